This design comes from an exercise in tuning for small area, a short achievable clock period and few clock cycles per item on the open sky130 flow, not from production work. Function was checked by simulation only, so behaviour that the tests miss may differ from the original. Runs are listed by start time; runs that overlapped did not see each other's results, and the first one shown may already differ from the original design. Not every run is shown, and edits may drop behaviour that the tests do not exercise. Power figures rest on the tool's default switching activity, not on a simulated workload.

===== flow/constraint.sdc =====
create_clock -name core_clock -period 10.0 [get_ports {i_clk}]
set_input_delay 2.0000 -clock core_clock [delete_from_list [all_inputs] [get_ports {i_clk}]]
set_output_delay 2.0000 -clock core_clock [all_outputs]
set_load 0.01 [all_outputs]

===== flow/config.mk =====
export PLATFORM = sky130hd
export DESIGN_NAME = frame_bitmap_allocator_core
export DESIGN_NICKNAME = frame_bitmap_allocator_core
export VERILOG_FILES = /design/flow/design.v
export SDC_FILE = /design/flow/constraint.sdc
export NUM_CORES = 4
export LEC_CHECK = 0
export CAP_MARGIN = 20
export CORE_MARGIN = 2
export CORE_UTILIZATION = 40
export SLEW_MARGIN = 20

===== flow/run.sh =====
#!/bin/bash
# synth_recipe.tcl (not shown) runs the flow's synth.tcl, then flattens the netlist and writes it again
# the make line also repeats each setting of config.mk as NAME=value (left out here)
make -C /OpenROAD-flow-scripts/flow DESIGN_CONFIG=/design/flow/config.mk WORK_HOME=/design/flow/orfs CLKGATE_MAP_FILE= SYNTH_SCRIPT=/design/flow/synth_recipe.tcl finish

===== flow/design.v =====
`timescale 1ns / 1ps
package fba_pkg;
    localparam int REQ_W    = 2;
    localparam int FRAME_W  = 10;
    localparam int STATUS_W = 3;
    localparam int CFG_W    = 11;
    localparam logic [CFG_W-1:0] CFG_RESET = 11'd1024;
    typedef logic [REQ_W-1:0]    t_req_type;
    typedef logic [STATUS_W-1:0] t_status;
    localparam t_req_type REQ_ALLOC = 2'd0;
    localparam t_req_type REQ_FREE  = 2'd1;
    localparam t_req_type REQ_TEST  = 2'd2;
    localparam t_status ST_ALLOCATED = 3'd0;
    localparam t_status ST_MAPPED    = 3'd1;
    localparam t_status ST_NO_FRAME  = 3'd2;
    localparam t_status ST_FREED     = 3'd3;
    localparam t_status ST_NOTHING   = 3'd4;
    localparam t_status ST_TESTED    = 3'd5;
    typedef struct packed {
        t_status              status;
        logic [FRAME_W-1:0]   frame_out;
        logic                 bit_is_set;
        logic                 entry_present;
        logic                 entry_writable;
        logic                 entry_user;
    } t_rsp;
endpackage
`timescale 1ns / 1ps
module fba_ram #(
    parameter int WIDTH = 32,
    parameter int DEPTH = 32
) (
    input  logic                i_clk,
    input  logic                i_we,
    input  logic [((DEPTH > 1) ? $clog2(DEPTH) : 1)-1:0] i_waddr,
    input  logic [WIDTH-1:0]    i_wdata,
    input  logic [((DEPTH > 1) ? $clog2(DEPTH) : 1)-1:0] i_raddr,
    output logic [WIDTH-1:0]    o_rdata
);
    logic [WIDTH-1:0] r_mem [DEPTH];
    always_ff @(posedge i_clk) begin
        if (i_we) begin
            r_mem[i_waddr] <= i_wdata;
        end
        o_rdata <= r_mem[i_raddr];
    end
endmodule
`timescale 1ns / 1ps
module frame_bitmap_allocator_core #(
    parameter int NUM_FRAMES = 1024,
    parameter int WORD_BITS  = 32
) (
    input  logic             i_clk,
    input  logic             i_rst_n,
    input  logic             i_cfg_we,
    input  logic [fba_pkg::CFG_W-1:0] i_cfg_wdata,
    input  logic               i_req_valid,
    output logic               o_req_ready,
    input  logic [fba_pkg::REQ_W-1:0]   i_req_type,
    input  logic [fba_pkg::FRAME_W-1:0] i_req_frame_index,
    input  logic               i_req_user_page,
    input  logic               i_req_writable_page,
    output logic               o_rsp_valid,
    input  logic               i_rsp_ready,
    output logic [fba_pkg::STATUS_W-1:0] o_rsp_status,
    output logic [fba_pkg::FRAME_W-1:0] o_rsp_frame_out,
    output logic               o_rsp_bit_is_set,
    output logic               o_rsp_entry_present,
    output logic               o_rsp_entry_writable,
    output logic               o_rsp_entry_user
);
    localparam int WORD_COUNT = (NUM_FRAMES + WORD_BITS - 1) / WORD_BITS;
    localparam int AW         = (WORD_COUNT > 1) ? $clog2(WORD_COUNT) : 1;
    localparam int BW         = $clog2(WORD_BITS);
    localparam int CNT_W      = $clog2(NUM_FRAMES + 1);
    localparam int LW         = (CNT_W > fba_pkg::CFG_W) ? CNT_W : fba_pkg::CFG_W;
    localparam int DIV_SH     = 20;
    localparam int PW         = fba_pkg::FRAME_W + DIV_SH;
    localparam int RECIP      = ((1 << DIV_SH) + WORD_BITS - 1) / WORD_BITS;
    localparam logic [AW-1:0] LAST_ADDR = AW'(WORD_COUNT - 1);
    localparam logic [LW-1:0] NUM_L     = LW'(NUM_FRAMES);
    localparam logic [LW-1:0] WB_L      = LW'(WORD_BITS);
    typedef enum logic [2:0] {
        S_CLEAR,
        S_IDLE,
        S_DIV,
        S_RD,
        S_RMW,
        S_SCAN,
        S_DONE
    } t_state;
    t_state             r_state;
    logic [fba_pkg::CFG_W-1:0]   r_frame_count;
    logic [AW-1:0]      r_addr;
    logic [BW-1:0]      r_bit;
    logic [fba_pkg::FRAME_W-1:0] r_fidx;
    logic [fba_pkg::FRAME_W-1:0] r_q;
    logic [LW-1:0]      r_base;
    logic [LW-1:0]      r_remain;
    logic               r_free;
    logic               r_user;
    logic               r_wr;
    fba_pkg::t_rsp      r_res;
    fba_pkg::t_rsp      r_out;
    logic               r_out_valid;
    logic [LW-1:0]        w_limit;
    logic                 w_accept;
    logic                 w_out_room;
    logic [PW-1:0]        w_prod;
    logic [fba_pkg::FRAME_W-1:0]   w_rem;
    logic                 w_idx_oob;
    logic [WORD_BITS-1:0] w_rdata;
    logic [WORD_BITS-1:0] w_bit_mask;
    logic [WORD_BITS-1:0] w_free_bits;
    logic [BW-1:0]        w_idx;
    logic                 w_found;
    logic                 w_last;
    logic [LW-1:0]        w_got;
    logic                 w_we;
    logic [AW-1:0]        w_waddr;
    logic [WORD_BITS-1:0] w_wdata;
    logic [AW-1:0]        w_raddr;
    fba_ram #(
        .WIDTH (WORD_BITS),
        .DEPTH (WORD_COUNT)
    ) u_bitmap (
        .i_clk   (i_clk),
        .i_we    (w_we),
        .i_waddr (w_waddr),
        .i_wdata (w_wdata),
        .i_raddr (w_raddr),
        .o_rdata (w_rdata)
    );
    assign w_limit    = (LW'(r_frame_count) > NUM_L) ? NUM_L : LW'(r_frame_count);
    assign w_accept   = i_req_valid && o_req_ready;
    assign w_out_room = !r_out_valid || i_rsp_ready;
    assign w_idx_oob  = LW'(i_req_frame_index) >= NUM_L;
    assign w_prod     = PW'(r_fidx) * PW'(RECIP);
    assign w_rem      = r_fidx - fba_pkg::FRAME_W'(r_q * fba_pkg::FRAME_W'(WORD_BITS));
    assign w_bit_mask = {{(WORD_BITS-1){1'b0}}, 1'b1} << r_bit;
    always_comb begin
        for (int b = 0; b < WORD_BITS; b++) begin
            w_free_bits[b] = !w_rdata[b] && (LW'(b) < r_remain);
        end
        w_idx = '0;
        for (int b = WORD_BITS - 1; b >= 0; b--) begin
            if (w_free_bits[b]) begin
                w_idx = BW'(b);
            end
        end
    end
    assign w_found = |w_free_bits;
    assign w_last  = (r_addr == LAST_ADDR) || (r_remain <= WB_L);
    assign w_got   = r_base + LW'(w_idx);
    always_comb begin
        w_we    = 1'b0;
        w_waddr = r_addr;
        w_wdata = '0;
        w_raddr = r_addr;
        case (r_state)
            S_CLEAR: begin
                w_we = 1'b1;
            end
            S_IDLE: begin
                w_raddr = '0;
            end
            S_RMW: begin
                w_we    = r_free;
                w_wdata = w_rdata & ~w_bit_mask;
            end
            S_SCAN: begin
                w_we    = w_found;
                w_wdata = w_rdata | ({{(WORD_BITS-1){1'b0}}, 1'b1} << w_idx);
                w_raddr = r_addr + AW'(1);
            end
            default: begin
            end
        endcase
    end
    always_ff @(posedge i_clk) begin
        if (!i_rst_n) begin
            r_state       <= S_CLEAR;
            r_addr        <= '0;
            r_frame_count <= fba_pkg::CFG_RESET;
            r_out_valid   <= 1'b0;
        end else begin
            if (i_cfg_we) begin
                r_frame_count <= i_cfg_wdata;
            end
            if (r_out_valid && i_rsp_ready && (r_state != S_DONE)) begin
                r_out_valid <= 1'b0;
            end
            case (r_state)
                S_CLEAR: begin
                    if (r_addr == LAST_ADDR) begin
                        r_state <= S_IDLE;
                    end else begin
                        r_addr <= r_addr + AW'(1);
                    end
                end
                S_IDLE: begin
                    if (w_accept) begin
                        r_res.frame_out      <= '0;
                        r_res.bit_is_set     <= 1'b0;
                        r_res.entry_present  <= 1'b0;
                        r_res.entry_writable <= 1'b0;
                        r_res.entry_user     <= 1'b0;
                        r_fidx  <= i_req_frame_index;
                        r_user  <= i_req_user_page;
                        r_wr    <= i_req_writable_page;
                        r_free  <= (i_req_type == fba_pkg::REQ_FREE);
                        if (i_req_type == fba_pkg::REQ_ALLOC) begin
                            if (i_req_frame_index != '0) begin
                                r_res.status <= fba_pkg::ST_MAPPED;
                                r_state      <= S_DONE;
                            end else if (w_limit == '0) begin
                                r_res.status <= fba_pkg::ST_NO_FRAME;
                                r_state      <= S_DONE;
                            end else begin
                                r_addr   <= '0;
                                r_base   <= '0;
                                r_remain <= w_limit;
                                r_state  <= S_SCAN;
                            end
                        end else if (i_req_type == fba_pkg::REQ_FREE) begin
                            if (i_req_frame_index == '0) begin
                                r_res.status <= fba_pkg::ST_NOTHING;
                                r_state      <= S_DONE;
                            end else begin
                                r_res.status <= fba_pkg::ST_FREED;
                                r_state      <= w_idx_oob ? S_DONE : S_DIV;
                            end
                        end else begin
                            r_res.status <= fba_pkg::ST_TESTED;
                            r_state      <= w_idx_oob ? S_DONE : S_DIV;
                        end
                    end
                end
                S_DIV: begin
                    r_q     <= w_prod[PW-1:DIV_SH];
                    r_addr  <= AW'(w_prod[PW-1:DIV_SH]);
                    r_state <= S_RD;
                end
                S_RD: begin
                    r_bit   <= BW'(w_rem);
                    r_state <= S_RMW;
                end
                S_RMW: begin
                    r_res.bit_is_set <= !r_free && |(w_rdata & w_bit_mask);
                    r_state          <= S_DONE;
                end
                S_SCAN: begin
                    if (w_found) begin
                        r_res.status         <= fba_pkg::ST_ALLOCATED;
                        r_res.frame_out      <= fba_pkg::FRAME_W'(w_got);
                        r_res.entry_present  <= 1'b1;
                        r_res.entry_writable <= r_wr;
                        r_res.entry_user     <= r_user;
                        r_state              <= S_DONE;
                    end else if (w_last) begin
                        r_res.status <= fba_pkg::ST_NO_FRAME;
                        r_state      <= S_DONE;
                    end else begin
                        r_addr   <= r_addr + AW'(1);
                        r_base   <= r_base + WB_L;
                        r_remain <= r_remain - WB_L;
                    end
                end
                S_DONE: begin
                    if (w_out_room) begin
                        r_out       <= r_res;
                        r_out_valid <= 1'b1;
                        r_state     <= S_IDLE;
                    end
                end
                default: begin
                    r_state <= S_IDLE;
                end
            endcase
        end
    end
    assign o_req_ready          = (r_state == S_IDLE);
    assign o_rsp_valid          = r_out_valid;
    assign o_rsp_status         = r_out.status;
    assign o_rsp_frame_out      = r_out.frame_out;
    assign o_rsp_bit_is_set     = r_out.bit_is_set;
    assign o_rsp_entry_present  = r_out.entry_present;
    assign o_rsp_entry_writable = r_out.entry_writable;
    assign o_rsp_entry_user     = r_out.entry_user;
endmodule

==> reports/results.txt, run 1 <==
Synth Flop Type = edfxtp_1
Routed Wire Length = 121000 um
maximum cell stage delay along the critical path = 0.84 ns
Die Ht = 343 um
RSZ-0062 raised after global routing = no
total gr overflow = 0
post-route DRC violation count = 0
clock buffer depth = 3
I/O Pins = 49
initial antenna violation count = 2
post-CTS resize count = 0
setup violators final = 0
worst reg2reg endpoint = u_bitmap.o_rdata[4]$_DFF_P_
Die ar. = 118000 sq um
Synth Instances = 2443
port bufs = 48
max-cap violation count = 0
syn_nets = 2482
number of cells on the worst reg-to-reg path = 12
r2r startpoint = r_state[1]$_SDFFE_PN0P_
sequential fraction of the synthesis area = 73.4%
status = timing/DRC/antenna clean
Max stage delay cell, worst path = dfxtp_1
delay-heaviest family, CP = buffers and inverters
hold bufs inserted after CTS = 0
hold endpoint = r_bit[2]$_DFFE_PP_
first-pass GRT wire length = 176000 um
starting density of the core = 40.3%
initial drt markers = 2864
routed len/inst = 29.1 um
largest net degree at the start of global routing = 88
pwr/cell area = 197 nW/um^2
Synth cell types = 83
most frequent CP cell = buf_4
CTS Root Buffer Type = clkbuf_16
Final nets = 2577
Vias = 24500
CP Max Fanout = 46
gpl congestion = 0.880
CTS tree = done
Total GRT Usage = 20.6%
critical-path cell list = nor2b_1 > nand2_1 > buf_4 > inv_1 > a21oi_4 > buf_4 > buf_4 > buf_4 > mux4_2 > mux2_2 > o21ai_0 > o21ai_0
Slew @ Worst Pin = 1.11 ns
Die W = 343 um
Lkg Pwr = 15.2 nW
max-slew violations = 0
Synth Register Bits = 1144
Core Area = 114000 sq um
Area Overhead vs Synth = 15.0%
worst skew pair latency = 0.72 ns
antenna-violating nets left = 0
Vias/cell = 5.90
clock sink count = 1144
post-CTS setup buffer count = 0
Post-synth ARST share = 0%
clk slew on worst S/H paths = 0.06 ns
Max IR drop VDD = 0.157 mV
Crit path required time = 10.54 ns
vias in the first global route = 25000
syn avg cell area = 18.9 sq um
Max Freq = 0.177 GHz
arrival time worst endpoint = 6.20 ns
Worst Hold Depth = 0
Post-Route Utilization = 46.4%
Worst Skew = 0.0416 ns
FILL cells = 9479
Fin Setup TNS = 0 ns
DR pass1 iterations = 5
Hold Crit Class = flop to flop
critical path class = flop to flop
Rows = 124
CP Buf/Inv Count = 5
Final HPWL DP = 67200 um
total CTS buffers = 113
diode count = 0
htree depth = 3
number of synthesized flops with an enable pin = 1092
Worst Min Path Start = r_fidx[2]$_DFFE_PP_
CP Capture Type = flop
share of cells above drive strength 1 = 24.9%
period utilization = 56.6%
Reg2Reg Setup Slack = 4.34 ns
yosys warns = 2
crit path launch type = flop
relative slew slack = 26.2%
Mapped Area = 46100 sq um
final hold viol count = 0
Tmin final = 5.66 ns
[per-layer routing]
metal,up-vias,wire (um),global-route usage [%]
met4,0,3280,6.39
li1,10200,-,-
met3,205,9100,3.27
met1,13000,51000,29.0
met5,-,0,0
met2,1073,57400,33.0
[state kept, by name (all words and copies together), names as in the netlist]
name,flops
u_bitmap.r_mem,1024
u_bitmap.o_rdata,32
r_out,17
r_res,17
r_frame_count,11
r_remain,11
r_fidx,10
r_addr,5
r_base,5
r_bit,5
r_state,3
r_free,1
r_out_valid,1
r_user,1
r_wr,1
[cell usage in the layout (no fill, tap or decap), types with 41 or more instances in the layout]
master / n
edfxtp_1: 1092
mux4_2: 258
nand2_1: 117
clkbuf_16: 114
o21ai_0: 99
mux2i_1: 81
nor2_1: 66
mux2_2: 65
buf_4: 64
dfxtp_1: 52
clkdlybuf4s50_1: 48
o211ai_1: 45
a21oi_1: 41
[worst max path at each step]
| stage | start | cells past startpoint | end |
|---|---|---|---|
| finish | r_state[1]$_SDFFE_PN0P_ | 12 | u_bitmap.o_rdata[4]$_DFF_P_ |
| global route | r_state[1]$_SDFFE_PN0P_ | 12 | u_bitmap.o_rdata[20]$_DFF_P_ |
| CTS | r_state[1]$_SDFFE_PN0P_ | 12 | u_bitmap.o_rdata[4]$_DFF_P_ |
| detailed placement | r_state[1]$_SDFFE_PN0P_ | 12 | u_bitmap.o_rdata[4]$_DFF_P_ |
| global placement | r_state[1]$_SDFFE_PN0P_ | 12 | u_bitmap.o_rdata[20]$_DFF_P_ |
| floorplan | i_rst_n | 3 | r_out[0]$_DFFE_PP_ |
[synth_stat cells (4+ instances only)]
cell | n | area share, %
clkbuf_1 | 88 | 0.72
o21a_1 | 7 | 0.11
o22ai_1 | 13 | 0.18
a221oi_1 | 6 | 0.11
o311ai_0 | 8 | 0.15
a22oi_1 | 5 | 0.081
xor2_1 | 5 | 0.095
nor2_1 | 99 | 0.81
nand4_1 | 4 | 0.054
o211ai_1 | 45 | 0.73
and2_1 | 14 | 0.19
a21o_1 | 9 | 0.15
nor3_1 | 19 | 0.21
nor2b_1 | 21 | 0.29
mux2_2 | 65 | 1.6
a21oi_1 | 49 | 0.53
edfxtp_1 | 1092 | 71
o31ai_1 | 9 | 0.15
a211oi_1 | 14 | 0.23
nand2b_1 | 15 | 0.20
buf_1 | 18 | 0.15
a31oi_1 | 16 | 0.22
nor4_1 | 8 | 0.11
o21ai_0 | 111 | 1.2
nand3b_1 | 14 | 0.23
dfxtp_1 | 52 | 2.3
ha_1 | 9 | 0.24
o22a_1 | 5 | 0.095
nand2_1 | 117 | 0.95
nand3_1 | 24 | 0.26
mux4_2 | 258 | 13
and3_1 | 15 | 0.20
buf_2 | 33 | 0.36
inv_1 | 23 | 0.19
a22o_1 | 5 | 0.095
mux2i_1 | 81 | 1.8
[through the flow]
stage | power, W | instance area (sq um) | std cells | setup WS [ns] | hold slack (ns)
finish | 0.0105 | 53000 | 4148 | 4.34 | 0.419
floorplan | 0.00582 | 46100 | 2443 | 5.29 | 0.400
global placement | 0.00607 | 48800 | 3929 | 4.33 | 0.402
global route | 0.0108 | 53000 | 4148 | 3.85 | 0.424
CTS | 0.0105 | 53000 | 4147 | 4.24 | 0.419
detailed placement | 0.00608 | 49000 | 3934 | 4.27 | 0.405
[area by class of cell]
cell class,instances,area [sq um],area share (%)
clock buffers,136,3010,5.67
well taps,1512,1890,3.57
inverters,24,90.1,0.170
flip-flops and latches,1144,33800,63.8
multi-input cells,1135,12100,22.9
clock inverters,77,943,1.78
repair buffers,120,1100,2.07
[where the power goes]
| part | internal, W | switching (W) |
|---|---|---|
| sequential | 0.00526 | 0.000115 |
| clock | 0.00264 | 0.00182 |
| combinational | 0.000260 | 0.000348 |
[cells by family (layout without fill, tap and decap cells)]
| group | Yosys count | after routing | synth area share [%] |
|---|---|---|---|
| buffers and inverters | 164 | 357 | 1.43 |
| flip-flops | 1144 | 1144 | 73.4 |
| AND/OR/NAND/NOR | 370 | 370 | 3.92 |
| XOR/XNOR | 8 | 8 | 0.152 |
| adder cells (fa/ha/maj) | 10 | 10 | 0.266 |
| multiplexers | 404 | 404 | 16.0 |
| AO/OA/AOI/OAI | 343 | 343 | 4.84 |
Testbench counts, summed over its fixed seeds: cycles 196,157, items 24,000.
==> inputs of run 2 (changes only) <==
==> flow/design.v (replaced) <==
`timescale 1ns / 1ps
package fba_pkg;
    localparam int REQ_W    = 2;
    localparam int FRAME_W  = 10;
    localparam int STATUS_W = 3;
    localparam int CFG_W    = 11;
    localparam logic [CFG_W-1:0] CFG_RESET = 11'd1024;
    typedef logic [REQ_W-1:0]    t_req_type;
    typedef logic [STATUS_W-1:0] t_status;
    localparam t_req_type REQ_ALLOC = 2'd0;
    localparam t_req_type REQ_FREE  = 2'd1;
    localparam t_req_type REQ_TEST  = 2'd2;
    localparam t_status ST_ALLOCATED = 3'd0;
    localparam t_status ST_MAPPED    = 3'd1;
    localparam t_status ST_NO_FRAME  = 3'd2;
    localparam t_status ST_FREED     = 3'd3;
    localparam t_status ST_NOTHING   = 3'd4;
    localparam t_status ST_TESTED    = 3'd5;
    typedef struct packed {
        t_status              status;
        logic [FRAME_W-1:0]   frame_out;
        logic                 bit_is_set;
        logic                 entry_present;
        logic                 entry_writable;
        logic                 entry_user;
    } t_rsp;
endpackage
`timescale 1ns / 1ps
module fba_ram #(
    parameter int WIDTH = 32,
    parameter int DEPTH = 32
) (
    input  logic                i_clk,
    input  logic                i_we,
    input  logic [((DEPTH > 1) ? $clog2(DEPTH) : 1)-1:0] i_waddr,
    input  logic [WIDTH-1:0]    i_wdata,
    input  logic [((DEPTH > 1) ? $clog2(DEPTH) : 1)-1:0] i_raddr,
    output logic [WIDTH-1:0]    o_rdata
);
    logic [WIDTH-1:0] r_mem [DEPTH];
    always_ff @(posedge i_clk) begin
        if (i_we) begin
            r_mem[i_waddr] <= i_wdata;
        end
        o_rdata <= r_mem[i_raddr];
    end
endmodule
`timescale 1ns / 1ps
module frame_bitmap_allocator_core #(
    parameter int NUM_FRAMES = 1024,
    parameter int WORD_BITS  = 32
) (
    input  logic             i_clk,
    input  logic             i_rst_n,
    input  logic             i_cfg_we,
    input  logic [fba_pkg::CFG_W-1:0] i_cfg_wdata,
    input  logic               i_req_valid,
    output logic               o_req_ready,
    input  logic [fba_pkg::REQ_W-1:0]   i_req_type,
    input  logic [fba_pkg::FRAME_W-1:0] i_req_frame_index,
    input  logic               i_req_user_page,
    input  logic               i_req_writable_page,
    output logic               o_rsp_valid,
    input  logic               i_rsp_ready,
    output logic [fba_pkg::STATUS_W-1:0] o_rsp_status,
    output logic [fba_pkg::FRAME_W-1:0] o_rsp_frame_out,
    output logic               o_rsp_bit_is_set,
    output logic               o_rsp_entry_present,
    output logic               o_rsp_entry_writable,
    output logic               o_rsp_entry_user
);
    localparam int NR = 32;
    localparam int NC = 32;
    logic [NC-1:0]  r_bits [NR];
    logic [NR-1:0]  r_full;
    logic [NR-1:0]  r_ptr;
    logic [fba_pkg::CFG_W-1:0] r_frame_count;
    logic           r_q_valid;
    logic [1:0]     r_q_type;
    logic [9:0]     r_q_idx;
    logic           r_q_user;
    logic           r_q_wr;
    fba_pkg::t_rsp  r_out;
    logic           r_out_valid;
    fba_pkg::t_rsp  r_r2;
    logic           r_r2_valid;
    logic           w_exec;
    logic           w_is_alloc, w_is_free, w_is_test, w_idx_zero;
    logic [NR-1:0]  w_dec_r;
    logic [NC-1:0]  w_dec_c;
    assign w_exec     = r_q_valid && !r_r2_valid && i_rst_n;
    assign w_idx_zero = (r_q_idx == 10'd0);
    assign w_is_alloc = (r_q_type == fba_pkg::REQ_ALLOC);
    assign w_is_free  = (r_q_type == fba_pkg::REQ_FREE);
    assign w_is_test  = r_q_type[1];
    always_comb begin
        for (int r = 0; r < NR; r++) w_dec_r[r] = (r_q_idx[9:5] == 5'(r));
        for (int c = 0; c < NC; c++) w_dec_c[c] = (r_q_idx[4:0] == 5'(c));
    end
    logic           w_lbig;
    logic [NR-1:0]  w_row_lt;      
    logic [NR-1:0]  w_row_eq;      
    logic [NC-1:0]  w_col_ge;      
    logic           w_p_below, w_p_bnd;
    assign w_lbig = r_frame_count[10];
    always_comb begin
        for (int r = 0; r < NR; r++) begin
            w_row_lt[r] = w_lbig || (5'(r) < r_frame_count[9:5]);
            w_row_eq[r] = !w_lbig && (5'(r) == r_frame_count[9:5]);
        end
        for (int c = 0; c < NC; c++) w_col_ge[c] = (5'(c) >= r_frame_count[4:0]);
    end
    assign w_p_below = |(r_ptr & w_row_lt);
    assign w_p_bnd   = |(r_ptr & w_row_eq);
    logic [NR-1:0]  w_rsel;
    logic [NC-1:0]  w_word;
    assign w_rsel = (w_is_alloc ? r_ptr : '0) | (w_is_test ? w_dec_r : '0);
    always_comb begin
        w_word = '0;
        for (int r = 0; r < NR; r++) w_word = w_word | (r_bits[r] & {NC{w_rsel[r]}});
    end
    logic [NC-1:0]  w_zero;        
    logic [NC-1:0]  w_below;       
    logic [NC-1:0]  w_csel;        
    logic [4:0]     w_cidx;
    logic           w_found;
    logic           w_two;         
    logic           w_any0;
    assign w_zero = ~w_word & ~(w_p_bnd ? w_col_ge : '0);
    always_comb begin
        w_below[0] = 1'b0;
        for (int c = 1; c < NC; c++) w_below[c] = w_below[c-1] | w_zero[c-1];
    end
    assign w_csel  = w_zero & ~w_below;
    assign w_found = |w_zero;
    always_comb begin
        w_cidx = '0;
        for (int c = 0; c < NC; c++) w_cidx = w_cidx | (w_csel[c] ? 5'(c) : 5'd0);
    end
    logic w_seen;
    always_comb begin
        w_seen = 1'b0;
        w_two = 1'b0;
        for (int c = 0; c < NC; c++) begin
            w_two  = w_two | (w_seen & !w_word[c]);
            w_seen = w_seen | !w_word[c];
        end
    end
    logic           w_alloc_en;    
    logic           w_alloc_do;
    logic           w_row_fills;
    logic [NC-1:0]  w_set_c;
    logic [NR-1:0]  w_clr_r;
    logic [NC-1:0]  w_clr_c;
    logic           w_free_do;
    logic [4:0]     w_ridx;
    assign w_any0      = !(&r_full);
    assign w_alloc_en  = w_exec && w_is_alloc && w_idx_zero && w_any0 && (w_p_below || w_p_bnd);
    assign w_alloc_do  = w_alloc_en && w_found;
    assign w_row_fills = w_alloc_do && !w_two;
    assign w_set_c     = w_alloc_en ? w_csel : '0;
    assign w_free_do   = w_exec && w_is_free && !w_idx_zero;
    assign w_clr_r     = !i_rst_n ? '1 : (w_free_do ? w_dec_r : '0);
    assign w_clr_c     = !i_rst_n ? '1 : w_dec_c;
    always_comb begin
        w_ridx = '0;
        for (int r = 0; r < NR; r++) w_ridx = w_ridx | (r_ptr[r] ? 5'(r) : 5'd0);
    end
    logic [NR-1:0]  w_fa, w_fb;    
    logic [NR-1:0]  w_pa, w_pb;
    function automatic logic [NR-1:0] first_zero(input logic [NR-1:0] v);
        logic s;
        s = 1'b0;
        for (int i = 0; i < NR; i++) begin
            first_zero[i] = !v[i] && !s;
            s             = s | !v[i];
        end
    endfunction
    assign w_fa = r_full | r_ptr;
    assign w_fb = r_full & ~(w_free_do ? w_dec_r : '0);
    assign w_pa = first_zero(w_fa);
    assign w_pb = first_zero(w_fb);
    fba_pkg::t_rsp  w_res;
    always_comb begin
        w_res = '0;
        if (w_is_alloc) begin
            if (!w_idx_zero) begin
                w_res.status = fba_pkg::ST_MAPPED;
            end else if (w_alloc_do) begin
                w_res.status         = fba_pkg::ST_ALLOCATED;
                w_res.frame_out      = {w_ridx, w_cidx};
                w_res.entry_present  = 1'b1;
                w_res.entry_writable = r_q_wr;
                w_res.entry_user     = r_q_user;
            end else begin
                w_res.status = fba_pkg::ST_NO_FRAME;
            end
        end else if (w_is_free) begin
            w_res.status = w_idx_zero ? fba_pkg::ST_NOTHING : fba_pkg::ST_FREED;
        end else begin
            w_res.status     = fba_pkg::ST_TESTED;
            w_res.bit_is_set = |(w_word & w_dec_c);
        end
    end
    always_ff @(posedge i_clk) begin
        for (int r = 0; r < NR; r++) begin
            for (int c = 0; c < NC; c++) begin
                r_bits[r][c] <= (r_bits[r][c] & !(w_clr_r[r] & w_clr_c[c]))
                              | (r_ptr[r] & w_set_c[c]);
            end
        end
    end
    logic w_take, w_pop;
    assign o_req_ready = !(r_q_valid && r_r2_valid);
    assign w_take      = i_req_valid && o_req_ready;
    assign w_pop       = r_out_valid && i_rsp_ready;
    always_ff @(posedge i_clk) begin
        if (!i_rst_n) begin
            r_full        <= '0;
            r_ptr         <= {{(NR-1){1'b0}}, 1'b1};
            r_frame_count <= fba_pkg::CFG_RESET;
            r_q_valid     <= 1'b0;
            r_out_valid   <= 1'b0;
            r_r2_valid    <= 1'b0;
        end else begin
            if (i_cfg_we) r_frame_count <= i_cfg_wdata;
            r_full <= (r_full | (w_row_fills ? r_ptr : '0)) & ~(w_free_do ? w_dec_r : '0);
            r_ptr  <= w_row_fills ? w_pa : w_pb;
            if (w_exec || !r_q_valid) begin
                r_q_valid <= i_req_valid;
            end
            if (r_r2_valid) begin
                if (!r_out_valid || i_rsp_ready) begin
                    r_out_valid <= 1'b1;
                    r_r2_valid  <= 1'b0;
                end
            end else if (w_exec) begin
                if (!r_out_valid || i_rsp_ready) begin
                    r_out_valid <= 1'b1;
                end else begin
                    r_r2_valid  <= 1'b1;
                end
            end else if (w_pop) begin
                r_out_valid <= 1'b0;
            end
        end
    end
    always_ff @(posedge i_clk) begin
        if (w_take) begin
            r_q_type <= i_req_type;
            r_q_idx  <= i_req_frame_index;
            r_q_user <= i_req_user_page;
            r_q_wr   <= i_req_writable_page;
        end
        if (r_r2_valid) begin
            if (!r_out_valid || i_rsp_ready) r_out <= r_r2;
        end else if (w_exec) begin
            if (!r_out_valid || i_rsp_ready) r_out <= w_res;
            else                             r_r2  <= w_res;
        end
    end
    assign o_rsp_valid          = r_out_valid;
    assign o_rsp_status         = r_out.status;
    assign o_rsp_frame_out      = r_out.frame_out;
    assign o_rsp_bit_is_set     = r_out.bit_is_set;
    assign o_rsp_entry_present  = r_out.entry_present;
    assign o_rsp_entry_writable = r_out.entry_writable;
    assign o_rsp_entry_user     = r_out.entry_user;
endmodule
==> run 2 against run 1 <==
Largest cell class is now multi-input gates. Sequential power down 14%. Final cell count grew 110%. Critical endpoint is now r_ptr[16]$_SDFF_PN0_. Fmax fell by 25%. Count of clock-buffer cells in the layout up 39.
==> reports/results.txt, run 2 <==
status = timing/DRC/antenna clean
total gr overflow = 0
max-slew violations = 0
number of synthesized flops with an enable pin = 48
Routed Wire Length = 345000 um
Max Freq = 0.132 GHz
top-area cell type share of the netlist area = 40.1%
Post-synth ARST share = 0%
largest net degree at the start of global routing = 92
max-cap violation count = 0
crit path launch type = flop
Worst Skew = 0.0395 ns
Total GRT Usage = 46.8%
CTS tree = done
biggest regs = r_bits: 1024 flops, r_full: 32 flops, r_ptr: 32 flops
Worst Min Path Start = r_bits[9][31]$_DFF_P_
port bufs = 48
Core Area = 137000 sq um
Slew @ Worst Pin = 1.37 ns
most frequent cells in the layout = nand2_1 (1607), o21ai_0 (1382), dfxtp_1 (1070), a22oi_1 (451), buf_4 (283)
Vias = 66100
setup violators final = 0
clock buffer depth = 3
Synth Instances = 7194
Hold Crit Class = flop to flop
CP Max Fanout = 91
switching share of power = 26.0%
hold endpoint = r_bits[9][31]$_DFF_P_
Combinational Power Share = 6.0%
relative slew slack = 8.45%
count leader, synth = nand2_1
Synth Flop Type = dfxtp_1
Final nets = 6976
initial antenna violation count = 54
pwr/cell area = 165 nW/um^2
gpl congestion = 1.07
Vias/cell = 7.43
final setup margin = 2.45 ns
share of cells above drive strength 1 = 10.3%
sequential fraction of the synthesis area = 42.7%
Max IR drop VDD = 0.131 mV
Die Ht = 375 um
Crit path required time = 10.68 ns
Worst Hold Depth = 2
Synth cell types = 90
number of cells on the worst reg-to-reg path = 16
starting density of the core = 40.2%
vias in the first global route = 57700
initial drt markers = 14900
Rows = 136
clock network power share = 49.3%
clock sink count = 1150
Max stage delay cell, worst path = nor2_1
DR pass1 iterations = 8
critical-path cell list = buf_4 > nand4_1 > nor2_1 > buf_4 > a22oi_1 > nand4_1 > or4_1 > nand4_1 > nor3_1 > nand3_1 > o311ai_0 > nand4_1 > nor4_4 > buf_4 > o21ai_0 > a41o_1
Seq pwr share = 44.8%
commonest non-fill, non-tap cell in the layout = nand2_1
total CTS buffers = 131
Die W = 375 um
Post-Route Utilization = 45.8%
largest register by flop count = r_bits
Fin Setup TNS = 0 ns
antenna-violating nets left = 0
worst skew pair latency = 0.81 ns
Mapped Area = 55100 sq um
dpl ws = 3.15 ns
first-pass GRT wire length = 466000 um
largest area contributor in the netlist = dfxtp_1
htree depth = 4
post-CTS resize count = 0
post-CTS setup buffer count = 0
arrival time worst endpoint = 8.23 ns
yosys warns = 2
Lkg Pwr = 24.9 nW
syn_nets = 7224
clk slew on worst S/H paths = 0.06 ns
routed len/inst = 38.8 um
Largest register FFs = 1024
Synth Register Bits = 1150
Final HPWL DP = 207000 um
Area Overhead vs Synth = 13.9%
RSZ-0062 raised after global routing = no
I/O Pins = 49
Die ar. = 141000 sq um
final hold viol count = 0
hold bufs inserted after CTS = 0
CTS Root Buffer Type = clkbuf_16
syn avg cell area = 7.65 sq um
Reg2Reg Setup Slack = 2.45 ns
CP Capture Type = flop
maximum cell stage delay along the critical path = 1.15 ns
worst reg2reg endpoint = r_ptr[16]$_SDFF_PN0_
r2r startpoint = r_q_idx[7]$_DFFE_PP_
synth cell count leaders = nand2_1 (1607), o21ai_0 (1382), dfxtp_1 (1102), clkbuf_1 (525), a22oi_1 (451)
Sw Pwr = 0.00269 W
most frequent CP cell = nand4_1
Synth area leaders = dfxtp_1 (40%), o21ai_0 (13%), nand2_1 (11%)
Tmin final = 7.55 ns
Int Power = 0.00765 W
critical path class = flop to flop
period utilization = 75.5%
post-route DRC violation count = 0
## run 2: changes by cell type after synthesis, sizes merged, moves of 437 or more
cell    before   now
nand2      117  1607
o21ai      115  1384
dfxtp       52  1102
edfxtp    1092    48
a22oi        5   451
clkbuf      88   525
## run 2: power by group through the flow
stage	combinational (W)	clock, W	sequential (W)
6_report	0.000616	0.00510	0.00463
4_1_cts	0.000553	0.00506	0.00463
5_1_grt	0.000578	0.00524	0.00463
3_5_place_dp	0.000552	0	0.00473
2_1_floorplan	0.000224	0	0.00473
3_3_place_gp	0.000548	0	0.00473
## run 2: worst max path at each step
stage | startpoint | endpoint | slack, ns | cells after the start
6_report | r_q_idx[7]$_DFFE_PP_ | r_ptr[16]$_SDFF_PN0_ | 2.45 | 16
3_3_place_gp | r_q_idx[8]$_DFFE_PP_ | r_bits[9][29]$_DFF_P_ | 3.02 | 14
2_1_floorplan | r_q_idx[8]$_DFFE_PP_ | r_ptr[18]$_SDFF_PN0_ | 5.67 | 16
5_1_grt | r_q_idx[8]$_DFFE_PP_ | r_ptr[16]$_SDFF_PN0_ | 2.65 | 16
3_5_place_dp | r_q_idx[5]$_DFFE_PP_ | r_bits[1][29]$_DFF_P_ | 3.15 | 15
4_1_cts | r_q_idx[5]$_DFFE_PP_ | r_bits[1][29]$_DFF_P_ | 3.13 | 15
## run 2: per-layer routing
metal / global-route usage [%] / up-vias / part of all wire, %
met3: 21.0 / 2036 / 18
met2: 61.9 / 7331 / 38
met1: 59.4 / 31100 / 35
li1: - / 25600 / -
met4: 33.9 / 22 / 8.9
met5: 0.995 / - / 0.090
## run 2: final cells by class
| cell class | instances | area (sq um) |
|---|---|---|
| diodes | 62 | 155 |
| clock buffers | 175 | 3700 |
| well taps | 1794 | 2240 |
| flip-flops and latches | 1150 | 23600 |
| inverters | 53 | 201 |
| multi-input cells | 5272 | 29300 |
| repair buffers | 338 | 2730 |
| clock inverters | 56 | 711 |
| fillers | 13500 | 74300 |
## run 2: cells by family after synthesis
| family | after synthesis | synth area share [%] |
|---|---|---|
| adders and majority gates | 5 | 0.0909 |
| muxes | 76 | 1.49 |
| buffers and inverters | 772 | 5.56 |
| and+or+nand+nor | 2695 | 22.2 |
| DFF | 1150 | 42.7 |
| AOI/OAI and AO/OA | 2496 | 28.0 |
## run 2: critical path: cells and delay by family (launching register included)
family | cells | cell delay (ns)
AND/OR/NAND/NOR | 9 | 4.25
buffers and inverters | 3 | 1.86
AO/OA/AOI/OAI | 4 | 0.87
flip-flops | 1 | 0.32
## run 2: stage by stage
stage | instance area [sq um] | hold WS [ns] | total power [W] | std cells
floorplan | 55100 | 0.432 | 0.00495 | 7194
global placement | 58000 | 0.441 | 0.00528 | 8600
detailed placement | 58100 | 0.449 | 0.00528 | 8606
CTS | 62500 | 0.457 | 0.0102 | 8837
global route | 62600 | 0.473 | 0.0104 | 8849
finish | 62700 | 0.457 | 0.0103 | 8900
Testbench counts for the RTL of run 2, summed over its fixed seeds: cycles 24,032, items 24,000.
==> inputs of run 3 (changes only) <==
--- a/flow/design.v
+++ b/flow/design.v
@@ -75,4 +75,5 @@
     logic [NR-1:0]  r_full;
     logic [NR-1:0]  r_ptr;
+    logic [NC-1:0]  r_cur;
     logic [fba_pkg::CFG_W-1:0] r_frame_count;
     logic           r_q_valid;
@@ -85,9 +86,33 @@
     fba_pkg::t_rsp  r_r2;
     logic           r_r2_valid;
+    function automatic logic [31:0] prefix_or(input logic [31:0] v);
+        logic [31:0] p;
+        p = v;
+        for (int k = 1; k < 32; k = k * 2) begin
+            for (int i = 31; i >= 0; i--) begin
+                if (i >= k) p[i] = p[i] | p[i-k];
+            end
+        end
+        prefix_or = p;
+    endfunction
+    function automatic logic [31:0] first_zero(input logic [31:0] v);
+        logic [31:0] z;
+        z = ~v;
+        first_zero = z & ~{prefix_or(z), 1'b0};
+    endfunction
+    function automatic logic two_zeros(input logic [31:0] v);
+        logic [31:0] z;
+        z = ~v;
+        two_zeros = |(z & {prefix_or(z), 1'b0});
+    endfunction
+    function automatic logic [4:0] encode(input logic [31:0] v);
+        encode = '0;
+        for (int i = 0; i < 32; i++) encode = encode | (v[i] ? 5'(i) : 5'd0);
+    endfunction
     logic           w_exec;
     logic           w_is_alloc, w_is_free, w_is_test, w_idx_zero;
     logic [NR-1:0]  w_dec_r;
     logic [NC-1:0]  w_dec_c;
-    assign w_exec     = r_q_valid && !r_r2_valid && i_rst_n;
+    assign w_exec     = r_q_valid && !r_r2_valid;
     assign w_idx_zero = (r_q_idx == 10'd0);
     assign w_is_alloc = (r_q_type == fba_pkg::REQ_ALLOC);
@@ -113,72 +138,47 @@
     assign w_p_below = |(r_ptr & w_row_lt);
     assign w_p_bnd   = |(r_ptr & w_row_eq);
-    logic [NR-1:0]  w_rsel;
-    logic [NC-1:0]  w_word;
-    assign w_rsel = (w_is_alloc ? r_ptr : '0) | (w_is_test ? w_dec_r : '0);
-    always_comb begin
-        w_word = '0;
-        for (int r = 0; r < NR; r++) w_word = w_word | (r_bits[r] & {NC{w_rsel[r]}});
-    end
     logic [NC-1:0]  w_zero;        
-    logic [NC-1:0]  w_below;       
     logic [NC-1:0]  w_csel;        
-    logic [4:0]     w_cidx;
     logic           w_found;
     logic           w_two;         
-    logic           w_any0;
-    assign w_zero = ~w_word & ~(w_p_bnd ? w_col_ge : '0);
-    always_comb begin
-        w_below[0] = 1'b0;
-        for (int c = 1; c < NC; c++) w_below[c] = w_below[c-1] | w_zero[c-1];
-    end
-    assign w_csel  = w_zero & ~w_below;
+    assign w_zero  = ~r_cur & ~(w_p_bnd ? w_col_ge : '0);
+    assign w_csel  = first_zero(~w_zero);
     assign w_found = |w_zero;
-    always_comb begin
-        w_cidx = '0;
-        for (int c = 0; c < NC; c++) w_cidx = w_cidx | (w_csel[c] ? 5'(c) : 5'd0);
-    end
-    logic w_seen;
-    always_comb begin
-        w_seen = 1'b0;
-        w_two = 1'b0;
-        for (int c = 0; c < NC; c++) begin
-            w_two  = w_two | (w_seen & !w_word[c]);
-            w_seen = w_seen | !w_word[c];
-        end
-    end
+    assign w_two   = two_zeros(r_cur);
     logic           w_alloc_en;    
     logic           w_alloc_do;
     logic           w_row_fills;
-    logic [NC-1:0]  w_set_c;
-    logic [NR-1:0]  w_clr_r;
-    logic [NC-1:0]  w_clr_c;
     logic           w_free_do;
-    logic [4:0]     w_ridx;
-    assign w_any0      = !(&r_full);
-    assign w_alloc_en  = w_exec && w_is_alloc && w_idx_zero && w_any0 && (w_p_below || w_p_bnd);
+    logic [NC-1:0]  w_cur_set;
+    assign w_alloc_en  = w_exec && w_is_alloc && w_idx_zero && !(&r_full)
+                         && (w_p_below || w_p_bnd);
     assign w_alloc_do  = w_alloc_en && w_found;
     assign w_row_fills = w_alloc_do && !w_two;
-    assign w_set_c     = w_alloc_en ? w_csel : '0;
     assign w_free_do   = w_exec && w_is_free && !w_idx_zero;
-    assign w_clr_r     = !i_rst_n ? '1 : (w_free_do ? w_dec_r : '0);
-    assign w_clr_c     = !i_rst_n ? '1 : w_dec_c;
-    always_comb begin
-        w_ridx = '0;
-        for (int r = 0; r < NR; r++) w_ridx = w_ridx | (r_ptr[r] ? 5'(r) : 5'd0);
-    end
-    logic [NR-1:0]  w_fa, w_fb;    
-    logic [NR-1:0]  w_pa, w_pb;
-    function automatic logic [NR-1:0] first_zero(input logic [NR-1:0] v);
-        logic s;
-        s = 1'b0;
-        for (int i = 0; i < NR; i++) begin
-            first_zero[i] = !v[i] && !s;
-            s             = s | !v[i];
-        end
-    endfunction
-    assign w_fa = r_full | r_ptr;
-    assign w_fb = r_full & ~(w_free_do ? w_dec_r : '0);
-    assign w_pa = first_zero(w_fa);
-    assign w_pb = first_zero(w_fb);
+    assign w_cur_set   = r_cur | (w_alloc_en ? w_csel : '0);
+    logic [NR-1:0]  w_pa;          
+    logic [NR-1:0]  w_pb;          
+    logic [NR-1:0]  w_clr_r;
+    assign w_clr_r = w_free_do ? w_dec_r : '0;
+    assign w_pa    = first_zero(r_full | r_ptr);
+    assign w_pb    = first_zero(r_full & ~w_clr_r);
+    logic [NR-1:0]  w_rsel;
+    logic [NC-1:0]  w_word;
+    logic [NC-1:0]  w_word_clr;
+    assign w_rsel = w_is_alloc ? w_pa : w_dec_r;
+    always_comb begin
+        w_word = '0;
+        for (int r = 0; r < NR; r++) w_word = w_word | (r_bits[r] & {NC{w_rsel[r]}});
+    end
+    assign w_word_clr = w_word & ~w_dec_c;
+    logic [NC-1:0]  w_wdata;
+    logic [NR-1:0]  w_we;
+    assign w_wdata = !i_rst_n ? '0 : (w_is_alloc ? w_cur_set : w_word_clr);
+    assign w_we    = !i_rst_n ? '1 : ((w_exec && w_is_alloc) ? r_ptr : w_clr_r);
+    always_ff @(posedge i_clk) begin
+        for (int r = 0; r < NR; r++) begin
+            if (w_we[r]) r_bits[r] <= w_wdata;
+        end
+    end
     fba_pkg::t_rsp  w_res;
     always_comb begin
@@ -189,5 +189,5 @@
             end else if (w_alloc_do) begin
                 w_res.status         = fba_pkg::ST_ALLOCATED;
-                w_res.frame_out      = {w_ridx, w_cidx};
+                w_res.frame_out      = {encode(r_ptr), encode(w_csel)};
                 w_res.entry_present  = 1'b1;
                 w_res.entry_writable = r_q_wr;
@@ -203,20 +203,12 @@
         end
     end
-    always_ff @(posedge i_clk) begin
-        for (int r = 0; r < NR; r++) begin
-            for (int c = 0; c < NC; c++) begin
-                r_bits[r][c] <= (r_bits[r][c] & !(w_clr_r[r] & w_clr_c[c]))
-                              | (r_ptr[r] & w_set_c[c]);
-            end
-        end
-    end
-    logic w_take, w_pop;
+    logic w_take;
     assign o_req_ready = !(r_q_valid && r_r2_valid);
     assign w_take      = i_req_valid && o_req_ready;
-    assign w_pop       = r_out_valid && i_rsp_ready;
     always_ff @(posedge i_clk) begin
         if (!i_rst_n) begin
             r_full        <= '0;
             r_ptr         <= {{(NR-1){1'b0}}, 1'b1};
+            r_cur         <= '0;
             r_frame_count <= fba_pkg::CFG_RESET;
             r_q_valid     <= 1'b0;
@@ -225,6 +217,13 @@
         end else begin
             if (i_cfg_we) r_frame_count <= i_cfg_wdata;
-            r_full <= (r_full | (w_row_fills ? r_ptr : '0)) & ~(w_free_do ? w_dec_r : '0);
+            r_full <= (r_full | (w_row_fills ? r_ptr : '0)) & ~w_clr_r;
             r_ptr  <= w_row_fills ? w_pa : w_pb;
+            if (w_row_fills) begin
+                r_cur <= w_word;
+            end else if (w_alloc_en) begin
+                r_cur <= w_cur_set;
+            end else if (w_free_do && |(w_pb & w_dec_r)) begin
+                r_cur <= w_word_clr;
+            end
             if (w_exec || !r_q_valid) begin
                 r_q_valid <= i_req_valid;
@@ -241,5 +240,5 @@
                     r_r2_valid  <= 1'b1;
                 end
-            end else if (w_pop) begin
+            end else if (r_out_valid && i_rsp_ready) begin
                 r_out_valid <= 1'b0;
             end
--- a/flow/config.mk
+++ b/flow/config.mk
@@ -9,3 +9,4 @@
 export CORE_MARGIN = 2
 export CORE_UTILIZATION = 40
+export SETUP_SLACK_MARGIN = 5
 export SLEW_MARGIN = 20
==> run 3 against run 2 <==
Critical path type unchanged. Critical path depth shrank 1. Non-clock buffer count shrank 28. Still clean on timing, DRC and antenna. Synthesized cell count shrank 40%. First-iteration DRC count shrank 28%. Final cell count shrank 29%. Sequential cell count grew 32. Clock power shrank 5.5%. Largest cell class is now flip-flops and latches. Count of clock-buffer cells in the layout shrank 17. Critical endpoint is now r_out[3]$_DFFE_PP_. Core utilization grew 1.6 points.
==> reports/results.txt, run 3 <==
Worst Skew = 0.0430 ns
vias in the first global route = 43400
syn avg cell area = 12.4 sq um
starting density of the core = 40.4%
Tmin final = 5.19 ns
Die Ht = 369 um
syn_nets = 4336
critical path class = flop to flop
Synth Flop Type = edfxtp_1
clock buffer depth = 3
Vias = 49000
Area Overhead vs Synth = 17.2%
I/O Pins = 49
Synth area leaders = edfxtp_1 (60%), dfxtp_1 (4.1%), a22oi_1 (3.9%)
total gr overflow = 0
number of synthesized flops with an enable pin = 1072
design area = 62500 sq um
final hold viol count = 0
hold bufs inserted after CTS = 0
Worst Min Path Start = r_r2[6]$_DFFE_PP_
Register Area = 34400 sq um
initial drt markers = 10800
Worst Hold Depth = 1
Reg2Reg Setup Slack = 4.81 ns
max-slew violations = 0
most frequent cells in the layout = edfxtp_1 (1072), nand2_1 (332), nor2_1 (274), a22oi_1 (274), buf_4 (225)
post-route DRC violation count = 0
total CTS buffers = 131
DR pass1 iterations = 10
Core Area = 132000 sq um
Fin Setup TNS = 0 ns
clock sink count = 1182
Total GRT Usage = 41.5%
Synth Instances = 4306
gpl congestion = 1.05
CP Depth = 15
Max IR drop VDD = 0.112 mV
Final HPWL DP = 177000 um
Crit path required time = 10.51 ns
CTS Root Buffer Type = clkbuf_16
htree depth = 4
CP Buf/Inv Count = 5
Slew @ Worst Pin = 1.38 ns
relative slew slack = 7.77%
hold endpoint = r_out[6]$_DFFE_PP_
Synth cell types = 99
Largest register FFs = 1024
Mapped Area = 53300 sq um
dpl cell area = 57000 sq um
initial antenna violation count = 37
most frequent CP cell = buf_4
yosys warns = 2
number of cells on the worst reg-to-reg path = 15
critical-path cell list = buf_4 > buf_8 > nor3b_2 > buf_4 > nand2_1 > nand2_2 > buf_6 > a222oi_1 > nand2_1 > nor4_2 > buf_4 > o221ai_1 > or4_1 > nor3_4 > o21ai_1
r2r startpoint = r_q_idx[9]$_DFFE_PP_
worst skew pair latency = 0.80 ns
Die W = 369 um
synth cell count leaders = edfxtp_1 (1072), nand2_1 (343), nor2_1 (318), a22oi_1 (275), clkbuf_1 (201)
period utilization = 51.9%
pwr/cell area = 190 nW/um^2
Routed Wire Length = 291000 um
Post-synth ARST share = 0%
maximum cell stage delay along the critical path = 0.64 ns
Max stage delay cell, worst path = a222oi_1
clk slew on worst S/H paths = 0.06 ns
top-area cell type share of the netlist area = 60.4%
antenna-violating nets left = 0
commonest non-fill, non-tap cell in the layout = edfxtp_1
largest area contributor in the netlist = edfxtp_1
Post-Route Utilization = 47.4%
CP startpoint = r_q_idx[9]$_DFFE_PP_
largest net degree at the start of global routing = 71
CTS tree = done
Lkg Pwr = 21.1 nW
Rows = 133
count leader, synth = edfxtp_1
FILL cells = 11700
largest register by flop count = r_bits
delay-heaviest family, CP = simple AND/OR/NAND/NOR gates
share of cells above drive strength 1 = 15.9%
setup violators final = 0
status = timing/DRC/antenna clean
routed len/inst = 45.8 um
Final nets = 4469
Tot Pwr = 0.0119 W
CP Max Fanout = 23
Die ar. = 136000 sq um
first-pass GRT wire length = 383000 um
port bufs = 48
Max Freq = 0.193 GHz
arrival time worst endpoint = 5.70 ns
crit path launch type = flop
worst reg2reg endpoint = r_out[3]$_DFFE_PP_
Hold Crit Class = flop to flop
max-cap violation count = 0
RSZ-0062 raised after global routing = yes
CP Capture Type = flop
Vias/cell = 7.72
Synth Register Bits = 1182
sequential fraction of the synthesis area = 64.5%
Multi-input gate area = 18800 sq um
==> run 3: worst max-delay path by stage <==
stage                                   end  slack (ns)
floorplan           r_bits[0][29]$_DFFE_PP_        5.13
global placement         r_out[3]$_DFFE_PP_        3.58
detailed placement       r_out[3]$_DFFE_PP_        3.50
CTS                      r_out[3]$_DFFE_PP_        5.00
global route             r_out[3]$_DFFE_PP_        4.98
finish                   r_out[3]$_DFFE_PP_        4.81
==> run 3: cell type report <==
class                   count  share of cell area [%]
multi-input cells        2772                    30.0
diodes                     52                   0.208
inverters                  42                   0.254
clock buffers             158                    5.51
clock inverters            76                    1.12
well taps                1755                    3.51
repair buffers            310                    4.31
flip-flops and latches   1182                    55.0
==> run 3: cells by family (layout without fill, tap and decap cells) <==
kind of cell    Yosys count  after routing  share of synthesized area (%)
compound gates         1345           1345                           18.8
xor+xnor                  1              1                         0.0164
fa+ha+maj                 5              5                         0.0939
buf+inv                 356            586                           2.81
flops                  1182           1182                           64.5
mux                      39             39                          0.774
other cells               0             52                              0
simple gates           1378           1382                           13.0
==> run 3: timing repair <==
action / 4_1_cts / 5_1_grt
cloned: 1 / 4
hold endpoints to repair: 0 / 0
resized for setup: 96 / 71
pin swaps: 6 / 15
setup buffers: 21 / 21
endpoints found under the setup margin: 1106 / 838
==> run 3: metal layers <==
layer  up-vias  global-route usage, %  wire [um]  share of wire (%)
met5         -                   1.03        408               0.14
met4        28                   30.7      27100                9.3
met3      1574                   21.3      50700                 17
met2      5666                   56.0     115000                 40
met1     23900                   50.1      97200                 33
li1      17800                      -          -                  -
==> run 3: metrics by stage <==
stage / setup WS [ns] / hold slack, ns / cells
2_1_floorplan: 5.13 / 0.482 / 4306
3_3_place_gp: 3.58 / 0.506 / 6007
5_1_grt: 4.98 / 0.541 / 6300
3_5_place_dp: 3.50 / 0.505 / 6010
4_1_cts: 5.00 / 0.523 / 6266
6_report: 4.81 / 0.521 / 6347
==> run 3: power by group <==
part	internal [W]	leakage [nW]	switching [W]
clock network	0.00272	2.02	0.00210
logic	0.000220	7.17	0.000806
registers	0.00585	11.9	0.000188
total	0.00879	21.1	0.00309
==> run 3: worst register-to-register path: stages, from the launching register on <==
cell      delay (ns)
edfxtp_1        0.32
buf_4           0.34
buf_8           0.33
nor3b_2         0.22
buf_4           0.27
nand2_1         0.13
nand2_2         0.29
buf_6           0.34
a222oi_1        0.72
nand2_1         0.14
nor4_2          0.30
buf_4           0.23
o221ai_1        0.23
or4_1           0.58
nor3_4          0.34
o21ai_1         0.11
Testbench counts for the RTL of run 3, summed over its fixed seeds: cycles 24,032, items 24,000.
==> inputs of run 4 (changes only) <==
--- a/flow/design.v
+++ b/flow/design.v
@@ -73,11 +73,16 @@
     localparam int NC = 32;
     logic [NC-1:0]  r_bits [NR];
+    logic [NR-1:0]  r_wr_row;
+    logic [NC-1:0]  r_wr_data;
     logic [NR-1:0]  r_full;
     logic [NR-1:0]  r_ptr;
+    logic [NR-1:0]  r_nxt;
     logic [NC-1:0]  r_cur;
     logic [fba_pkg::CFG_W-1:0] r_frame_count;
     logic           r_q_valid;
     logic [1:0]     r_q_type;
-    logic [9:0]     r_q_idx;
+    logic [NR-1:0]  r_q_row;       
+    logic [NC-1:0]  r_q_col;       
+    logic           r_q_zero;      
     logic           r_q_user;
     logic           r_q_wr;
@@ -111,16 +116,8 @@
     endfunction
     logic           w_exec;
-    logic           w_is_alloc, w_is_free, w_is_test, w_idx_zero;
-    logic [NR-1:0]  w_dec_r;
-    logic [NC-1:0]  w_dec_c;
+    logic           w_is_alloc, w_is_free;
     assign w_exec     = r_q_valid && !r_r2_valid;
-    assign w_idx_zero = (r_q_idx == 10'd0);
     assign w_is_alloc = (r_q_type == fba_pkg::REQ_ALLOC);
     assign w_is_free  = (r_q_type == fba_pkg::REQ_FREE);
-    assign w_is_test  = r_q_type[1];
-    always_comb begin
-        for (int r = 0; r < NR; r++) w_dec_r[r] = (r_q_idx[9:5] == 5'(r));
-        for (int c = 0; c < NC; c++) w_dec_c[c] = (r_q_idx[4:0] == 5'(c));
-    end
     logic           w_lbig;
     logic [NR-1:0]  w_row_lt;      
@@ -142,8 +139,4 @@
     logic           w_found;
     logic           w_two;         
-    assign w_zero  = ~r_cur & ~(w_p_bnd ? w_col_ge : '0);
-    assign w_csel  = first_zero(~w_zero);
-    assign w_found = |w_zero;
-    assign w_two   = two_zeros(r_cur);
     logic           w_alloc_en;    
     logic           w_alloc_do;
@@ -151,32 +144,51 @@
     logic           w_free_do;
     logic [NC-1:0]  w_cur_set;
-    assign w_alloc_en  = w_exec && w_is_alloc && w_idx_zero && !(&r_full)
-                         && (w_p_below || w_p_bnd);
+    assign w_zero      = ~r_cur & ~(w_p_bnd ? w_col_ge : '0);
+    assign w_csel      = first_zero(~w_zero);
+    assign w_found     = |w_zero;
+    assign w_two       = two_zeros(r_cur);
+    assign w_alloc_en  = w_exec && w_is_alloc && r_q_zero && (|r_ptr) && (w_p_below || w_p_bnd);
     assign w_alloc_do  = w_alloc_en && w_found;
     assign w_row_fills = w_alloc_do && !w_two;
-    assign w_free_do   = w_exec && w_is_free && !w_idx_zero;
+    assign w_free_do   = w_exec && w_is_free && !r_q_zero;
     assign w_cur_set   = r_cur | (w_alloc_en ? w_csel : '0);
-    logic [NR-1:0]  w_pa;          
-    logic [NR-1:0]  w_pb;          
-    logic [NR-1:0]  w_clr_r;
-    assign w_clr_r = w_free_do ? w_dec_r : '0;
-    assign w_pa    = first_zero(r_full | r_ptr);
-    assign w_pb    = first_zero(r_full & ~w_clr_r);
+    logic [NR-1:0]  w_clr_r;       
+    logic [NR-1:0]  w_full_f;      
+    logic [NR-1:0]  w_ptr_f;       
+    logic [NR-1:0]  w_nxt_f;       
+    logic [NR-1:0]  w_nxt_a;       
+    assign w_clr_r  = w_free_do ? r_q_row : '0;
+    assign w_full_f = r_full & ~w_clr_r;
+    assign w_ptr_f  = first_zero(w_full_f);
+    assign w_nxt_f  = first_zero(w_full_f | w_ptr_f);
+    assign w_nxt_a  = first_zero(r_full | r_ptr | r_nxt);
     logic [NR-1:0]  w_rsel;
+    logic [NC-1:0]  w_raw;
+    logic           w_hit;
     logic [NC-1:0]  w_word;
     logic [NC-1:0]  w_word_clr;
-    assign w_rsel = w_is_alloc ? w_pa : w_dec_r;
+    assign w_rsel = w_is_alloc ? r_nxt : r_q_row;
     always_comb begin
-        w_word = '0;
-        for (int r = 0; r < NR; r++) w_word = w_word | (r_bits[r] & {NC{w_rsel[r]}});
-    end
-    assign w_word_clr = w_word & ~w_dec_c;
-    logic [NC-1:0]  w_wdata;
-    logic [NR-1:0]  w_we;
-    assign w_wdata = !i_rst_n ? '0 : (w_is_alloc ? w_cur_set : w_word_clr);
-    assign w_we    = !i_rst_n ? '1 : ((w_exec && w_is_alloc) ? r_ptr : w_clr_r);
+        w_raw = '0;
+        for (int r = 0; r < NR; r++) w_raw = w_raw | (r_bits[r] & {NC{w_rsel[r]}});
+    end
+    assign w_hit      = |(w_rsel & r_wr_row);
+    assign w_word     = w_hit ? r_wr_data : w_raw;
+    assign w_word_clr = w_word & ~r_q_col;
     always_ff @(posedge i_clk) begin
         for (int r = 0; r < NR; r++) begin
-            if (w_we[r]) r_bits[r] <= w_wdata;
+            if (r_wr_row[r]) r_bits[r] <= r_wr_data;
+        end
+    end
+    always_ff @(posedge i_clk) begin
+        if (!i_rst_n) begin
+            r_wr_row  <= '1;
+            r_wr_data <= '0;
+        end else if (w_exec && w_is_alloc) begin
+            r_wr_row  <= r_ptr;
+            r_wr_data <= w_cur_set;
+        end else begin
+            r_wr_row  <= w_clr_r;
+            r_wr_data <= w_word_clr;
         end
     end
@@ -185,5 +197,5 @@
         w_res = '0;
         if (w_is_alloc) begin
-            if (!w_idx_zero) begin
+            if (!r_q_zero) begin
                 w_res.status = fba_pkg::ST_MAPPED;
             end else if (w_alloc_do) begin
@@ -197,8 +209,8 @@
             end
         end else if (w_is_free) begin
-            w_res.status = w_idx_zero ? fba_pkg::ST_NOTHING : fba_pkg::ST_FREED;
+            w_res.status = r_q_zero ? fba_pkg::ST_NOTHING : fba_pkg::ST_FREED;
         end else begin
             w_res.status     = fba_pkg::ST_TESTED;
-            w_res.bit_is_set = |(w_word & w_dec_c);
+            w_res.bit_is_set = |(w_word & r_q_col);
         end
     end
@@ -209,5 +221,6 @@
         if (!i_rst_n) begin
             r_full        <= '0;
-            r_ptr         <= {{(NR-1){1'b0}}, 1'b1};
+            r_ptr         <= NR'(1);
+            r_nxt         <= NR'(2);
             r_cur         <= '0;
             r_frame_count <= fba_pkg::CFG_RESET;
@@ -217,12 +230,16 @@
         end else begin
             if (i_cfg_we) r_frame_count <= i_cfg_wdata;
-            r_full <= (r_full | (w_row_fills ? r_ptr : '0)) & ~w_clr_r;
-            r_ptr  <= w_row_fills ? w_pa : w_pb;
             if (w_row_fills) begin
-                r_cur <= w_word;
+                r_full <= r_full | r_ptr;
+                r_ptr  <= r_nxt;
+                r_nxt  <= w_nxt_a;
+                r_cur  <= w_word;
             end else if (w_alloc_en) begin
-                r_cur <= w_cur_set;
-            end else if (w_free_do && |(w_pb & w_dec_r)) begin
-                r_cur <= w_word_clr;
+                r_cur  <= w_cur_set;
+            end else if (w_free_do) begin
+                r_full <= w_full_f;
+                r_ptr  <= w_ptr_f;
+                r_nxt  <= w_nxt_f;
+                if (|(w_ptr_f & r_q_row)) r_cur <= w_word_clr;
             end
             if (w_exec || !r_q_valid) begin
@@ -248,5 +265,7 @@
         if (w_take) begin
             r_q_type <= i_req_type;
-            r_q_idx  <= i_req_frame_index;
+            for (int r = 0; r < NR; r++) r_q_row[r] <= (i_req_frame_index[9:5] == 5'(r));
+            for (int c = 0; c < NC; c++) r_q_col[c] <= (i_req_frame_index[4:0] == 5'(c));
+            r_q_zero <= (i_req_frame_index == 10'd0);
             r_q_user <= i_req_user_page;
             r_q_wr   <= i_req_writable_page;
==> run 4 against run 3 <==
Synthesized area rose by 3.6%. Total power increased by 4.2%. Worst setup slack better by 0.15 ns. Synthesized cell count is 2.9% lower. Count of clock-buffer cells in the layout is 30 higher. Sequential share of layout area increased by 5.5 points. Via count fell by 17%. Combinational power down 22%. Critical path depth fell by 2. Fmax rose by 3.0%. Clock power rose by 5.8%. Global-route usage fell by 13 points. Critical endpoint unchanged.
==> reports/results.txt, run 4 <==
status = timing/DRC/antenna clean
post-route DRC violation count = 0
Vias = 40600
antenna-violating nets left = 0
port bufs = 48
dpl ws = 4.01 ns
worst skew pair latency = 0.80 ns
most frequent cells in the layout = edfxtp_1 (1127), a22oi_1 (375), nand2_1 (263), nor2_1 (218), nand3_1 (156)
Synth area leaders = edfxtp_1 (61%), dfxtp_1 (7.5%), a22oi_1 (5.1%)
Worst Min Path Start = r_nxt[31]$_SDFFE_PN0P_
share of cells above drive strength 1 = 12.1%
Register Area = 38000 sq um
Die ar. = 141000 sq um
Seq pwr share = 52.2%
clock buffer depth = 3
pwr/cell area = 197 nW/um^2
Crit path required time = 10.56 ns
Post-synth ARST share = 0%
Routed Wire Length = 207000 um
syn_nets = 4212
Int Power = 0.00936 W
Multi-input gate area = 16300 sq um
Total GRT Usage = 28.6%
Synth Flop Type = edfxtp_1
Min Hold Slack = 0.512 ns
RSZ-0062 raised after global routing = yes
Fin Setup TNS = 0 ns
setup violators final = 0
total CTS buffers = 140
Rows = 136
Mapped Area = 55300 sq um
DR pass1 iterations = 8
Vias/cell = 6.64
Max IR drop VDD = 0.158 mV
syn avg cell area = 13.2 sq um
final hold viol count = 0
Synth Instances = 4182
initial drt markers = 7309
yosys warns = 2
CTS Root Buffer Type = clkbuf_16
switching share of power = 24.4%
largest register by flop count = r_bits
first-pass GRT wire length = 289000 um
initial antenna violation count = 3
clock sink count = 1333
Sw Pwr = 0.00302 W
critical path class = flop to flop
clk slew on worst S/H paths = 0.06 ns
max-cap violation count = 0
max-slew violations = 0
Max Freq = 0.198 GHz
synth cell count leaders = edfxtp_1 (1127), a22oi_1 (375), nand2_1 (266), nor2_1 (224), clkbuf_1 (212)
sequential fraction of the synthesis area = 68.7%
number of cells on the worst reg-to-reg path = 13
Worst Hold Depth = 2
r2r startpoint = r_q_type[0]$_DFFE_PP_
crit path launch type = flop
Synth Register Bits = 1333
CP Max Fanout = 43
relative slew slack = 22.1%
Die W = 376 um
final setup margin = 4.96 ns
total gr overflow = 0
Tmin final = 5.04 ns
I/O Pins = 49
htree depth = 4
Post-Route Utilization = 45.8%
clock network power share = 41.2%
vias in the first global route = 37600
Lkg Pwr = 21.2 nW
Slew @ Worst Pin = 1.17 ns
count leader, synth = edfxtp_1
largest area contributor in the netlist = edfxtp_1
arrival time worst endpoint = 5.60 ns
CP startpoint = r_q_type[0]$_DFFE_PP_
Core Area = 137000 sq um
Final nets = 4241
gpl congestion = 0.943
Largest register FFs = 1024
Final HPWL DP = 113000 um
starting density of the core = 40.2%
Combinational Power Share = 6.5%
Worst Skew = 0.0487 ns
CTS tree = done
Synth cell types = 94
top-area cell type share of the netlist area = 61.2%
routed len/inst = 33.8 um
commonest non-fill, non-tap cell in the layout = edfxtp_1
largest net degree at the start of global routing = 95
Reg2Reg Setup Slack = 4.96 ns
number of synthesized flops with an enable pin = 1127
FILL cells = 12100
Die Ht = 376 um
Area Overhead vs Synth = 13.7%
CP Capture Type = flop
Hold Crit Class = flop to flop
period utilization = 50.4%
run 4: cell types whose count changed after synthesis, moves of 46 or more:
cell	change
dfxtp_1	+96
a22oi_1	+100
edfxtp_1	+55
a21oi_1	-46
buf_2	-52
nand2_1	-77
a222oi_1	-68
nor2_1	-94
run 4: repair_timing:
item                                    CTS  global route
pin swaps                                 0             7
gates cloned                              0             1
setup buffers                             0             2
gates resized for setup                  47            40
endpoints found under the hold margin     0             0
endpoints found under the setup margin  151            47
hold buffers                              0             0
run 4: stage by stage:
stage	total power, W	std cells	area [sq um]
floorplan	0.00691	4182	55300
global placement	0.00732	5860	57800
detailed placement	0.00733	5860	57900
CTS	0.0124	6117	62600
global route	0.0127	6120	62800
finish	0.0124	6121	62800
run 4: layout make-up:
cell class	instances	share of cell area [%]
diodes	1	0.00398
clock buffers	188	6.04
clock inverters	69	1.04
inverters	85	0.512
multi-input cells	2482	26.0
flip-flops and latches	1333	60.5
well taps	1794	3.57
repair buffers	169	2.34
run 4: critical path, stage by stage, from the launching register on:
cell      delay [ns]
edfxtp_1        0.44
buf_6           0.37
nor3b_1         0.12
or2_2           0.63
buf_4           0.44
a22o_1          0.30
a221oi_1        0.28
nand3_1         0.14
or4_1           0.70
mux2i_2         0.39
o22ai_1         0.16
nor4_2          0.32
a41oi_1         0.20
mux2_2          0.30
run 4: power groups by stage:
stage / Sequential, W / Clock, W / Combinational, W
global placement: 0.00656 / 0 / 0.000760
CTS: 0.00646 / 0.00513 / 0.000775
global route: 0.00648 / 0.00534 / 0.000826
detailed placement: 0.00657 / 0 / 0.000760
floorplan: 0.00658 / 0 / 0.000332
finish: 0.00646 / 0.00510 / 0.000807
run 4: worst paths after layout:
check / to
setup reg to reg: r_out[3]$_DFFE_PP_
hold reg to reg: r_ptr[31]$_SDFFE_PN0P_
setup / recovery: r_out[3]$_DFFE_PP_
hold / removal: r_ptr[31]$_SDFFE_PN0P_
run 4: cells by family (layout without fill, tap and decap cells):
group | count (synthesis) | count (layout) | synth area share [%]
XOR/XNOR | 6 | 6 | 0.0951
other | 0 | 1 | 0
AO/OA/AOI/OAI | 1245 | 1245 | 16.5
multiplexers | 66 | 66 | 1.27
buffers and inverters | 367 | 511 | 2.60
flip-flops | 1333 | 1333 | 68.7
AND/OR/NAND/NOR | 1157 | 1157 | 10.7
adder cells (fa/ha/maj) | 8 | 8 | 0.145
run 4: routing by layer:
metal / part of all wire [%] / global-route usage (%) / routed length [um] / vias to the layer above
li1: - / - / - / 16800
met1: 39 / 39.9 / 80500 / 20300
met2: 45 / 44.2 / 93100 / 2957
met3: 12 / 5.44 / 24600 / 505
met4: 4.1 / 10.9 / 8390 / 0
met5: 0 / 0 / 0 / -
Testbench counts for the RTL of run 4, summed over its fixed seeds: cycles 24,032, items 24,000.
==> inputs of run 5 (changes only) <==
--- a/flow/design.v
+++ b/flow/design.v
@@ -79,8 +79,10 @@
     logic [NR-1:0]  r_nxt;
     logic [NC-1:0]  r_cur;
+    logic           r_p_ok;        
+    logic           r_p_bnd;       
     logic [fba_pkg::CFG_W-1:0] r_frame_count;
     logic           r_q_valid;
     logic [1:0]     r_q_type;
-    logic [NR-1:0]  r_q_row;       
+    logic [NR-1:0]  r_q_rsel;      
     logic [NC-1:0]  r_q_col;       
     logic           r_q_zero;      
@@ -124,5 +126,4 @@
     logic [NR-1:0]  w_row_eq;      
     logic [NC-1:0]  w_col_ge;      
-    logic           w_p_below, w_p_bnd;
     assign w_lbig = r_frame_count[10];
     always_comb begin
@@ -133,6 +134,4 @@
         for (int c = 0; c < NC; c++) w_col_ge[c] = (5'(c) >= r_frame_count[4:0]);
     end
-    assign w_p_below = |(r_ptr & w_row_lt);
-    assign w_p_bnd   = |(r_ptr & w_row_eq);
     logic [NC-1:0]  w_zero;        
     logic [NC-1:0]  w_csel;        
@@ -144,9 +143,9 @@
     logic           w_free_do;
     logic [NC-1:0]  w_cur_set;
-    assign w_zero      = ~r_cur & ~(w_p_bnd ? w_col_ge : '0);
+    assign w_zero      = ~r_cur & ~(r_p_bnd ? w_col_ge : '0);
     assign w_csel      = first_zero(~w_zero);
     assign w_found     = |w_zero;
     assign w_two       = two_zeros(r_cur);
-    assign w_alloc_en  = w_exec && w_is_alloc && r_q_zero && (|r_ptr) && (w_p_below || w_p_bnd);
+    assign w_alloc_en  = w_exec && w_is_alloc && r_q_zero && r_p_ok;
     assign w_alloc_do  = w_alloc_en && w_found;
     assign w_row_fills = w_alloc_do && !w_two;
@@ -158,9 +157,13 @@
     logic [NR-1:0]  w_nxt_f;       
     logic [NR-1:0]  w_nxt_a;       
-    assign w_clr_r  = w_free_do ? r_q_row : '0;
+    assign w_clr_r  = w_free_do ? r_q_rsel : '0;
     assign w_full_f = r_full & ~w_clr_r;
     assign w_ptr_f  = first_zero(w_full_f);
     assign w_nxt_f  = first_zero(w_full_f | w_ptr_f);
     assign w_nxt_a  = first_zero(r_full | r_ptr | r_nxt);
+    logic [NR-1:0]  w_ptr_next;
+    logic [NR-1:0]  w_nxt_next;
+    assign w_ptr_next = w_row_fills ? r_nxt : (w_free_do ? w_ptr_f : r_ptr);
+    assign w_nxt_next = w_row_fills ? w_nxt_a : (w_free_do ? w_nxt_f : r_nxt);
     logic [NR-1:0]  w_rsel;
     logic [NC-1:0]  w_raw;
@@ -168,5 +171,5 @@
     logic [NC-1:0]  w_word;
     logic [NC-1:0]  w_word_clr;
-    assign w_rsel = w_is_alloc ? r_nxt : r_q_row;
+    assign w_rsel = r_q_rsel;
     always_comb begin
         w_raw = '0;
@@ -224,4 +227,6 @@
             r_nxt         <= NR'(2);
             r_cur         <= '0;
+            r_p_ok        <= 1'b1;
+            r_p_bnd       <= 1'b0;
             r_frame_count <= fba_pkg::CFG_RESET;
             r_q_valid     <= 1'b0;
@@ -230,8 +235,10 @@
         end else begin
             if (i_cfg_we) r_frame_count <= i_cfg_wdata;
+            r_ptr   <= w_ptr_next;
+            r_nxt   <= w_nxt_next;
+            r_p_ok  <= |(w_ptr_next & (w_row_lt | w_row_eq));
+            r_p_bnd <= |(w_ptr_next & w_row_eq);
             if (w_row_fills) begin
                 r_full <= r_full | r_ptr;
-                r_ptr  <= r_nxt;
-                r_nxt  <= w_nxt_a;
                 r_cur  <= w_word;
             end else if (w_alloc_en) begin
@@ -239,7 +246,5 @@
             end else if (w_free_do) begin
                 r_full <= w_full_f;
-                r_ptr  <= w_ptr_f;
-                r_nxt  <= w_nxt_f;
-                if (|(w_ptr_f & r_q_row)) r_cur <= w_word_clr;
+                if (|(w_ptr_f & r_q_rsel)) r_cur <= w_word_clr;
             end
             if (w_exec || !r_q_valid) begin
@@ -265,5 +270,8 @@
         if (w_take) begin
             r_q_type <= i_req_type;
-            for (int r = 0; r < NR; r++) r_q_row[r] <= (i_req_frame_index[9:5] == 5'(r));
+            for (int r = 0; r < NR; r++) begin
+                r_q_rsel[r] <= (i_req_type == fba_pkg::REQ_ALLOC) ? w_nxt_next[r]
+                                                                  : (i_req_frame_index[9:5] == 5'(r));
+            end
             for (int c = 0; c < NC; c++) r_q_col[c] <= (i_req_frame_index[4:0] == 5'(c));
             r_q_zero <= (i_req_frame_index == 10'd0);
==> flow/flow/run.sh (new file) <==
#!/bin/bash
set -euo pipefail
grep -q 'SETUP_SLACK_MARGIN=5' standard.sh
sed 's/SETUP_SLACK_MARGIN=5/SETUP_SLACK_MARGIN=6/' standard.sh > standard_margin.sh
bash standard_margin.sh > flow_make.log 2>&1
test -s out/final.def
==> flow/standard.sh (new file) <==
#!/bin/bash
# synth_recipe.tcl (not shown) runs the flow's synth.tcl, then flattens the netlist and writes it again
# the make line also repeats each setting of config.mk as NAME=value (left out here)
make -C /OpenROAD-flow-scripts/flow DESIGN_CONFIG=/design/flow/config.mk WORK_HOME=/design/flow/orfs CLKGATE_MAP_FILE= SYNTH_SCRIPT=/design/flow/synth_recipe.tcl "${@:-finish}"
removed: flow/run.sh
==> run 5 against run 4 <==
Critical endpoint is now r_p_bnd$_SDFF_PN0_. Via count is 2.5% higher. Count of clock-buffer cells in the layout is 7 lower. Critical path depth is 1 higher. Register-to-register slack better by 0.91 ns. First-iteration DRC count is 2.2% higher. Largest cell class unchanged. Final cell count is 0.25% higher. Still clean on timing, DRC and antenna. Sequential cell count is 2 higher.
==> reports/results.txt, run 5 <==
status = timing/DRC/antenna clean
switching share of power = 23.5%
Lkg Pwr = 22.0 nW
period utilization = 41.4%
Area Overhead vs Synth = 18.3%
Max Freq = 0.242 GHz
CP Capture Type = flop
Largest register FFs = 1024
Die ar. = 139000 sq um
RSZ-0062 raised after global routing = yes
first-pass GRT wire length = 306000 um
Vias = 41600
clock buffer depth = 3
routed len/inst = 36.5 um
top-area cell type share of the netlist area = 62.4%
CP Max Fanout = 9
CTS tree = done
share of cells above drive strength 1 = 15.3%
synth cell count leaders = edfxtp_1 (1127), nor2_1 (311), a22oi_1 (290), nand2_1 (247), clkbuf_1 (210)
Combinational Power Share = 5.9%
Mapped Area = 54300 sq um
FILL cells = 11700
Synth cell types = 78
count leader, synth = edfxtp_1
total gr overflow = 0
gpl congestion = 0.983
CP startpoint = r_q_type[1]$_DFFE_PP_
vias in the first global route = 38400
final hold viol count = 0
Synth area leaders = edfxtp_1 (62%), dfxtp_1 (7.7%), a22oi_1 (4.0%)
Worst Min Path Start = r_wr_row[11]$_SDFF_PN1_
r2r startpoint = r_q_type[1]$_DFFE_PP_
setup violators final = 0
largest register by flop count = r_bits
max-cap violation count = 0
Post-synth ARST share = 0%
sequential fraction of the synthesis area = 70.1%
number of synthesized flops with an enable pin = 1127
Sw Pwr = 0.00295 W
crit path launch type = flop
Seq pwr share = 50.6%
hold bufs inserted after CTS = 0
Synth Flop Type = edfxtp_1
Worst Skew = 0.0337 ns
Synth Instances = 4089
Fin Setup TNS = 0 ns
total CTS buffers = 141
DR pass1 iterations = 9
relative slew slack = 22.3%
clk slew on worst S/H paths = 0.07 ns
Final HPWL DP = 127000 um
commonest non-fill, non-tap cell in the layout = edfxtp_1
starting density of the core = 40.2%
Routed Wire Length = 224000 um
max-slew violations = 0
Max IR drop VDD = 0.206 mV
antenna-violating nets left = 0
initial drt markers = 7472
max layer used = met5
syn avg cell area = 13.3 sq um
Total GRT Usage = 31.6%
Synth Register Bits = 1335
Tot Pwr = 0.0125 W
yosys warns = 2
most frequent cells in the layout = edfxtp_1 (1127), nor2_1 (306), a22oi_1 (288), nand2_1 (242), buf_4 (174)
Slew @ Worst Pin = 1.16 ns
met2 wire len = 100000 um
worst skew pair latency = 0.80 ns
Final nets = 4273
Int Power = 0.00960 W
htree depth = 4
Crit path required time = 10.64 ns
critical path class = flop to flop
Core Area = 135000 sq um
Vias/cell = 6.79
I/O Pins = 49
wire length on met3 = 26800 um
Tmin final = 4.14 ns
CTS Root Buffer Type = clkbuf_16
initial antenna violation count = 6
largest net degree at the start of global routing = 70
Die W = 372 um
arrival time worst endpoint = 4.78 ns
port bufs = 48
syn_nets = 4119
pwr/cell area = 196 nW/um^2
Die Ht = 372 um
met1 WL = 82700 um
Hold Crit Class = flop to flop
clock sink count = 1335
Rows = 135
clock network power share = 43.5%
largest area contributor in the netlist = edfxtp_1
post-route DRC violation count = 0
run 5: path summary, 6_finish.rpt:
kind	end	slack, ns	depth (start not counted)
min reg2reg	r_bits[11][31]$_DFFE_PP_	0.52	0
min	r_bits[11][31]$_DFFE_PP_	0.52	0
max	r_p_bnd$_SDFF_PN0_	5.86	14
max reg2reg	r_p_bnd$_SDFF_PN0_	5.86	14
run 5: per-stage QoR:
step	setup slack, ns	area (sq um)	util [%]	std cells	hold WS, ns
finish	5.86	64200	47.6	6136	0.515
global route	5.76	64200	47.5	6133	0.506
CTS	5.90	63300	46.9	6088	0.519
detailed placement	3.63	57100	42.3	5786	0.493
global placement	3.75	57100	42.3	5785	0.491
floorplan	6.08	54300	-	4089	0.461
run 5: power groups by stage:
stage	Combinational [W]	Clock, W	Sequential, W
2_1_floorplan	0.000273	0	0.00647
3_3_place_gp	0.000670	0	0.00646
3_5_place_dp	0.000670	0	0.00647
4_1_cts	0.000702	0.00547	0.00635
5_1_grt	0.000752	0.00568	0.00637
6_report	0.000742	0.00545	0.00635
run 5: area by class of cell:
class / instances / area (sq um) / area share, %
Clock buffer: 181 / 3810 / 5.94
Clock inverter: 70 / 952 / 1.48
Tap cell: 1781 / 2230 / 3.47
Timing Repair Buffer: 292 / 3030 / 4.71
Multi-Input combinational cell: 2401 / 15800 / 24.6
Sequential cell: 1335 / 38100 / 59.3
Antenna cell: 4 / 10.0 / 0.0156
Inverter: 72 / 275 / 0.429
run 5: what timing repair did:
| action | CTS | global route |
|---|---|---|
| endpoints found under the setup margin | 218 | 91 |
| pin swaps | 26 | 44 |
| endpoints found under the hold margin | 0 | 0 |
| gates cloned | 12 | 8 |
| setup buffers | 39 | 35 |
| gates resized for setup | 185 | 105 |
run 5: critical path, cell delays in order (launching register included):
cell and delay, ns:
edfxtp_1 0.45, nor4b_4 0.40, buf_12 0.15, and3_4 0.21
buf_12 0.10, nand3_2 0.04, or4_4 0.52, or4_4 0.45
or4b_4 0.53, buf_12 0.17, o221ai_2 0.23, o22ai_1 0.15
nor4_2 0.27, buf_4 0.16, a41oi_1 0.11
run 5: logic make-up after synthesis:
group,count (synthesis),synth area share (%)
multiplexers,50,0.939
buffers and inverters,356,2.50
flip-flops,1335,70.1
AND/OR/NAND/NOR,1155,10.5
AO/OA/AOI/OAI,1185,15.8
adder cells (fa/ha/maj),2,0.0369
XOR/XNOR,6,0.0969
run 5: routing by layer:
layer / track usage (%) / up-vias
met4: 16.6 / 8
met1: 42.0 / 21100
met2: 48.6 / 3249
li1: - / 16600
met3: 6.75 / 679
met5: 0 / -
Testbench counts for the RTL of run 5, summed over its fixed seeds: cycles 24,032, items 24,000.
==> inputs of run 6 (changes only) <==
--- a/flow/design.v
+++ b/flow/design.v
@@ -85,6 +85,8 @@
     logic [1:0]     r_q_type;
     logic [NR-1:0]  r_q_rsel;      
-    logic [NC-1:0]  r_q_col;       
+    logic [4:0]     r_q_cidx;      
     logic           r_q_zero;      
+    logic           r_q_alloc0;    
+    logic           r_q_free1;     
     logic           r_q_user;
     logic           r_q_wr;
@@ -93,4 +95,5 @@
     fba_pkg::t_rsp  r_r2;
     logic           r_r2_valid;
+    logic           r_ready;
     function automatic logic [31:0] prefix_or(input logic [31:0] v);
         logic [31:0] p;
@@ -108,4 +111,21 @@
         first_zero = z & ~{prefix_or(z), 1'b0};
     endfunction
+    function automatic logic [31:0] second_zero(input logic [31:0] v);
+        logic [31:0] one;          
+        logic [31:0] two;          
+        logic [31:0] z;
+        z   = ~v;
+        one = z;
+        two = '0;
+        for (int k = 1; k < 32; k = k * 2) begin
+            for (int i = 31; i >= 0; i--) begin
+                if (i >= k) begin
+                    two[i] = two[i] | two[i-k] | (one[i] & one[i-k]);
+                    one[i] = one[i] | one[i-k];
+                end
+            end
+        end
+        second_zero = z & {one[30:0], 1'b0} & ~{two[30:0], 1'b0};
+    endfunction
     function automatic logic two_zeros(input logic [31:0] v);
         logic [31:0] z;
@@ -117,4 +137,8 @@
         for (int i = 0; i < 32; i++) encode = encode | (v[i] ? 5'(i) : 5'd0);
     endfunction
+    logic [NC-1:0]  w_q_col;       
+    always_comb begin
+        for (int c = 0; c < NC; c++) w_q_col[c] = (r_q_cidx == 5'(c));
+    end
     logic           w_exec;
     logic           w_is_alloc, w_is_free;
@@ -147,8 +171,8 @@
     assign w_found     = |w_zero;
     assign w_two       = two_zeros(r_cur);
-    assign w_alloc_en  = w_exec && w_is_alloc && r_q_zero && r_p_ok;
+    assign w_alloc_en  = w_exec && r_q_alloc0 && r_p_ok;
     assign w_alloc_do  = w_alloc_en && w_found;
     assign w_row_fills = w_alloc_do && !w_two;
-    assign w_free_do   = w_exec && w_is_free && !r_q_zero;
+    assign w_free_do   = w_exec && r_q_free1;
     assign w_cur_set   = r_cur | (w_alloc_en ? w_csel : '0);
     logic [NR-1:0]  w_clr_r;       
@@ -157,9 +181,18 @@
     logic [NR-1:0]  w_nxt_f;       
     logic [NR-1:0]  w_nxt_a;       
+    logic           w_ok_f, w_bnd_f, w_ok_n, w_bnd_n, w_ok_p, w_bnd_p;
+    logic [NR-1:0]  w_row_le;      
     assign w_clr_r  = w_free_do ? r_q_rsel : '0;
-    assign w_full_f = r_full & ~w_clr_r;
+    assign w_full_f = r_full & ~r_q_rsel;
     assign w_ptr_f  = first_zero(w_full_f);
-    assign w_nxt_f  = first_zero(w_full_f | w_ptr_f);
+    assign w_nxt_f  = second_zero(w_full_f);
     assign w_nxt_a  = first_zero(r_full | r_ptr | r_nxt);
+    assign w_row_le = w_row_lt | w_row_eq;
+    assign w_ok_f   = |(~w_full_f & w_row_le);
+    assign w_bnd_f  = !(|(~w_full_f & w_row_lt)) && |(~w_full_f & w_row_eq);
+    assign w_ok_n   = |(r_nxt & w_row_le);
+    assign w_bnd_n  = |(r_nxt & w_row_eq);
+    assign w_ok_p   = |(r_ptr & w_row_le);
+    assign w_bnd_p  = |(r_ptr & w_row_eq);
     logic [NR-1:0]  w_ptr_next;
     logic [NR-1:0]  w_nxt_next;
@@ -178,5 +211,5 @@
     assign w_hit      = |(w_rsel & r_wr_row);
     assign w_word     = w_hit ? r_wr_data : w_raw;
-    assign w_word_clr = w_word & ~r_q_col;
+    assign w_word_clr = w_word & ~w_q_col;
     always_ff @(posedge i_clk) begin
         for (int r = 0; r < NR; r++) begin
@@ -215,10 +248,27 @@
         end else begin
             w_res.status     = fba_pkg::ST_TESTED;
-            w_res.bit_is_set = |(w_word & r_q_col);
+            w_res.bit_is_set = |(w_word & w_q_col);
         end
     end
     logic w_take;
-    assign o_req_ready = !(r_q_valid && r_r2_valid);
-    assign w_take      = i_req_valid && o_req_ready;
+    logic w_q_valid_next, w_out_valid_next, w_r2_valid_next;
+    assign o_req_ready = r_ready;
+    assign w_take      = i_req_valid && r_ready;
+    always_comb begin
+        w_q_valid_next   = (w_exec || !r_q_valid) ? i_req_valid : r_q_valid;
+        w_out_valid_next = r_out_valid;
+        w_r2_valid_next  = r_r2_valid;
+        if (r_r2_valid) begin
+            if (!r_out_valid || i_rsp_ready) begin
+                w_out_valid_next = 1'b1;
+                w_r2_valid_next  = 1'b0;
+            end
+        end else if (w_exec) begin
+            if (!r_out_valid || i_rsp_ready) w_out_valid_next = 1'b1;
+            else                             w_r2_valid_next  = 1'b1;
+        end else if (r_out_valid && i_rsp_ready) begin
+            w_out_valid_next = 1'b0;
+        end
+    end
     always_ff @(posedge i_clk) begin
         if (!i_rst_n) begin
@@ -233,10 +283,11 @@
             r_out_valid   <= 1'b0;
             r_r2_valid    <= 1'b0;
+            r_ready       <= 1'b1;
         end else begin
             if (i_cfg_we) r_frame_count <= i_cfg_wdata;
             r_ptr   <= w_ptr_next;
             r_nxt   <= w_nxt_next;
-            r_p_ok  <= |(w_ptr_next & (w_row_lt | w_row_eq));
-            r_p_bnd <= |(w_ptr_next & w_row_eq);
+            r_p_ok  <= w_row_fills ? w_ok_n  : (w_free_do ? w_ok_f  : w_ok_p);
+            r_p_bnd <= w_row_fills ? w_bnd_n : (w_free_do ? w_bnd_f : w_bnd_p);
             if (w_row_fills) begin
                 r_full <= r_full | r_ptr;
@@ -248,21 +299,8 @@
                 if (|(w_ptr_f & r_q_rsel)) r_cur <= w_word_clr;
             end
-            if (w_exec || !r_q_valid) begin
-                r_q_valid <= i_req_valid;
-            end
-            if (r_r2_valid) begin
-                if (!r_out_valid || i_rsp_ready) begin
-                    r_out_valid <= 1'b1;
-                    r_r2_valid  <= 1'b0;
-                end
-            end else if (w_exec) begin
-                if (!r_out_valid || i_rsp_ready) begin
-                    r_out_valid <= 1'b1;
-                end else begin
-                    r_r2_valid  <= 1'b1;
-                end
-            end else if (r_out_valid && i_rsp_ready) begin
-                r_out_valid <= 1'b0;
-            end
+            r_q_valid   <= w_q_valid_next;
+            r_out_valid <= w_out_valid_next;
+            r_r2_valid  <= w_r2_valid_next;
+            r_ready     <= !(w_q_valid_next && w_r2_valid_next);
         end
     end
@@ -274,6 +312,8 @@
                                                                   : (i_req_frame_index[9:5] == 5'(r));
             end
-            for (int c = 0; c < NC; c++) r_q_col[c] <= (i_req_frame_index[4:0] == 5'(c));
-            r_q_zero <= (i_req_frame_index == 10'd0);
+            r_q_cidx <= i_req_frame_index[4:0];
+            r_q_zero   <= (i_req_frame_index == 10'd0);
+            r_q_alloc0 <= (i_req_type == fba_pkg::REQ_ALLOC) && (i_req_frame_index == 10'd0);
+            r_q_free1  <= (i_req_type == fba_pkg::REQ_FREE) && (i_req_frame_index != 10'd0);
             r_q_user <= i_req_user_page;
             r_q_wr   <= i_req_writable_page;
==> flow/flow/run.sh (replaced) <==
#!/bin/bash
set -euo pipefail
grep -q 'SETUP_SLACK_MARGIN=5' standard.sh
sed 's/SETUP_SLACK_MARGIN=5/SETUP_SLACK_MARGIN=6.5/' standard.sh > standard_margin.sh
bash standard_margin.sh > flow_make.log 2>&1
test -s out/final.def
==> run 6 against run 5 <==
Critical endpoint is now r_out[3]$_DFFE_PP_. Sequential cell count down 24. Non-clock buffer count rose by 37. Clock skew grew 0.020 ns. Total power shrank 2.5%. Synthesized area grew 2.9%. Cell area rose by 3.0%. Final cell count grew 6.1%. Still clean on timing, DRC and antenna.
==> reports/results.txt, run 6 <==
status = timing/DRC/antenna clean
CP Capture Type = flop
relative slew slack = 16.6%
clk slew on worst S/H paths = 0.06 ns
Synth area leaders = edfxtp_1 (59%), dfxtp_1 (7.5%), a22oi_1 (6.9%)
commonest non-fill, non-tap cell in the layout = edfxtp_1
GR Util met1 = 46.3%
post-synthesis adder-cell area fraction = 0.502%
worst reg2reg endpoint = r_out[3]$_DFFE_PP_
post-synthesis xor/xnor area fraction = 0.173%
CP Depth = 11
r2r startpoint = r_q_rsel[4]$_DFFE_PP_
Multi-input gate area = 18200 sq um
Synth Flop Type = edfxtp_1
delay-heaviest family, CP = simple AND/OR/NAND/NOR gates
critical-path cell list = buf_12 > buf_12 > a22o_1 > a221oi_2 > nand3_1 > or4_4 > o211ai_1 > a21oi_2 > nor4_4 > a41oi_2 > mux2_4
most frequent CP cell = buf_12
Synth Instances = 4370
antenna-violating nets left = 0
Vias = 44800
arrival time worst endpoint = 4.24 ns
Reg2Reg Setup Slack = 6.28 ns
Routed Wire Length = 247000 um
max-slew violations = 0
Post-synth ARST share = 0%
Fin Setup TNS = 0 ns
most frequent cells in the layout = edfxtp_1 (1102), a22oi_1 (509), nor2_1 (305), nand2_1 (258), buf_4 (193)
Final nets = 4546
number of cells on the worst reg-to-reg path = 11
I/O Pins = 49
critical path class = flop to flop
Die Ht = 378 um
largest area contributor in the netlist = edfxtp_1
largest register by flop count = r_bits
Total GRT Usage = 33.4%
grt met3 use = 7.93%
Tmin final = 3.72 ns
maximum cell stage delay along the critical path = 0.64 ns
Simple-Gate Fraction of Synth Area = 12.1%
Final HPWL DP = 147000 um
Crit path required time = 10.52 ns
port bufs = 48
total gr overflow = 0
Max stage delay cell, worst path = or4_4
Hold Crit Class = flop to flop
Max Freq = 0.269 GHz
post-route DRC violation count = 0
starting density of the core = 40.2%
Min Hold Slack = 0.528 ns
Largest register FFs = 1024
CTS Root Buffer Type = clkbuf_16
count leader, synth = edfxtp_1
number of synthesized flops with an enable pin = 1102
Core Area = 139000 sq um
period utilization = 37.2%
Lkg Pwr = 22.4 nW
max-cap violation count = 0
RSZ-0062 raised after global routing = yes
setup violators final = 0
crit path launch type = flop
Max IR drop VDD = 0.170 mV
total CTS buffers = 140
htree depth = 4
Area Overhead vs Synth = 18.3%
CTS tree = done
Mapped Area = 55800 sq um
routed len/inst = 38.0 um
first-pass GRT wire length = 333000 um
syn_nets = 4400
syn avg cell area = 12.8 sq um
Compound-Gate Fraction of Synth Area = 17.2%
clock buffer depth = 3
Synth Register Bits = 1311
yosys warns = 2
Tot Pwr = 0.0122 W
top-area cell type share of the netlist area = 59.3%
CP startpoint = r_q_rsel[4]$_DFFE_PP_
CP Max Fanout = 23
DR pass1 iterations = 8
hold bufs inserted after CTS = 0
largest net degree at the start of global routing = 95
Slew @ Worst Pin = 1.25 ns
most used routing layer = met2
Post-Layout Cell Count = 6512
M2 GR Usage = 49.7%
vias in the first global route = 41000
share of cells above drive strength 1 = 17.0%
crit path to = r_out[3]$_DFFE_PP_
mux contribution to synthesized area = 0.742%
sequential fraction of the synthesis area = 66.7%
Die W = 378 um
worst skew pair latency = 0.80 ns
FILL cells = 12300
CP Buf/Inv Count = 2
DP Cell Count = 6137
Synth cell types = 104
synth cell count leaders = edfxtp_1 (1102), a22oi_1 (516), nor2_1 (319), nand2_1 (261), clkbuf_1 (226)
final hold viol count = 0
Worst Skew = 0.0540 ns
gpl congestion = 1.04
Vias/cell = 6.87
pwr/cell area = 185 nW/um^2
largest family of logic cells by synthesized area = compound AO/OA/AOI/OAI gates
Rows = 137
Die ar. = 143000 sq um
initial antenna violation count = 11
Register Area = 37400 sq um
initial drt markers = 8198
clock sink count = 1311
run 6: changes by cell type in the layout (fill, tap and decap cells not counted), sizes merged, moves of 21 or more:
cell | before | now
a22oi | 290 | 516
a22o | 128 | 41
a221oi | 127 | 48
inv | 83 | 28
buf | 229 | 269
clkinv | 41 | 67
maj3 | 2 | 28
nor2b | 20 | 46
edfxtp | 1127 | 1102
nand2b | 27 | 51
nor4bb | 0 | 22
and2 | 20 | 41
run 6: power by group:
group / internal (W) / switching (W)
combinational: 0.000210 / 0.000606
clock: 0.00288 / 0.00232
sequential: 0.00612 / 0.0000923
run 6: worst min path at each step:
stage,start,to,slack (ns),cells past startpoint
after global placement,r_r2[1]$_DFFE_PP_,r_out[1]$_DFFE_PP_,0.51,1
after floorplan,r_full[31]$_SDFFE_PN0P_,r_full[31]$_SDFFE_PN0P_,0.48,2
after CTS,r_r2[12]$_DFFE_PP_,r_out[12]$_DFFE_PP_,0.53,1
after detailed placement,r_r2[12]$_DFFE_PP_,r_out[12]$_DFFE_PP_,0.51,1
after global routing,r_r2[12]$_DFFE_PP_,r_out[12]$_DFFE_PP_,0.53,1
final,r_r2[12]$_DFFE_PP_,r_out[12]$_DFFE_PP_,0.53,1
run 6: what timing repair did:
item,CTS,global route
cloned,7,8
gates resized for setup,214,188
setup endpoints to repair,221,103
pin swaps,18,34
setup buffers,39,59
run 6: through the flow:
step | utilization [%] | setup WS, ns | instance area [sq um]
after global routing | 47.5 | 6.31 | 66100
after floorplan | - | 6.53 | 55800
after detailed placement | 42.3 | 5.26 | 58800
after global placement | 42.3 | 5.24 | 58700
final | 47.5 | 6.28 | 66100
after CTS | 46.5 | 6.28 | 64700
run 6: area by class of cell:
type / instances / share of cell area [%]
sequential: 1311 / 56.6
multi-input combinational: 2707 / 27.5
clock buffer: 180 / 5.73
timing repair buffer: 329 / 5.16
tap: 1876 / 3.55
clock inverter: 79 / 1.23
inverter: 27 / 0.191
antenna: 3 / 0.0114
run 6: cells by family (layout without fill, tap and decap cells):
logic type | count (synthesis) | count (layout)
AO/OA/AOI/OAI | 1336 | 1336
XOR/XNOR | 11 | 11
adder cells (fa/ha/maj) | 28 | 28
buffers and inverters | 353 | 615
flip-flops | 1311 | 1311
multiplexers | 39 | 39
other | 0 | 3
AND/OR/NAND/NOR | 1292 | 1293
run 6: layer usage:
layer | part of all wire, % | up-vias
li1 | - | 17800
met1 | 38 | 22700
met2 | 44 | 3605
met3 | 13 | 659
met4 | 5.2 | 4
met5 | 0.011 | -
Testbench counts for the RTL of run 6, summed over its fixed seeds: cycles 24,032, items 24,000.
==> inputs of run 7 (changes only) <==
--- a/flow/design.v
+++ b/flow/design.v
@@ -248,5 +248,5 @@
         end else begin
             w_res.status     = fba_pkg::ST_TESTED;
-            w_res.bit_is_set = |(w_word & w_q_col);
+            w_res.bit_is_set = w_hit ? |(r_wr_data & w_q_col) : |(w_raw & w_q_col);
         end
     end
--- a/flow/config.mk
+++ b/flow/config.mk
@@ -9,4 +9,6 @@
 export CORE_MARGIN = 2
 export CORE_UTILIZATION = 40
+export CTS_CLUSTER_DIAMETER = 60
+export CTS_CLUSTER_SIZE = 40
 export SETUP_SLACK_MARGIN = 5
 export SLEW_MARGIN = 20
==> run 7 against run 6 <==
Still clean on timing, DRC and antenna. Combinational power up 2.7%. Global-route usage down 1.6 points. Register-to-register slack better by 0.16 ns. Count of clock-buffer cells in the layout down 80. Wire length down 3.5%. Synthesized area up 1.2%. Non-clock buffer count down 80. Clock skew up 0.023 ns. Die area up 1.2%. Critical endpoint is now r_q_rsel[24]$_DFFE_PP_. Highest routed layer unchanged.
==> reports/results.txt, run 7 <==
Largest register FFs = 1024
syn avg cell area = 12.7 sq um
Hold Crit Class = flop to flop
relative slew slack = 24.2%
Die ar. = 144000 sq um
Worst Skew = 0.0772 ns
share of cells above drive strength 1 = 13.8%
Rows = 137
most frequent cells in the layout = edfxtp_1 (1102), a22oi_1 (583), nor2_1 (280), nand2_1 (270)
routed len/inst = 37.2 um
clock buffer depth = 3
Mapped Area = 56500 sq um
CP Capture Type = flop
total CTS buffers = 97
Vias/cell = 7.00
Final nets = 4480
number of synthesized flops with an enable pin = 1102
DP Cell Count = 6176
maximum cell stage delay along the critical path = 0.72 ns
CTS tree = done
synth cell count leaders = edfxtp_1 (1102), a22oi_1 (584), nor2_1 (287), nand2_1 (271), clkbuf_1 (236)
largest register by flop count = r_bits
Die W = 380 um
wire length on met3 = 31900 um
worst skew pair latency = 0.79 ns
Max IR drop VDD = 0.176 mV
crit path launch type = flop
CP Buf/Inv Count = 1
Fin Setup TNS = 0 ns
setup violators final = 0
Synth Flop Type = edfxtp_1
top-area cell type share of the netlist area = 58.5%
critical path class = flop to flop
Die Ht = 380 um
Slew @ Worst Pin = 1.13 ns
Synth Register Bits = 1311
Post-synth ARST share = 0%
antenna-violating nets left = 0
initial antenna violation count = 11
clock sink count = 1311
I/O Pins = 49
max-slew violations = 0
final hold viol count = 0
met1 WL = 91700 um
clk slew on worst S/H paths = 0.08 ns
htree depth = 3
pwr/cell area = 178 nW/um^2
RSZ-0062 raised after global routing = yes
vias in the first global route = 41100
largest net degree at the start of global routing = 122
largest area contributor in the netlist = edfxtp_1
Area Overhead vs Synth = 13.8%
arrival time worst endpoint = 4.04 ns
hold bufs inserted after CTS = 0
gpl congestion = 1.03
Synth Instances = 4444
Synth cell types = 112
Max Freq = 0.281 GHz
DR pass1 iterations = 8
period utilization = 35.6%
Crit path required time = 10.48 ns
starting density of the core = 40.4%
Routed Wire Length = 239000 um
first-pass GRT wire length = 327000 um
status = timing/DRC/antenna clean
Vias = 44900
count leader, synth = edfxtp_1
syn_nets = 4474
Final HPWL DP = 137000 um
delay-heaviest family, CP = simple AND/OR/NAND/NOR gates
port bufs = 48
sequential fraction of the synthesis area = 65.9%
Total GRT Usage = 31.8%
Core Area = 140000 sq um
Synth area leaders = edfxtp_1 (59%), a22oi_1 (7.8%), dfxtp_1 (7.4%)
max layer used = met5
yosys warns = 2
CP Max Fanout = 42
Lkg Pwr = 21.0 nW
max-cap violation count = 0
initial drt markers = 8486
Post-Layout Cell Count = 6412
commonest non-fill, non-tap cell in the layout = edfxtp_1
Max stage delay cell, worst path = nor4bb_1
met2 wire len = 102000 um
post-route DRC violation count = 0
Tmin final = 3.56 ns
CTS Root Buffer Type = clkbuf_16
total gr overflow = 0
critical-path cell list = buf_6 > nor4bb_1 > nand4_1 > nor3_1 > or3_1 > o21ai_0 > a31oi_1 > mux2i_1 > o2bb2ai_1
run 7: path summary, 6_finish.rpt:
check,depth (start not counted),end,from,slack (ns)
worst max-delay path,9,r_q_rsel[24]$_DFFE_PP_,r_q_rsel[3]$_DFFE_PP_,6.44
worst min register to register,1,r_out[0]$_DFFE_PP_,r_r2[0]$_DFFE_PP_,0.52
worst max register to register,9,r_q_rsel[24]$_DFFE_PP_,r_q_rsel[3]$_DFFE_PP_,6.44
worst min-delay path,1,r_out[0]$_DFFE_PP_,r_r2[0]$_DFFE_PP_,0.52
run 7: final cells by class:
type | instances | area [sq um]
inverters | 36 | 140
well taps | 1876 | 2350
flip-flops and latches | 1311 | 37400
multi-input cells | 2755 | 18600
repair buffers | 249 | 2360
fillers | 12400 | 75500
clock buffers | 100 | 2460
clock inverters | 83 | 1090
diodes | 2 | 5.00
run 7: cells by family after synthesis:
family / Yosys count / share of synthesized area, %
flip-flops: 1311 / 65.9
AND/OR/NAND/NOR: 1308 / 12.4
adder cells (fa/ha/maj): 25 / 0.443
AO/OA/AOI/OAI: 1341 / 17.1
multiplexers: 67 / 1.26
XOR/XNOR: 14 / 0.217
buffers and inverters: 378 / 2.70
run 7: worst register-to-register path, cell delays in order, from the launching register on:
cell       delay (ns)
edfxtp_1         0.38
buf_6            0.29
nor4bb_1         0.73
nand4_1          0.40
nor3_1           0.59
or3_1            0.19
o21ai_0          0.10
a31oi_1          0.33
mux2i_1          0.15
o2bb2ai_1        0.15
run 7: metal layers:
metal	global-route usage [%]	up-vias
met1	44.5	22700
met2	46.6	3677
met5	0	-
li1	-	17900
met4	14.8	6
met3	7.66	678
run 7: stage by stage:
stage	area, sq um	utilization, %	hold slack [ns]	setup slack, ns	total power (W)
finish	64300	46.0	0.525	6.44	0.0114
global route	64300	46.0	0.533	6.42	0.0117
CTS	63700	45.6	0.527	6.43	0.0114
detailed placement	59200	42.4	0.511	5.38	0.00711
global placement	59200	42.3	0.510	5.46	0.00710
floorplan	56500	-	0.475	6.53	0.00669
run 7: timing repair:
action / 4_1_cts / 5_1_grt
gates resized for setup: 178 / 78
setup buffers: 24 / 22
endpoints found under the setup margin: 223 / 95
gates cloned: 1 / 3
pin swaps: 10 / 14
run 7: power by group:
part | switching [W] | leakage, nW | total (W) | internal [W]
logic | 0.000638 | 6.17 | 0.000838 | 0.000200
registers | 0.000102 | 13.1 | 0.00623 | 0.00613
clock network | 0.00223 | 1.67 | 0.00436 | 0.00213
Testbench counts for the RTL of run 7, summed over its fixed seeds: cycles 24,032, items 24,000.
==> inputs of run 8 (changes only) <==
==> flow/flow/run.sh (replaced) <==
#!/bin/bash
set -euo pipefail
grep -q 'SETUP_SLACK_MARGIN=5' standard.sh
sed "s/SETUP_SLACK_MARGIN=5/SETUP_SLACK_MARGIN=6.5 'CTS_ARGS=-sink_clustering_enable -repair_clock_nets -sink_clustering_size 40 -sink_clustering_max_diameter 60 -dont_use_dummy_load'/" standard.sh > standard_tuned.sh
grep -q 'dont_use_dummy_load' standard_tuned.sh
bash standard_tuned.sh > flow_make.log 2>&1
test -s out/final.def
--- a/flow/config.mk
+++ b/flow/config.mk
@@ -9,6 +9,4 @@
 export CORE_MARGIN = 2
 export CORE_UTILIZATION = 40
-export CTS_CLUSTER_DIAMETER = 60
-export CTS_CLUSTER_SIZE = 40
 export SETUP_SLACK_MARGIN = 5
 export SLEW_MARGIN = 20
==> run 8 against run 7 <==
Highest routed layer unchanged. First-iteration DRC count decreased by 2.3%. Synthesized area unchanged. Sequential power about the same. Combinational power increased by 2.4%. Count of clock-buffer cells in the layout decreased by 3. Still clean. Clock power decreased by 19%. Register-to-register slack improved by 0.03 ns. Fmax increased by 0.85%. Hold slack got worse by 0.024 ns. Largest cell class unchanged. Sequential share of layout area increased by 0.59 points.
==> reports/results.txt, run 8 <==
period utilization = 35.3%
Max IR drop VDD = 0.174 mV
most frequent cells in the layout = edfxtp_1 (1102), a22oi_1 (583), nor2_1 (280), nand2_1 (270), buf_4 (164)
clock sink count = 1311
htree depth = 3
Post-synth ARST share = 0%
Tot Pwr = 0.0106 W
Area Overhead vs Synth = 12.7%
post-route DRC violation count = 0
total CTS buffers = 97
clk slew on worst S/H paths = 0.08 ns
final hold viol count = 0
number of synthesized flops with an enable pin = 1102
Final nets = 4498
status = timing/DRC/antenna clean
gpl congestion = 1.03
met1 WL = 91800 um
initial antenna violation count = 8
Max Freq = 0.283 GHz
antenna-violating nets left = 0
critical path class = flop to flop
Register Area = 37400 sq um
synth cell count leaders = edfxtp_1 (1102), a22oi_1 (584), nor2_1 (287), nand2_1 (271), clkbuf_1 (236)
FILL cells = 12500
Min Hold Slack = 0.501 ns
initial drt markers = 8292
hold bufs inserted after CTS = 0
Total GRT Usage = 31.9%
first-pass GRT wire length = 328000 um
starting density of the core = 40.4%
Die ar. = 144000 sq um
Synth area leaders = edfxtp_1 (59%), a22oi_1 (7.8%), dfxtp_1 (7.4%)
max-slew violations = 0
DP Cell Count = 6176
Mapped Area = 56500 sq um
max-cap violation count = 0
Rows = 137
Die W = 380 um
share of cells above drive strength 1 = 12.9%
CTS tree = done
largest area contributor in the netlist = edfxtp_1
arrival time worst endpoint = 4.05 ns
RSZ-0062 raised after global routing = yes
Die Ht = 380 um
CP Capture Type = flop
largest net degree at the start of global routing = 122
wire length on met3 = 33700 um
Worst Skew = 0.132 ns
count leader, synth = edfxtp_1
DR pass1 iterations = 9
CP Max Fanout = 15
Vias = 44900
syn avg cell area = 12.7 sq um
max layer used = met5
Tmin final = 3.53 ns
I/O Pins = 49
Crit path required time = 10.52 ns
Synth Instances = 4444
yosys warns = 2
Lkg Pwr = 20.7 nW
Multi-input gate area = 18700 sq um
Synth cell types = 112
Routed Wire Length = 242000 um
Final HPWL DP = 137000 um
routed len/inst = 38.1 um
Fin Setup TNS = 0 ns
Synth Register Bits = 1311
CTS Root Buffer Type = clkbuf_16
crit path launch type = flop
vias in the first global route = 40900
met2 wire len = 103000 um
syn_nets = 4474
setup violators final = 0
Core Area = 140000 sq um
port bufs = 48
Synth Flop Type = edfxtp_1
relative slew slack = 21.7%
worst skew pair latency = 0.78 ns
clock buffer depth = 3
Hold Crit Class = flop to flop
Vias/cell = 7.08
pwr/cell area = 167 nW/um^2
Largest register FFs = 1024
largest register by flop count = r_bits
Slew @ Worst Pin = 1.17 ns
total gr overflow = 0
sequential fraction of the synthesis area = 65.9%
Post-Layout Cell Count = 6345
top-area cell type share of the netlist area = 58.5%
commonest non-fill, non-tap cell in the layout = edfxtp_1
==> run 8: worst paths after layout <==
path	depth (start not counted)	slack (ns)	from	end
max	9	6.47	r_q_rsel[5]$_DFFE_PP_	r_q_rsel[30]$_DFFE_PP_
max reg2reg	9	6.47	r_q_rsel[5]$_DFFE_PP_	r_q_rsel[30]$_DFFE_PP_
min reg2reg	1	0.50	r_r2[0]$_DFFE_PP_	r_out[0]$_DFFE_PP_
min	1	0.50	r_r2[0]$_DFFE_PP_	r_out[0]$_DFFE_PP_
==> run 8: kinds of logic after synthesis <==
logic type	after synthesis	synth area share, %
AO/OA/AOI/OAI	1341	17.1
XOR/XNOR	14	0.217
adder cells (fa/ha/maj)	25	0.443
buffers and inverters	378	2.70
flip-flops	1311	65.9
multiplexers	67	1.26
AND/OR/NAND/NOR	1308	12.4
==> run 8: metrics by stage <==
step	worst slack [ns]	util, %	area (sq um)
6_report	6.47	45.5	63700
5_1_grt	6.46	45.5	63700
4_1_cts	6.47	44.8	62600
3_5_place_dp	5.38	42.4	59200
3_3_place_gp	5.46	42.3	59200
2_1_floorplan	6.53	-	56500
==> run 8: worst max-delay path: stages (launching register included) <==
cell and delay [ns]:
edfxtp_1 0.38, buf_4 0.25, nand2b_2 0.38, maj3_1 0.44, o21ai_0 0.43, a32o_1 0.46
nand4_1 0.23, o21ai_0 0.46, mux2i_1 0.18, o22ai_1 0.15
==> run 8: routing by layer <==
metal / up-vias / GRT usage [%]
li1: 17800 / -
met1: 22600 / 44.9
met2: 3789 / 47.0
met3: 696 / 7.67
met4: 2 / 14.0
met5: - / 0
==> run 8: layout make-up <==
cell class	count	share of cell area, %
well taps	1876	3.69
repair buffers	267	4.26
inverters	36	0.220
diodes	3	0.0118
clock buffers	97	3.81
multi-input cells	2755	29.3
flip-flops and latches	1311	58.7
==> run 8: what timing repair did <==
item / CTS / global route
setup buffers: 25 / 33
gates cloned: 2 / 8
endpoints found under the setup margin: 223 / 94
pin swaps: 10 / 18
gates resized for setup: 178 / 130
==> run 8: report_power, final <==
part / internal, W / leakage, nW / switching [W]
logic: 0.000211 / 6.41 / 0.000647
registers: 0.00613 / 13.1 / 0.000102
clock network: 0.00170 / 1.20 / 0.00181
==> inputs of run 9 (changes only) <==
--- a/flow/design.v
+++ b/flow/design.v
@@ -100,6 +100,6 @@
         p = v;
         for (int k = 1; k < 32; k = k * 2) begin
-            for (int i = 31; i >= 0; i--) begin
-                if (i >= k) p[i] = p[i] | p[i-k];
+            for (int i = 0; i < 32; i++) begin
+                if (((i / k) % 2) == 1) p[i] = p[i] | p[(i / k) * k - 1];
             end
         end
@@ -115,12 +115,14 @@
         logic [31:0] two;          
         logic [31:0] z;
+        int          j;
         z   = ~v;
         one = z;
         two = '0;
         for (int k = 1; k < 32; k = k * 2) begin
-            for (int i = 31; i >= 0; i--) begin
-                if (i >= k) begin
-                    two[i] = two[i] | two[i-k] | (one[i] & one[i-k]);
-                    one[i] = one[i] | one[i-k];
+            for (int i = 0; i < 32; i++) begin
+                if (((i / k) % 2) == 1) begin
+                    j      = (i / k) * k - 1;
+                    two[i] = two[i] | two[j] | (one[i] & one[j]);
+                    one[i] = one[i] | one[j];
                 end
             end
@@ -129,7 +131,15 @@
     endfunction
     function automatic logic two_zeros(input logic [31:0] v);
-        logic [31:0] z;
-        z = ~v;
-        two_zeros = |(z & {prefix_or(z), 1'b0});
+        logic [31:0] one;
+        logic [31:0] two;
+        one = ~v;
+        two = '0;
+        for (int k = 1; k < 32; k = k * 2) begin
+            for (int i = 0; i < 32; i = i + 2 * k) begin
+                two[i] = two[i] | two[i+k] | (one[i] & one[i+k]);
+                one[i] = one[i] | one[i+k];
+            end
+        end
+        two_zeros = two[0];
     endfunction
     function automatic logic [4:0] encode(input logic [31:0] v);
==> run 9 against run 8 <==
Sequential power is 1% higher. Via count is 5.0% lower. Hold slack better by 0.024 ns. Critical path depth fell by 2. Largest cell class unchanged.
==> reports/results.txt, run 9 <==
Largest register FFs = 1024
Vias/cell = 7.01
Die W = 375 um
hold bufs inserted after CTS = 0
post-route DRC violation count = 0
arrival time worst endpoint = 4.08 ns
pwr/cell area = 172 nW/um^2
Post-Route Utilization = 45.0%
syn avg cell area = 12.9 sq um
Slew @ Worst Pin = 0.973 ns
routed len/inst = 36.7 um
port bufs = 48
critical path class = flop to flop
initial antenna violation count = 8
Crit path required time = 10.48 ns
synth cell count leaders = edfxtp_1 (1102), a22oi_1 (577), nor2_1 (273), nand2_1 (265), clkbuf_1 (236)
count leader, synth = edfxtp_1
Die ar. = 141000 sq um
CP Max Fanout = 7
RSZ-0062 raised after global routing = yes
crit path launch type = flop
I/O Pins = 49
Synth cell types = 101
Area Overhead vs Synth = 11.9%
Fin Setup TNS = 0 ns
vias in the first global route = 38600
gpl congestion = 1.03
Synth area leaders = edfxtp_1 (60%), a22oi_1 (7.9%), dfxtp_1 (7.6%)
yosys warns = 2
Die Ht = 375 um
Hold Crit Class = flop to flop
total gr overflow = 0
dpl cell area = 58000 sq um
number of synthesized flops with an enable pin = 1102
largest net degree at the start of global routing = 76
Worst Skew = 0.108 ns
most frequent cells in the layout = edfxtp_1 (1102), a22oi_1 (576), nor2_1 (267), nand2_1 (263), buf_4 (179)
Tmin final = 3.60 ns
top-area cell type share of the netlist area = 60.0%
relative slew slack = 35.2%
Synth Instances = 4258
Final nets = 4318
max-slew violations = 0
clock sink count = 1311
DR pass1 iterations = 7
syn_nets = 4288
Post-synth ARST share = 0%
design area = 61700 sq um
largest register by flop count = r_bits
clk slew on worst S/H paths = 0.07 ns
CTS Root Buffer Type = clkbuf_16
Synth Flop Type = edfxtp_1
period utilization = 36.0%
Max Freq = 0.278 GHz
clock buffer depth = 3
first-pass GRT wire length = 307000 um
Lkg Pwr = 20.4 nW
total CTS buffers = 97
max-cap violation count = 0
setup violators final = 0
Routed Wire Length = 223000 um
final hold viol count = 0
Tot Pwr = 0.0106 W
Total GRT Usage = 30.6%
share of cells above drive strength 1 = 12.3%
status = timing/DRC/antenna clean
Core Area = 137000 sq um
Rows = 136
worst skew pair latency = 0.76 ns
starting density of the core = 40.2%
Synth Register Bits = 1311
largest area contributor in the netlist = edfxtp_1
Final HPWL DP = 134000 um
CTS tree = done
antenna-violating nets left = 0
initial drt markers = 8361
sequential fraction of the synthesis area = 67.6%
htree depth = 3
CP Capture Type = flop
Vias = 42600
FILL cells = 12300
Max IR drop VDD = 0.133 mV
commonest non-fill, non-tap cell in the layout = edfxtp_1
Mapped Area = 55100 sq um
run 9: kinds of logic (layout without fill, tap and decap cells):
kind of cell / count (synthesis) / in the layout / synth area share [%]
adders and majority gates: 12 / 12 / 0.218
muxes: 40 / 40 / 0.772
xor gates and xnor gates: 16 / 16 / 0.254
and+or+nand+nor: 1194 / 1196 / 11.3
buffers and inverters: 359 / 385 / 2.58
DFF: 1311 / 1311 / 67.6
other: 0 / 6 / 0
AOI/OAI and AO/OA: 1326 / 1326 / 17.2
run 9: path summary, 6_finish.rpt:
check	start	to	slack, ns	cells past startpoint
hold / removal	r_r2[4]$_DFFE_PP_	r_out[4]$_DFFE_PP_	0.52	1
hold reg to reg	r_r2[4]$_DFFE_PP_	r_out[4]$_DFFE_PP_	0.52	1
setup / recovery	r_ptr[4]$_SDFFE_PN0P_	r_q_rsel[31]$_DFFE_PP_	6.40	7
setup reg to reg	r_ptr[4]$_SDFFE_PN0P_	r_q_rsel[31]$_DFFE_PP_	6.40	7
run 9: power by group:
| part | switching (W) | leakage (nW) | internal [W] |
|---|---|---|---|
| logic | 0.000582 | 6.09 | 0.000193 |
| registers | 0.000146 | 13.1 | 0.00615 |
| clock network | 0.00181 | 1.20 | 0.00170 |
| total | 0.00254 | 20.4 | 0.00805 |
run 9: per-stage QoR:
step	std cells	setup WS, ns	hold slack, ns
finish	6086	6.40	0.525
global route	6080	6.41	0.544
CTS	6053	6.43	0.527
detailed placement	5936	5.17	0.508
global placement	5936	4.95	0.509
floorplan	4258	6.53	0.489
run 9: critical path, stage by stage, from the launching register on:
cell	delay [ns]
dfxtp_1	0.63
nor3_1	0.20
nor4b_1	0.62
nand3_1	0.44
nor2_1	0.35
nand3_1	0.17
or4_1	0.58
o21ai_1	0.36
run 9: cell type report:
class,instances,area (sq um),area share [%]
Inverter,24,95.1,0.154
Sequential cell,1311,37400,60.6
Tap cell,1794,2240,3.64
Multi-Input combinational cell,2590,17200,27.8
Timing Repair Buffer,264,2370,3.84
Clock buffer,97,2430,3.94
Antenna cell,6,15.0,0.0243
run 9: what timing repair did:
action,CTS,global route
setup endpoints to repair,246,74
gates cloned,1,4
pin swaps,17,12
gates resized for setup,125,92
setup buffers,19,23
run 9: metal layers:
layer  vias to the layer above  routed length, um  GRT usage (%)
li1                      17000                  -              -
met1                     21400              84200           42.5
met2                      3605              96500           45.8
met3                       649              30900           7.84
met4                         2              11600           12.5
met5                         -                 17              0
Testbench counts for the RTL of run 9, summed over its fixed seeds: cycles 24,032, items 24,000.
==> inputs of run 10 (changes only) <==
--- a/flow/config.mk
+++ b/flow/config.mk
@@ -9,4 +9,5 @@
 export CORE_MARGIN = 2
 export CORE_UTILIZATION = 40
+export PLACE_DENSITY = 0.75
 export SETUP_SLACK_MARGIN = 5
 export SLEW_MARGIN = 20
==> run 10 against run 9 <==
Combinational power is essentially flat. Largest cell class unchanged. Global-route usage decreased by 1.4 points. Final cell count fell by 0.38%. Die area stayed put. Critical path depth unchanged. Synthesized cell count is the same. Still clean on timing, DRC and antenna. Worst setup slack gained 0.11 ns. First-iteration DRC count increased by 12%. Largest power group unchanged.
==> reports/results.txt, run 10 <==
sequential fraction of the synthesis area = 67.6%
gpl congestion = 1.00
routed len/inst = 35.2 um
clk slew on worst S/H paths = 0.10 ns
Vias/cell = 7.04
clock sink count = 1311
syn_nets = 4288
Synth cell types = 101
Post-Layout Cell Count = 6063
clock buffer depth = 3
Lkg Pwr = 20.1 nW
vias in the first global route = 39400
pwr/cell area = 171 nW/um^2
Area Overhead vs Synth = 10.9%
number of synthesized flops with an enable pin = 1102
CP Capture Type = flop
initial antenna violation count = 5
I/O Pins = 49
count leader, synth = edfxtp_1
Max stage delay cell, worst path = nor4_1
r2r startpoint = r_nxt[1]$_SDFF_PN1_
Die Ht = 375 um
RSZ-0062 raised after global routing = yes
Final HPWL DP = 127000 um
relative slew slack = 23.4%
Worst Skew = 0.129 ns
critical path class = flop to flop
DP Cell Count = 5932
Rows = 136
total gr overflow = 0
hold bufs inserted after CTS = 0
CP Max Fanout = 6
post-route DRC violation count = 0
top-area cell type share of the netlist area = 60.0%
share of cells above drive strength 1 = 11.1%
Mapped Area = 55100 sq um
Max Freq = 0.286 GHz
Max IR drop VDD = 0.142 mV
Core Area = 137000 sq um
Tmin final = 3.49 ns
Simple-Gate Fraction of Synth Area = 11.3%
Min Hold Slack = 0.491 ns
synth cell count leaders = edfxtp_1 (1102), a22oi_1 (577), nor2_1 (273), nand2_1 (265), clkbuf_1 (236)
status = timing/DRC/antenna clean
most frequent CP cell = nand3_1
post-synthesis adder-cell area fraction = 0.218%
Synth Register Bits = 1311
starting density of the core = 40.2%
largest area contributor in the netlist = edfxtp_1
Largest register FFs = 1024
Synth Instances = 4258
Post-synth ARST share = 0%
maximum cell stage delay along the critical path = 0.77 ns
antenna-violating nets left = 0
Synth area leaders = edfxtp_1 (60%), a22oi_1 (7.9%), dfxtp_1 (7.6%)
Crit path required time = 10.54 ns
Total GRT Usage = 29.2%
Routed Wire Length = 213000 um
most used routing layer = met2
Die ar. = 141000 sq um
largest net degree at the start of global routing = 86
final hold viol count = 0
largest family of logic cells by synthesized area = compound AO/OA/AOI/OAI gates
DR pass1 iterations = 9
FILL cells = 12000
GR Util met1 = 39.3%
CTS tree = done
Slew @ Worst Pin = 1.15 ns
port bufs = 48
CTS Root Buffer Type = clkbuf_16
worst skew pair latency = 0.77 ns
Synth Flop Type = edfxtp_1
Worst Min Path Start = r_wr_row[26]$_SDFF_PN1_
max-slew violations = 0
max-cap violation count = 0
delay-heaviest family, CP = simple AND/OR/NAND/NOR gates
Vias = 42700
Die W = 375 um
critical-path cell list = nor3_1 > nor4_1 > nand3_1 > nor2_1 > nand3_1 > or4_1 > o21ai_0
first-pass GRT wire length = 297000 um
commonest non-fill, non-tap cell in the layout = edfxtp_1
initial drt markers = 9370
period utilization = 34.9%
yosys warns = 2
CP Buf/Inv Count = 0
htree depth = 3
Final nets = 4299
crit path launch type = flop
total CTS buffers = 92
grt met3 use = 8.85%
Compound-Gate Fraction of Synth Area = 17.2%
syn avg cell area = 12.9 sq um
post-synthesis xor/xnor area fraction = 0.254%
CP startpoint = r_nxt[1]$_SDFF_PN1_
M2 GR Usage = 42.5%
most frequent cells in the layout = edfxtp_1 (1102), a22oi_1 (577), nor2_1 (269), nand2_1 (265)
largest register by flop count = r_bits
arrival time worst endpoint = 4.03 ns
Fin Setup TNS = 0 ns
mux contribution to synthesized area = 0.772%
Hold Crit Class = flop to flop
setup violators final = 0
run 10: cell count changes in the layout (fill, tap and decap cells not counted), moves of 5 or more:
cell       before  now
buf_4         179  164
buf_6          16   27
o21ai_0       145  151
buf_8          10    5
clkbuf_16      99   94
nand2b_2        6    1
run 10: logic make-up after synthesis:
| logic type | Yosys count |
|---|---|
| buf+inv | 359 |
| mux | 40 |
| flops | 1311 |
| compound gates | 1326 |
| xor+xnor | 16 |
| fa+ha+maj | 12 |
| simple gates | 1194 |
run 10: report_power, final:
group          total (W)  leakage (nW)  switching (W)  internal [W]
combinational   0.000777          5.91       0.000587      0.000191
clock            0.00338          1.13        0.00176       0.00162
sequential       0.00628          13.1       0.000129       0.00615
run 10: cell type report:
type	count	area, sq um	area share, %
Antenna cell	2	5.00	0.00818
Clock buffer	92	2300	3.76
Inverter	24	95.1	0.155
Multi-Input combinational cell	2589	16900	27.7
Sequential cell	1311	37400	61.1
Tap cell	1794	2240	3.67
Timing Repair Buffer	251	2220	3.64
run 10: path summary, 6_finish.rpt:
kind                                           endpoint  slack [ns]  cells past startpoint
worst max-delay path             r_q_rsel[31]$_DFFE_PP_        6.51                      7
worst min-delay path            r_bits[26][5]$_DFFE_PP_        0.49                      0
worst max register to register   r_q_rsel[31]$_DFFE_PP_        6.51                      7
worst min register to register  r_bits[26][5]$_DFFE_PP_        0.49                      0
run 10: stage by stage:
| step | instance area, sq um | setup WS [ns] | total power, W | util, % |
|---|---|---|---|---|
| 3_5_place_dp | 58000 | 5.08 | 0.00711 | 42.3 |
| 2_1_floorplan | 55100 | 6.53 | 0.00671 | - |
| 3_3_place_gp | 57900 | 5.13 | 0.00709 | 42.2 |
| 6_report | 61200 | 6.51 | 0.0104 | 44.6 |
| 4_1_cts | 60700 | 6.43 | 0.0104 | 44.3 |
| 5_1_grt | 61200 | 6.47 | 0.0106 | 44.6 |
run 10: worst register-to-register path, stage by stage, from the launching register on:
cell	delay, ns
dfxtp_1	0.59
nor3_1	0.16
nor4_1	0.78
nand3_1	0.54
nor2_1	0.31
nand3_1	0.21
or4_1	0.57
o21ai_0	0.20
run 10: per-layer routing:
| metal | wire (um) | vias up |
|---|---|---|
| li1 | - | 17000 |
| met1 | 73800 | 20700 |
| met2 | 90400 | 4196 |
| met3 | 35900 | 761 |
| met4 | 13300 | 8 |
| met5 | 57 | - |
run 10: what timing repair did:
action | 4_1_cts | 5_1_grt
gates resized for setup | 90 | 60
endpoints found under the setup margin | 244 | 89
gates cloned | 1 | 3
setup buffers | 22 | 11
pin swaps | 10 | 9
==> inputs of run 11 (changes only) <==
==> flow/flow/run.sh (replaced) <==
#!/bin/bash
set -euo pipefail
grep -q 'SETUP_SLACK_MARGIN=5' standard.sh
sed "s/SETUP_SLACK_MARGIN=5/SETUP_SLACK_MARGIN=6.8 'CTS_ARGS=-sink_clustering_enable -repair_clock_nets -sink_clustering_size 40 -sink_clustering_max_diameter 60 -dont_use_dummy_load'/" standard.sh > standard_tuned.sh
grep -q 'dont_use_dummy_load' standard_tuned.sh
bash standard_tuned.sh > flow_make.log 2>&1
test -s out/final.def
==> run 11 against run 10 <==
Still clean. Sequential share of layout area decreased by 2.5 points. Largest cell class unchanged. Cell area up 4.4%. Worst setup slack better by 0.17 ns. Hold slack better by 0.0016 ns. Total power up 0.61%. Wire length grew 5.6%. Non-clock buffer count rose by 126. Synthesized cell count unchanged. Global-route usage increased by 0.95 points. Final cell count increased by 2.0%.
==> reports/results.txt, run 11 <==
first-pass GRT wire length = 305000 um
Routed Wire Length = 225000 um
Core Area = 137000 sq um
FILL cells = 11700
number of synthesized flops with an enable pin = 1102
Die Ht = 375 um
final setup margin = 6.68 ns
starting density of the core = 40.2%
Lkg Pwr = 21.3 nW
htree depth = 3
Die ar. = 141000 sq um
initial drt markers = 9917
port bufs = 48
RSZ-0062 raised after global routing = yes
Slew @ Worst Pin = 1.23 ns
Crit path required time = 10.38 ns
CTS Root Buffer Type = clkbuf_16
routed len/inst = 36.4 um
maximum cell stage delay along the critical path = 0.64 ns
count leader, synth = edfxtp_1
Reg2Reg Setup Slack = 6.68 ns
CP Capture Type = flop
Multi-input gate area = 17800 sq um
gpl congestion = 1.05
pwr/cell area = 164 nW/um^2
final hold viol count = 0
Simple-Gate Fraction of Synth Area = 11.3%
vias in the first global route = 40200
clk slew on worst S/H paths = 0.08 ns
antenna-violating nets left = 0
commonest non-fill, non-tap cell in the layout = edfxtp_1
relative slew slack = 18.0%
sequential fraction of the synthesis area = 67.6%
dpl cell area = 58000 sq um
number of cells on the worst reg-to-reg path = 10
max-cap violation count = 0
clock buffer depth = 3
post-synthesis adder-cell area fraction = 0.218%
Vias/cell = 7.11
most frequent cells in the layout = edfxtp_1 (1102), a22oi_1 (565), nand2_1 (263), nor2_1 (263), buf_4 (225)
Final nets = 4423
Tmin final = 3.32 ns
setup violators final = 0
hold endpoint = r_bits[9][8]$_DFFE_PP_
arrival time worst endpoint = 3.70 ns
post-route DRC violation count = 0
critical-path cell list = buf_12 > buf_8 > a22oi_1 > nand4_1 > or4_4 > a2111oi_4 > o2111ai_2 > nor4_4 > buf_4 > o41ai_1
top-area cell type share of the netlist area = 60.0%
total gr overflow = 0
Post-synth ARST share = 0%
Area Overhead vs Synth = 15.8%
Vias = 44000
clock sink count = 1311
initial antenna violation count = 6
Synth Register Bits = 1311
mux contribution to synthesized area = 0.772%
yosys warns = 2
Max stage delay cell, worst path = or4_4
Worst Hold Depth = 0
r2r startpoint = r_q_rsel[14]$_DFFE_PP_
crit path launch type = flop
share of cells above drive strength 1 = 17.1%
Tot Pwr = 0.0105 W
largest family of logic cells by synthesized area = compound AO/OA/AOI/OAI gates
largest register by flop count = r_bits
Largest register FFs = 1024
CTS tree = done
synth cell count leaders = edfxtp_1 (1102), a22oi_1 (577), nor2_1 (273), nand2_1 (265), clkbuf_1 (236)
period utilization = 33.2%
Register Area = 37400 sq um
largest area contributor in the netlist = edfxtp_1
Hold Crit Class = flop to flop
Min Hold Slack = 0.493 ns
I/O Pins = 49
dpl ws = 4.76 ns
Synth Instances = 4258
Rows = 136
Max IR drop VDD = 0.148 mV
Worst Skew = 0.119 ns
largest net degree at the start of global routing = 73
critical path class = flop to flop
Final HPWL DP = 129000 um
CP Max Fanout = 25
syn avg cell area = 12.9 sq um
Compound-Gate Fraction of Synth Area = 17.2%
post-synthesis xor/xnor area fraction = 0.254%
status = timing/DRC/antenna clean
Total GRT Usage = 30.2%
Fin Setup TNS = 0 ns
syn_nets = 4288
Synth Flop Type = edfxtp_1
Synth area leaders = edfxtp_1 (60%), a22oi_1 (7.9%), dfxtp_1 (7.6%)
worst reg2reg endpoint = r_out[3]$_DFFE_PP_
Die W = 375 um
Mapped Area = 55100 sq um
Max Freq = 0.301 GHz
worst skew pair latency = 0.74 ns
total CTS buffers = 90
diode count = 0
DR pass1 iterations = 10
design area = 63800 sq um
Worst Min Path Start = r_wr_row[9]$_SDFF_PN1_
max-slew violations = 0
Synth cell types = 101
run 11: where the power goes:
group / internal (W) / switching, W / total, W
logic: 0.000241 / 0.000640 / 0.000881
clock network: 0.00158 / 0.00175 / 0.00334
registers: 0.00615 / 0.000128 / 0.00628
run 11: layout make-up:
class | instances | area share (%)
Sequential cell | 1311 | 58.6
Multi-Input combinational cell | 2589 | 27.9
Timing Repair Buffer | 377 | 6.37
Clock buffer | 90 | 3.53
Tap cell | 1794 | 3.52
Inverter | 24 | 0.161
run 11: kinds of logic (layout without fill, tap and decap cells):
kind of cell               Yosys count  in the layout
AOI/OAI and AO/OA                 1326           1326
xor gates and xnor gates            16             16
adders and majority gates           12             12
buffers and inverters              359            491
DFF                               1311           1311
muxes                               40             40
and+or+nand+nor                   1194           1195
run 11: worst max-delay path by stage:
stage	end	slack (ns)	depth (start not counted)	start
floorplan	r_q_free1$_DFFE_PP_	6.80	4	i_req_frame_index[5]
global placement	r_q_rsel[18]$_DFFE_PP_	4.72	10	r_p_bnd$_SDFF_PN0_
detailed placement	r_q_rsel[18]$_DFFE_PP_	4.76	10	r_p_bnd$_SDFF_PN0_
CTS	r_q_rsel[26]$_DFFE_PP_	6.75	8	i_req_type[1]
global route	r_out[3]$_DFFE_PP_	6.69	11	r_q_rsel[24]$_DFFE_PP_
finish	r_out[3]$_DFFE_PP_	6.68	10	r_q_rsel[14]$_DFFE_PP_
run 11: metrics by stage:
stage / std cells / utilization, %
floorplan: 4258 / -
detailed placement: 5941 / 42.3
global route: 6185 / 46.5
finish: 6185 / 46.5
global placement: 5940 / 42.3
CTS: 6091 / 45.3
run 11: what timing repair did:
action / CTS / global route
pin swaps: 38 / 56
setup buffers: 51 / 80
gates cloned: 9 / 14
resized for setup: 348 / 183
endpoints found under the setup margin: 273 / 127
hold buffers: 0 / 0
run 11: routing by layer:
| metal | global-route usage [%] | part of all wire [%] |
|---|---|---|
| met5 | 0.720 | 0.083 |
| met3 | 9.47 | 17 |
| met4 | 18.1 | 7.6 |
| met2 | 43.7 | 42 |
| met1 | 39.5 | 33 |
run 11: worst max-delay path, delay by kind of cell (launching register included):
| kind | cells | cell delay (ns) |
|---|---|---|
| and+or+nand+nor | 3 | 0.99 |
| DFF | 1 | 0.43 |
| AOI/OAI and AO/OA | 4 | 0.91 |
| buffers and inverters | 3 | 0.62 |

==> what the ideal ports hide <==
Ports are ideal in the flow. The routed layouts listed here were re-timed in OpenROAD. Step 1, drivers: a clkbuf_16 drives i_clk and a buf_2 each remaining input, both assumed. Step 2 also shifts input and output timing later by t, the mid clock arrival at the registers, as if the neighbouring blocks saw the same clock. Slacks: no drivers / after step 1 / after step 2; pairs: no drivers / after step 1.
| run | t (ns) | slack for setup (ns) | hold slack, ns | cell pins on the clock port's net |
|---|---|---|---|---|
| run 1 | 0.772 | 4.344 / 4.344 / 4.344 | 0.419 / 0.419 / 0.419 | 1 |
| run 2 | 0.875 | 2.447 / 2.447 / 2.447 | 0.457 / 0.457 / 0.457 | 1 |
| run 3 | 0.860 | 4.806 / 4.806 / 4.806 | 0.521 / 0.521 / 0.521 | 1 |
| run 4 | 0.857 | 4.957 / 4.957 / 4.957 | 0.512 / 0.512 / 0.512 | 1 |
| run 5 | 0.869 | 5.862 / 5.862 / 5.637 | 0.515 / 0.515 / 0.515 | 1 |
| run 6 | 0.859 | 6.280 / 6.280 / 5.662 | 0.528 / 0.528 / 0.528 | 1 |
| run 7 | 0.823 | 6.439 / 6.439 / 5.728 | 0.525 / 0.525 / 0.525 | 1 |
| run 8 | 0.790 | 6.469 / 6.469 / 5.825 | 0.501 / 0.501 / 0.501 | 1 |
| run 9 | 0.784 | 6.399 / 6.399 / 5.843 | 0.525 / 0.525 / 0.525 | 1 |
| run 10 | 0.769 | 6.507 / 6.507 / 5.807 | 0.491 / 0.491 / 0.491 | 1 |
| run 11 | 0.748 | 6.677 / 6.677 / 6.055 | 0.493 / 0.493 / 0.493 | 1 |
After both steps setup and hold are still met in every run listed. For run 7, which loses most, drivers alone change the setup slack by 0.000 ns; drivers and shift together by -0.711 ns.
